Context: an optimization exercise on an open-source flow, tuned for small area, a short achievable clock period and few clock cycles. The choices shown serve that exercise and are no tape-out recipe.
Function was checked by simulation only, so behaviour that the tests miss may differ from the original.
The runs stand in the order in which they began. Some may have run side by side, so a run need not build on the results above it, and the first need not be the original design.
The series may have gaps, and a smaller design here may also do less where the tests do not look.

$ cat flow/run.sh
#!/bin/bash
# synth_recipe.tcl (not shown) runs the flow's synth.tcl, then flattens the netlist and writes it again
# the make line also repeats each setting of config.mk as NAME=value (left out here)
make -C /OpenROAD-flow-scripts/flow DESIGN_CONFIG=/design/flow/config.mk WORK_HOME=/design/flow/orfs CLKGATE_MAP_FILE= SYNTH_SCRIPT=/design/flow/synth_recipe.tcl finish
$ cat flow/config.mk
export PLATFORM = sky130hd
export DESIGN_NAME = exclusive_type_job_dispatcher_top
export DESIGN_NICKNAME = exclusive_type_job_dispatcher_top
export VERILOG_FILES = /design/flow/design.v
export SDC_FILE = /design/flow/constraint.sdc
export NUM_CORES = 4
export LEC_CHECK = 0
export CAP_MARGIN = 20
export CORE_MARGIN = 2
export CORE_UTILIZATION = 45
export PLACE_DENSITY = 0.6
export SLEW_MARGIN = 20
$ cat flow/constraint.sdc
create_clock -name core_clock -period 7.0 [get_ports {clk}]
set_input_delay 1.4000 -clock core_clock [delete_from_list [all_inputs] [get_ports {clk}]]
set_output_delay 1.4000 -clock core_clock [all_outputs]
set_load 0.01 [all_outputs]
$ cat flow/design.v
package ejd_pkg;
  localparam int PENDING_DEPTH = 16;
  localparam int ACTIVE_DEPTH  = 16;
  localparam int ID_WIDTH      = 16;
  localparam int QUEUE_DEPTH   = 2;
  localparam int TYPE_W     = 32;
  localparam int DONE_W     = 16;
  localparam int JOB_ID_W   = 16;
  localparam int CMD_W      = 2;
  localparam int STATUS_W   = 3;
  localparam int OP_W       = 2;
  localparam int PEND_IDX_W = $clog2(PENDING_DEPTH);
  localparam int PEND_CNT_W = $clog2(PENDING_DEPTH + 1);
  localparam int ACT_IDX_W  = $clog2(ACTIVE_DEPTH);
  localparam int QPTR_W     = (QUEUE_DEPTH > 1) ? $clog2(QUEUE_DEPTH) : 1;
  localparam int QCNT_W     = $clog2(QUEUE_DEPTH + 1);
  localparam logic [CMD_W-1:0] CMD_SCHED = 2'd0;
  localparam logic [CMD_W-1:0] CMD_DISP  = 2'd1;
  localparam logic [CMD_W-1:0] CMD_DONE  = 2'd2;
  localparam logic [CMD_W-1:0] CMD_NOP   = 2'd3;
  localparam logic [OP_W-1:0] OP_SCHED = 2'd0;
  localparam logic [OP_W-1:0] OP_DISP  = 2'd1;
  localparam logic [OP_W-1:0] OP_DONE  = 2'd2;
  localparam logic [OP_W-1:0] OP_NOP   = 2'd3;
  localparam logic [STATUS_W-1:0] STAT_OK         = 3'd0;
  localparam logic [STATUS_W-1:0] STAT_DISABLED   = 3'd1;
  localparam logic [STATUS_W-1:0] STAT_FULL       = 3'd2;
  localparam logic [STATUS_W-1:0] STAT_NONE       = 3'd3;
  localparam logic [STATUS_W-1:0] STAT_NOT_ACTIVE = 3'd4;
  typedef struct packed {
    logic [CMD_W-1:0]  cmd;
    logic [TYPE_W-1:0] job_type;
    logic              exclusive;
    logic [DONE_W-1:0] done_id;
  } req_t;
  typedef struct packed {
    logic [STATUS_W-1:0] status;
    logic [JOB_ID_W-1:0] job_id;
    logic [TYPE_W-1:0]   out_type;
  } rsp_t;
  typedef struct packed {
    logic [OP_W-1:0]   op;
    logic [TYPE_W-1:0] job_type;
    logic              exclusive;
    logic [DONE_W-1:0] done_id;
  } op_t;
  typedef struct packed {
    logic              excl;
    logic [TYPE_W-1:0] jtype;
  } pend_type_t;
endpackage
module ejd_front (
  input  logic          clk,
  input  logic          rst,
  input  logic          push,
  output logic          full,
  input  ejd_pkg::req_t req,
  output logic          q_valid,
  output ejd_pkg::op_t  q_data,
  input  logic          q_take
);
  localparam int OP_T_W = ejd_pkg::OP_W + ejd_pkg::TYPE_W + 1 + ejd_pkg::DONE_W;
  logic [OP_T_W-1:0]             ent [ejd_pkg::QUEUE_DEPTH];
  logic [ejd_pkg::QPTR_W-1:0]    wr_ptr;
  logic [ejd_pkg::QPTR_W-1:0]    rd_ptr;
  logic [ejd_pkg::QCNT_W-1:0]    cnt;
  ejd_pkg::op_t                  cls;
  logic                          do_push;
  logic                          do_pop;
  always_comb begin
    cls.job_type  = req.job_type;
    cls.exclusive = req.exclusive;
    cls.done_id   = req.done_id;
    unique case (req.cmd)
      ejd_pkg::CMD_SCHED: cls.op = ejd_pkg::OP_SCHED;
      ejd_pkg::CMD_DISP:  cls.op = ejd_pkg::OP_DISP;
      ejd_pkg::CMD_DONE:  cls.op = ejd_pkg::OP_DONE;
      ejd_pkg::CMD_NOP:   cls.op = ejd_pkg::OP_NOP;
    endcase
  end
  assign full    = (cnt == ejd_pkg::QCNT_W'(ejd_pkg::QUEUE_DEPTH));
  assign q_valid = (cnt != '0);
  assign q_data  = ent[rd_ptr];
  assign do_push = push && !full;
  assign do_pop  = q_take && q_valid;
  always_ff @(posedge clk) begin
    if (do_push) begin
      ent[wr_ptr] <= cls;
    end
  end
  always_ff @(posedge clk) begin
    if (rst) begin
      wr_ptr <= '0;
      rd_ptr <= '0;
      cnt    <= '0;
    end else begin
      if (do_push) begin
        wr_ptr <= (wr_ptr == ejd_pkg::QPTR_W'(ejd_pkg::QUEUE_DEPTH - 1)) ? '0 : wr_ptr + 1'b1;
      end
      if (do_pop) begin
        rd_ptr <= (rd_ptr == ejd_pkg::QPTR_W'(ejd_pkg::QUEUE_DEPTH - 1)) ? '0 : rd_ptr + 1'b1;
      end
      if (do_push && !do_pop) begin
        cnt <= cnt + 1'b1;
      end else if (do_pop && !do_push) begin
        cnt <= cnt - 1'b1;
      end
    end
  end
endmodule
module ejd_back (
  input  logic          clk,
  input  logic          rst,
  input  logic          q_valid,
  input  ejd_pkg::op_t  q_data,
  output logic          q_take,
  input  logic          cfg_valid,
  output logic          cfg_ready,
  input  logic          cfg_data,
  output logic          empty,
  input  logic          pop,
  output ejd_pkg::rsp_t rsp
);
  localparam logic [2:0] S_IDLE   = 3'd0;
  localparam logic [2:0] S_SCAN   = 3'd1;
  localparam logic [2:0] S_PICK   = 3'd2;
  localparam logic [2:0] S_SLOT   = 3'd3;
  localparam logic [2:0] S_COMMIT = 3'd4;
  localparam int PD = ejd_pkg::PENDING_DEPTH;
  localparam int AD = ejd_pkg::ACTIVE_DEPTH;
  logic [2:0]                      state;
  logic [2:0]                      state_next;
  logic                            enable;
  logic [ejd_pkg::PEND_CNT_W-1:0]  pend_count;
  logic [AD-1:0]                   act_valid;
  logic [ejd_pkg::ID_WIDTH-1:0]    next_id;
  logic                            out_valid;
  logic [ejd_pkg::ACT_IDX_W-1:0]   scan_idx;
  ejd_pkg::op_t                    cur;
  logic [ejd_pkg::ID_WIDTH-1:0]    pend_ids   [PD];
  logic                            pend_excl  [PD];
  logic [ejd_pkg::TYPE_W-1:0]      pend_jtype [PD];
  logic [ejd_pkg::ID_WIDTH-1:0]    act_ids    [AD];
  logic [ejd_pkg::TYPE_W-1:0]      act_types  [AD];
  logic [PD-1:0]                   blocked;
  logic                            pick_found;
  logic [ejd_pkg::PEND_IDX_W-1:0]  pick_idx;
  logic [ejd_pkg::ID_WIDTH-1:0]    pick_id;
  logic [ejd_pkg::TYPE_W-1:0]      pick_type;
  logic                            slot_ok;
  logic [ejd_pkg::ACT_IDX_W-1:0]   slot_idx;
  ejd_pkg::rsp_t                   out_rsp;
  logic                            commit;
  logic                            pick_found_c;
  logic [ejd_pkg::PEND_IDX_W-1:0]  pick_idx_c;
  logic                            slot_ok_c;
  logic [ejd_pkg::ACT_IDX_W-1:0]   slot_idx_c;
  logic                            done_hit;
  logic [ejd_pkg::ACT_IDX_W-1:0]   done_idx;
  logic                            sched_ok;
  logic                            disp_ok;
  logic [ejd_pkg::ID_WIDTH-1:0]    id_inc;
  ejd_pkg::rsp_t                   res;
  assign cfg_ready = 1'b1;
  assign q_take    = (state == S_IDLE) && q_valid;
  assign commit    = (state == S_COMMIT) && (!out_valid || pop);
  assign empty     = !out_valid;
  assign rsp       = out_rsp;
  assign id_inc    = next_id + 1'b1;
  always_comb begin
    pick_found_c = 1'b0;
    pick_idx_c   = '0;
    for (int i = PD - 1; i >= 0; i--) begin
      if ((ejd_pkg::PEND_CNT_W'(i) < pend_count) &&
          (!pend_excl[i] || !blocked[i])) begin
        pick_found_c = 1'b1;
        pick_idx_c   = ejd_pkg::PEND_IDX_W'(i);
      end
    end
  end
  always_comb begin
    logic                          hit;
    logic [ejd_pkg::ACT_IDX_W-1:0] hit_idx;
    logic                          fre;
    logic [ejd_pkg::ACT_IDX_W-1:0] fre_idx;
    hit     = 1'b0;
    hit_idx = '0;
    fre     = 1'b0;
    fre_idx = '0;
    for (int j = AD - 1; j >= 0; j--) begin
      if (act_valid[j] && (act_ids[j] == pick_id)) begin
        hit     = 1'b1;
        hit_idx = ejd_pkg::ACT_IDX_W'(j);
      end
      if (!act_valid[j]) begin
        fre     = 1'b1;
        fre_idx = ejd_pkg::ACT_IDX_W'(j);
      end
    end
    slot_ok_c  = hit || fre;
    slot_idx_c = hit ? hit_idx : fre_idx;
  end
  always_comb begin
    done_hit = 1'b0;
    done_idx = '0;
    for (int j = AD - 1; j >= 0; j--) begin
      if (act_valid[j] && (32'(act_ids[j]) == 32'(cur.done_id))) begin
        done_hit = 1'b1;
        done_idx = ejd_pkg::ACT_IDX_W'(j);
      end
    end
  end
  always_comb begin
    sched_ok = 1'b0;
    disp_ok  = 1'b0;
    res      = '0;
    unique case (cur.op)
      ejd_pkg::OP_SCHED: begin
        if (!enable) begin
          res.status = ejd_pkg::STAT_DISABLED;
        end else if (pend_count >= ejd_pkg::PEND_CNT_W'(PD)) begin
          res.status = ejd_pkg::STAT_FULL;
        end else begin
          sched_ok   = 1'b1;
          res.status = ejd_pkg::STAT_OK;
          res.job_id = ejd_pkg::JOB_ID_W'(next_id);
        end
      end
      ejd_pkg::OP_DISP: begin
        if (pick_found && slot_ok) begin
          disp_ok      = 1'b1;
          res.status   = ejd_pkg::STAT_OK;
          res.job_id   = ejd_pkg::JOB_ID_W'(pick_id);
          res.out_type = pick_type;
        end else begin
          res.status = ejd_pkg::STAT_NONE;
        end
      end
      ejd_pkg::OP_DONE: begin
        if ((cur.done_id == '0) || !done_hit) begin
          res.status = ejd_pkg::STAT_NOT_ACTIVE;
        end else begin
          res.status = ejd_pkg::STAT_OK;
        end
      end
      ejd_pkg::OP_NOP: begin
        res.status = ejd_pkg::STAT_OK;
      end
    endcase
  end
  always_comb begin
    state_next = state;
    unique case (state)
      S_IDLE: begin
        if (q_valid) begin
          state_next = (q_data.op == ejd_pkg::OP_DISP) ? S_SCAN : S_COMMIT;
        end
      end
      S_SCAN: begin
        if (scan_idx == ejd_pkg::ACT_IDX_W'(AD - 1)) begin
          state_next = S_PICK;
        end
      end
      S_PICK:   state_next = S_SLOT;
      S_SLOT:   state_next = S_COMMIT;
      S_COMMIT: begin
        if (commit) begin
          state_next = S_IDLE;
        end
      end
      default:  state_next = S_IDLE;
    endcase
  end
  always_ff @(posedge clk) begin
    if (rst) begin
      state      <= S_IDLE;
      enable     <= 1'b0;
      pend_count <= '0;
      act_valid  <= '0;
      next_id    <= ejd_pkg::ID_WIDTH'(1);
      out_valid  <= 1'b0;
      scan_idx   <= '0;
    end else begin
      state <= state_next;
      if (cfg_valid && cfg_ready) begin
        enable <= cfg_data;
      end
      if (q_take) begin
        scan_idx <= '0;
      end else if (state == S_SCAN) begin
        scan_idx <= scan_idx + 1'b1;
      end
      if (commit) begin
        out_valid <= 1'b1;
      end else if (pop) begin
        out_valid <= 1'b0;
      end
      if (commit && sched_ok) begin
        pend_count <= pend_count + 1'b1;
        next_id    <= (id_inc == '0) ? ejd_pkg::ID_WIDTH'(1) : id_inc;
      end
      if (commit && disp_ok) begin
        pend_count          <= pend_count - 1'b1;
        act_valid[slot_idx] <= 1'b1;
      end
      if (commit && (cur.op == ejd_pkg::OP_DONE) && (cur.done_id != '0) && done_hit) begin
        act_valid[done_idx] <= 1'b0;
      end
    end
  end
  always_ff @(posedge clk) begin
    if (q_take) begin
      cur     <= q_data;
      blocked <= '0;
    end
    if (state == S_SCAN) begin
      for (int i = 0; i < PD; i++) begin
        if (act_valid[scan_idx] && (act_types[scan_idx] == pend_jtype[i])) begin
          blocked[i] <= 1'b1;
        end
      end
    end
    if (state == S_PICK) begin
      pick_found <= pick_found_c;
      pick_idx   <= pick_idx_c;
      pick_id    <= pend_ids[pick_idx_c];
      pick_type  <= pend_jtype[pick_idx_c];
    end
    if (state == S_SLOT) begin
      slot_ok  <= slot_ok_c;
      slot_idx <= slot_idx_c;
    end
    if (commit) begin
      out_rsp <= res;
    end
    if (commit && sched_ok) begin
      pend_ids[pend_count[ejd_pkg::PEND_IDX_W-1:0]]         <= next_id;
      pend_excl[pend_count[ejd_pkg::PEND_IDX_W-1:0]]  <= cur.exclusive;
      pend_jtype[pend_count[ejd_pkg::PEND_IDX_W-1:0]] <= cur.job_type;
    end
    if (commit && disp_ok) begin
      act_ids[slot_idx]   <= pick_id;
      act_types[slot_idx] <= pick_type;
      for (int k = 0; k < PD - 1; k++) begin
        if (ejd_pkg::PEND_IDX_W'(k) >= pick_idx) begin
          pend_ids[k]   <= pend_ids[k + 1];
          pend_excl[k]  <= pend_excl[k + 1];
          pend_jtype[k] <= pend_jtype[k + 1];
        end
      end
    end
  end
endmodule
module exclusive_type_job_dispatcher_top (
  input  logic          clk,
  input  logic          rst,
  input  logic          push,
  output logic          full,
  input  ejd_pkg::req_t req,
  output logic          empty,
  input  logic          pop,
  output ejd_pkg::rsp_t rsp,
  input  logic          cfg_valid,
  output logic          cfg_ready,
  input  logic          cfg_data
);
  logic         q_valid;
  ejd_pkg::op_t q_data;
  logic         q_take;
  ejd_front u_front (
    .clk     (clk),
    .rst     (rst),
    .push    (push),
    .full    (full),
    .req     (req),
    .q_valid (q_valid),
    .q_data  (q_data),
    .q_take  (q_take)
  );
  ejd_back u_back (
    .clk       (clk),
    .rst       (rst),
    .q_valid   (q_valid),
    .q_data    (q_data),
    .q_take    (q_take),
    .cfg_valid (cfg_valid),
    .cfg_ready (cfg_ready),
    .cfg_data  (cfg_data),
    .empty     (empty),
    .pop       (pop),
    .rsp       (rsp)
  );
endmodule
==> flow_summary.toml, run 1 <==
[floorplanning]
core_area_mm2 = 0.205
initial_utilization = 0.453
chipHeight_um = 458
num_io_pins = 111
std_cell_rows = 166
die_x_um = 458
die_area_mm2 = 0.210

[setup_path]
critPathTopFamily = "simple AND/OR/NAND/NOR gates"
critPathBufInv = 2
cp-start-kind = "flip-flop"
worstSetupEndpointType = "flip-flop"
worst-path-max-fanout = 24
critPathMaxStageDelay_ns = 0.81
worst-path-stages = 10
rrSetupSlack_ns = 1.87
r2r_cells = 10
required_ns = 7.54
r2r-start = "u_back.pend_count[4]"
cp_cell_sequence = "inv_1 -> a22o_1 -> o2111ai_1 -> nor2b_1 -> o41ai_1 -> nor2_1 -> nand2_2 -> buf_4 -> o22ai_1 -> or4_1"
r2r_end = "u_back.pick_type[20]"
crit_path_top_delay_cell = "dfxtp_1"
path_class = "flip-flop to flip-flop"
critPathArrivalTime_ns = 5.67

[sta]
slew_violations = 0
timing.slew.headroom = 0.228
fin_skew_ns = 0.0488
fin_ws_ns = 1.87
timing.final.crit_share = 0.733
fin_crit_ns = 5.13
setup_viol = 0
tightest_slew_ns = 1.16
finalHoldViolCount = 0
rsz0062_at_grt = "false"
fmax_mhz = 195

[synth]
synth_area_per_cell_um2 = 14.4
async_flop_share = 0
mappedNetlistArea_mm2 = 0.0927
synth_sequential_area_ratio = 0.603
ys_warn_count = 2
synthCells = 6446
ys_types = 86
syn-num-nets = 6517
ys.flop_type = "edfxtp_1"
synth_edf_count = 1814
synth_seq_cells = 1885

[global_routing]
antenna_found_initial = 10
grt_first_pass_wirelength_mm = 403
grt_max_degree = 55
grt_overflow = 0
grt_pass1_vias = 55800
grt_usage = 0.264

[detailed_routing]
dr.pass1.iters = 6
wl_per_cell_um = 30.1
detail_route.iter0.violations = 6232
ant_nets = 0
drc = 0
viasPerCell = 6.04
wirelength_mm = 281
vias = 56400

[min_path]
hold_start = "u_back.pend_ids[8][9]"
hold-path-endpoint = "u_back.pend_ids[7][9]"
whs_path_depth = 2
hold_class = "flip-flop to flip-flop"

[placed_design]
dpl.hpwl_mm = 190
io_buffer_count = 109
globalplace.congestion = 0.950
dp_cells = 8950
pre_cts_slack_ns = 1.51

[clocking]
cts_buffer_depth = 3
clk_latency_ns = 0.86
clkSlewWorstSetupHoldPaths_ns = 0.06
cts_root_buf = "clkbuf_16"
post_cts_resize_count = 0
h-tree-depth = 4
cts.sinks = 1885
cts_tree = "built"
postCtsHoldBufs = 0
postCtsSetupBuffers = 0
cts_made_buffers = 203

[final_layout]
final_nets = 6538
fin_cells = 9335
drive_gt1_frac = 0.216
syn_to_final_growth_pct = 11.8

[outcome]
status = "no timing/DRC/antenna violations"

[job]
maxCapViolations = 0
[cells in the final DEF, fill, tap and decap left out, drive strengths merged, types with 62 or more instances in the layout]
cell type | Yosys | final
xor2 | 499 | 499
mux4 | 165 | 165
buf | 155 | 157
edfxtp | 1814 | 1814
xnor2 | 541 | 541
nand2 | 460 | 460
o22ai | 175 | 175
nor2 | 138 | 138
mux2 | 701 | 701
clkinv | 2 | 92
clkbuf | 294 | 255
mux2i | 368 | 368
dfxtp | 71 | 71
clkdlybuf4s50 | 0 | 108
nand4 | 181 | 181
nor4 | 163 | 163
nand3 | 72 | 72
nor3 | 62 | 62
[logic make-up after synthesis]
group,Yosys count,synth area share
buf+inv,476,0.0222
xor+xnor,1040,0.0990
fa+ha+maj,14,0.00189
simple gates,1353,0.0771
other cells,1,0.0000405
mux,1234,0.165
flops,1885,0.603
compound gates,443,0.0317
[worst max-delay path by stage]
stage / endpoint / slack [ns] / start
after global placement: u_back.pend_jtype[14][4] / 1.61 / pop
after detailed placement: u_back.pend_jtype[14][15] / 1.51 / pop
final: u_back.pick_type[20] / 1.87 / u_back.pend_count[4]
after global routing: u_back.pick_type[5] / 1.78 / u_back.pend_count[4]
after CTS: u_back.pick_type[20] / 2.09 / u_back.pend_count[4]
after floorplan: u_back.pend_excl[13] / -0.58 / pop
[metal layers]
metal / GRT usage / wire length [um] / up-vias
li1: - / - / 24600
met1: 0.378 / 122000 / 29000
met2: 0.400 / 125000 / 2366
met3: 0.0403 / 20400 / 466
met4: 0.111 / 12500 / 0
met5: 0 / 0 / -
[through the flow]
step | TNS (ns) | hold slack [ns] | utilization | cell area, um^2
after CTS | 0 | 0.510 | 0.506 | 104000
after global placement | 0 | 0.487 | 0.474 | 97000
after global routing | 0 | 0.534 | 0.506 | 104000
after floorplan | -113.94 | 0.406 | - | 92700
final | 0 | 0.506 | 0.506 | 104000
after detailed placement | 0 | 0.502 | 0.474 | 97000
[final cells by class]
| type | count | area [um^2] |
|---|---|---|
| Antenna cell | 4 | 10.0 |
| Clock buffer | 255 | 5350 |
| Clock inverter | 126 | 1250 |
| Fill cell | 17100 | 101000 |
| Inverter | 27 | 105 |
| Multi-Input combinational cell | 4085 | 35200 |
| Sequential cell | 1885 | 55900 |
| Tap cell | 2688 | 3360 |
| Timing Repair Buffer | 265 | 2410 |
[worst register-to-register path, cell delays in order (launching register included)]
cell       delay [ns]
dfxtp_1          0.81
inv_1            0.21
a22o_1           0.29
o2111ai_1        0.17
nor2b_1          0.09
o41ai_1          0.70
nor2_1           0.45
nand2_2          0.59
buf_4            0.43
o22ai_1          0.29
or4_1            0.78
[Yosys cell counts (all sizes together), types with 71 or more instances]
cell / number / area share
buf: 155 / 0.0092
clkbuf: 294 / 0.012
dfxtp: 71 / 0.015
edfxtp: 1814 / 0.59
mux2: 701 / 0.085
mux2i: 368 / 0.040
mux4: 165 / 0.040
nand2: 460 / 0.019
nand3: 72 / 0.0039
nand4: 181 / 0.012
nor2: 138 / 0.0056
nor4: 163 / 0.012
o22ai: 175 / 0.012
xnor2: 541 / 0.052
xor2: 499 / 0.047
[state kept, by name, summed over array words and instances (netlist names), 32 cells and up, named ones only]
name	cells
u_back.act_ids	256
u_back.act_types	512
u_back.cur	51
u_back.out_rsp	51
u_back.pend_ids	256
u_back.pend_jtype	512
u_back.pick_type	32
u_front.ent	102
Testbench counts, summed over its fixed seeds: cycles 63,140.
Power of run 1 is not shown: the default activity estimate is doubtful for this run.
==> run 2: changes to the inputs <==
==> flow/design.v (replaced) <==
package ejd_pkg;
  localparam int PENDING_DEPTH = 16;
  localparam int ACTIVE_DEPTH  = 16;
  localparam int ID_WIDTH      = 16;
  localparam int QUEUE_DEPTH   = 2;
  localparam int TYPE_W     = 32;
  localparam int DONE_W     = 16;
  localparam int JOB_ID_W   = 16;
  localparam int CMD_W      = 2;
  localparam int STATUS_W   = 3;
  localparam int OP_W       = 2;
  localparam int PEND_IDX_W = $clog2(PENDING_DEPTH);
  localparam int PEND_CNT_W = $clog2(PENDING_DEPTH + 1);
  localparam int ACT_IDX_W  = $clog2(ACTIVE_DEPTH);
  localparam int QPTR_W     = (QUEUE_DEPTH > 1) ? $clog2(QUEUE_DEPTH) : 1;
  localparam int QCNT_W     = $clog2(QUEUE_DEPTH + 1);
  localparam logic [CMD_W-1:0] CMD_SCHED = 2'd0;
  localparam logic [CMD_W-1:0] CMD_DISP  = 2'd1;
  localparam logic [CMD_W-1:0] CMD_DONE  = 2'd2;
  localparam logic [CMD_W-1:0] CMD_NOP   = 2'd3;
  localparam logic [OP_W-1:0] OP_SCHED = 2'd0;
  localparam logic [OP_W-1:0] OP_DISP  = 2'd1;
  localparam logic [OP_W-1:0] OP_DONE  = 2'd2;
  localparam logic [OP_W-1:0] OP_NOP   = 2'd3;
  localparam logic [STATUS_W-1:0] STAT_OK         = 3'd0;
  localparam logic [STATUS_W-1:0] STAT_DISABLED   = 3'd1;
  localparam logic [STATUS_W-1:0] STAT_FULL       = 3'd2;
  localparam logic [STATUS_W-1:0] STAT_NONE       = 3'd3;
  localparam logic [STATUS_W-1:0] STAT_NOT_ACTIVE = 3'd4;
  typedef struct packed {
    logic [CMD_W-1:0]  cmd;
    logic [TYPE_W-1:0] job_type;
    logic              exclusive;
    logic [DONE_W-1:0] done_id;
  } req_t;
  typedef struct packed {
    logic [STATUS_W-1:0] status;
    logic [JOB_ID_W-1:0] job_id;
    logic [TYPE_W-1:0]   out_type;
  } rsp_t;
  typedef struct packed {
    logic [OP_W-1:0]   op;
    logic [TYPE_W-1:0] job_type;
    logic              exclusive;
    logic [DONE_W-1:0] done_id;
  } op_t;
  typedef struct packed {
    logic              excl;
    logic [TYPE_W-1:0] jtype;
  } pend_type_t;
endpackage
module ejd_front (
  input  logic          push,
  output logic          full,
  input  ejd_pkg::req_t req,
  output logic          q_valid,
  output ejd_pkg::op_t  q_data,
  input  logic          q_ready
);
  assign full              = !q_ready;
  assign q_valid           = push;
  assign q_data.op         = req.cmd;
  assign q_data.job_type   = req.job_type;
  assign q_data.exclusive  = req.exclusive;
  assign q_data.done_id    = req.done_id;
endmodule
module ejd_back (
  input  logic          clk,
  input  logic          rst,
  input  logic          q_valid,
  input  ejd_pkg::op_t  q_data,
  output logic          q_ready,
  input  logic          cfg_valid,
  output logic          cfg_ready,
  input  logic          cfg_data,
  output logic          empty,
  input  logic          pop,
  output ejd_pkg::rsp_t rsp
);
  localparam int PD = ejd_pkg::PENDING_DEPTH;
  localparam int AD = ejd_pkg::ACTIVE_DEPTH;
  localparam int TW = ejd_pkg::TYPE_W;
  localparam int IW = ejd_pkg::ID_WIDTH;
  localparam int NO = PD * (PD - 1) / 2;
  logic                   enable;
  logic [IW-1:0]          next_id;
  logic                   out_valid;
  ejd_pkg::rsp_t          out_rsp;
  logic                   slow;       
  logic [IW-1:0]          slow_id;    
  logic [PD-1:0]          pv;
  logic [PD-1:0]          pex;
  logic [PD-1:0]          elig;       
  logic [PD-1:0]          maybe_hit;  
  logic [PD-1:0]          wrapped;    
  logic [PD-1:0][IW-1:0]  pid;
  logic [PD-1:0][TW-1:0]  pty;
  logic [NO-1:0]          older;      
  logic [NO-1:0]          peq;        
  logic [PD-1:0][AD-1:0]  mt;         
  logic [AD-1:0]          av;
  logic [AD-1:0][IW-1:0]  aid;
  logic [AD-1:0][TW-1:0]  aty;
  logic                   go;
  logic                   stall;
  logic                   commit;
  logic                   is_sched, is_disp, is_done;
  logic                   sched_go, disp_go, done_go, wrap_go;
  logic [PD-1:0]          pick;
  logic                   found;
  logic                   pick_wrapped;
  logic [IW-1:0]          pick_id;
  logic [TW-1:0]          pick_type;
  logic [IW-1:0]          look_id;
  logic [AD-1:0]          id_eq;
  logic [AD-1:0]          hitv;
  logic                   anyhit;
  logic [AD-1:0]          afree;
  logic                   anyfree;
  logic [AD-1:0]          slot;
  logic                   disp_ok;
  logic                   done_ok;
  logic [AD-1:0]          kill;
  logic [PD-1:0]          pfree;
  logic                   pfull;
  logic                   sched_ok;
  logic [AD-1:0]          newrow;
  logic [PD-1:0]          newpeq;
  logic [PD-1:0]          newcol;
  logic                   new_blk;
  logic [PD-1:0]          elig_nx;
  logic [IW-1:0]          id_inc;
  ejd_pkg::rsp_t          res;
  assign cfg_ready = 1'b1;
  assign empty     = !out_valid;
  assign rsp       = out_rsp;
  assign id_inc    = next_id + 1'b1;
  assign is_sched  = (q_data.op == ejd_pkg::OP_SCHED);
  assign is_disp   = (q_data.op == ejd_pkg::OP_DISP);
  assign is_done   = (q_data.op == ejd_pkg::OP_DONE);
  assign stall     = !slow && |(elig & maybe_hit);
  assign q_ready   = (!out_valid || pop) && !stall;
  assign commit    = q_valid && q_ready;
  always_comb begin
    for (int i = 0; i < PD; i++) begin
      logic beat;
      beat = 1'b0;
      for (int k = 0; k < PD; k++) begin
        if (k < i) begin
          beat = beat | (elig[k] && older[k * (2 * PD - k - 1) / 2 + (i - k - 1)]);
        end else if (k > i) begin
          beat = beat | (elig[k] && !older[i * (2 * PD - i - 1) / 2 + (k - i - 1)]);
        end
      end
      pick[i] = elig[i] && !beat;
    end
    found = |elig;
  end
  always_comb begin
    pick_id      = '0;
    pick_type    = '0;
    pick_wrapped = 1'b0;
    for (int i = 0; i < PD; i++) begin
      pick_id      = pick_id   | (pid[i] & {IW{pick[i]}});
      pick_type    = pick_type | (pty[i] & {TW{pick[i]}});
      pick_wrapped = pick_wrapped | (pick[i] && wrapped[i]);
    end
  end
  always_comb begin
    if (is_done) begin
      look_id = q_data.done_id;
    end else if (is_disp) begin
      look_id = slow_id;
    end else begin
      look_id = next_id;
    end
    for (int j = 0; j < AD; j++) begin
      id_eq[j] = av[j] && (aid[j] == look_id);
    end
  end
  always_comb begin
    logic seen;
    seen = 1'b0;
    for (int j = 0; j < AD; j++) begin
      afree[j] = !av[j] && !seen;
      seen     = seen | !av[j];
    end
    anyfree = !(&av);
    hitv    = slow ? id_eq : '0;
    anyhit  = |hitv;
    slot    = anyhit ? hitv : afree;
    disp_ok = found && (anyhit || anyfree);
  end
  assign done_ok = (q_data.done_id != '0) && |id_eq;
  always_comb begin
    logic seen;
    seen = 1'b0;
    for (int i = 0; i < PD; i++) begin
      pfree[i] = !pv[i] && !seen;
      seen     = seen | !pv[i];
    end
    pfull    = &pv;
    sched_ok = enable && !pfull;
  end
  assign sched_go = commit && is_sched && sched_ok;
  assign disp_go  = commit && is_disp && disp_ok;
  assign done_go  = commit && is_done && done_ok;
  assign wrap_go  = sched_go && (id_inc == '0);
  always_comb begin
    for (int j = 0; j < AD; j++) begin
      newrow[j] = (q_data.job_type == aty[j]);
    end
    new_blk = |(newrow & av);
    for (int i = 0; i < PD; i++) begin
      newpeq[i] = (q_data.job_type == pty[i]);
    end
    for (int i = 0; i < PD; i++) begin
      logic c;
      c = 1'b0;
      for (int p = 0; p < PD; p++) begin
        if (p < i) begin
          c = c | (pick[p] && peq[p * (2 * PD - p - 1) / 2 + (i - p - 1)]);
        end else if (p > i) begin
          c = c | (pick[p] && peq[i * (2 * PD - i - 1) / 2 + (p - i - 1)]);
        end
      end
      newcol[i] = c;
    end
  end
  always_comb begin
    kill = '0;
    if (done_go) begin
      kill = id_eq;
    end else if (disp_go) begin
      kill = hitv;
    end
    for (int i = 0; i < PD; i++) begin
      if (sched_go && pfree[i]) begin
        elig_nx[i] = !(q_data.exclusive && new_blk);
      end else if (disp_go && pick[i]) begin
        elig_nx[i] = 1'b0;
      end else begin
        elig_nx[i] = pv[i] && !(pex[i] && (|(mt[i] & av & ~kill) || (disp_go && newcol[i])));
      end
    end
  end
  always_comb begin
    res = '0;
    unique case (q_data.op)
      ejd_pkg::OP_SCHED: begin
        if (!enable) begin
          res.status = ejd_pkg::STAT_DISABLED;
        end else if (pfull) begin
          res.status = ejd_pkg::STAT_FULL;
        end else begin
          res.status = ejd_pkg::STAT_OK;
          res.job_id = next_id;
        end
      end
      ejd_pkg::OP_DISP: begin
        if (disp_ok) begin
          res.status   = ejd_pkg::STAT_OK;
          res.job_id   = pick_id;
          res.out_type = pick_type;
        end else begin
          res.status = ejd_pkg::STAT_NONE;
        end
      end
      ejd_pkg::OP_DONE: begin
        res.status = done_ok ? ejd_pkg::STAT_OK : ejd_pkg::STAT_NOT_ACTIVE;
      end
      default: begin
        res.status = ejd_pkg::STAT_OK;
      end
    endcase
  end
  always_ff @(posedge clk) begin
    if (rst) begin
      enable    <= 1'b0;
      next_id   <= IW'(1);
      out_valid <= 1'b0;
      slow      <= 1'b0;
      pv        <= '0;
      elig      <= '0;
      av        <= '0;
    end else begin
      if (cfg_valid) begin
        enable <= cfg_data;
      end
      if (commit) begin
        out_valid <= 1'b1;
      end else if (pop) begin
        out_valid <= 1'b0;
      end
      if (stall) begin
        slow <= 1'b1;
      end else if (commit) begin
        slow <= 1'b0;
      end
      if (commit) begin
        elig <= elig_nx;
      end
      if (sched_go) begin
        pv      <= pv | pfree;
        next_id <= (id_inc == '0) ? IW'(1) : id_inc;
      end
      if (disp_go) begin
        pv <= pv & ~pick;
        av <= av | slot;
      end
      if (done_go) begin
        av <= av & ~id_eq;
      end
    end
  end
  always_ff @(posedge clk) begin
    if (commit) begin
      out_rsp <= res;
    end
    if (stall) begin
      slow_id <= pick_id;
    end
    if (wrap_go) begin
      wrapped <= wrapped | pv;
    end
    if (sched_go) begin
      for (int i = 0; i < PD; i++) begin
        if (pfree[i]) begin
          pid[i]       <= next_id;
          pex[i]       <= q_data.exclusive;
          pty[i]       <= q_data.job_type;
          mt[i]        <= newrow;
          maybe_hit[i] <= |id_eq;
          wrapped[i]   <= wrap_go;
        end
      end
      for (int a = 0; a < PD; a++) begin
        for (int b = a + 1; b < PD; b++) begin
          if (pfree[b]) begin
            older[a * (2 * PD - a - 1) / 2 + (b - a - 1)] <= 1'b1;
            peq[a * (2 * PD - a - 1) / 2 + (b - a - 1)]   <= newpeq[a];
          end
          if (pfree[a]) begin
            older[a * (2 * PD - a - 1) / 2 + (b - a - 1)] <= 1'b0;
            peq[a * (2 * PD - a - 1) / 2 + (b - a - 1)]   <= newpeq[b];
          end
        end
      end
    end
    if (disp_go) begin
      for (int i = 0; i < PD; i++) begin
        if (pick_wrapped || wrapped[i]) begin
          maybe_hit[i] <= 1'b1;
        end
      end
      for (int j = 0; j < AD; j++) begin
        if (slot[j]) begin
          aid[j] <= pick_id;
          aty[j] <= pick_type;
          for (int i = 0; i < PD; i++) begin
            mt[i][j] <= newcol[i];
          end
        end
      end
    end
  end
endmodule
module exclusive_type_job_dispatcher_top (
  input  logic          clk,
  input  logic          rst,
  input  logic          push,
  output logic          full,
  input  ejd_pkg::req_t req,
  output logic          empty,
  input  logic          pop,
  output ejd_pkg::rsp_t rsp,
  input  logic          cfg_valid,
  output logic          cfg_ready,
  input  logic          cfg_data
);
  logic         q_valid;
  ejd_pkg::op_t q_data;
  logic         q_ready;
  ejd_front u_front (
    .push    (push),
    .full    (full),
    .req     (req),
    .q_valid (q_valid),
    .q_data  (q_data),
    .q_ready (q_ready)
  );
  ejd_back u_back (
    .clk       (clk),
    .rst       (rst),
    .q_valid   (q_valid),
    .q_data    (q_data),
    .q_ready   (q_ready),
    .cfg_valid (cfg_valid),
    .cfg_ready (cfg_ready),
    .cfg_data  (cfg_data),
    .empty     (empty),
    .pop       (pop),
    .rsp       (rsp)
  );
endmodule
==> flow_summary.toml, run 2 <==
[synth]
yosysTopAreaCell = "edfxtp_1"
synth_sequential_area_ratio = 0.634
ys_warn_count = 1
synth_seq_cells = 2214
synth_common_cells = "edfxtp_1 (1859), xor2_1 (767), nand2_1 (505), xnor2_1 (502), a22oi_1 (412)"
synthMostInstantiatedCell = "edfxtp_1"
synthCells = 7671
synth_area_per_cell_um2 = 12.9
mappedNetlistArea_mm2 = 0.0993
syn-num-nets = 7729
async_flop_share = 0
ys.flop_type = "edfxtp_1"
synth_top_area_frac = 0.562
synth.area.top_cells = "edfxtp_1 (56%), dfxtp_1 (7.2%), xor2_1 (6.8%), xnor2_1 (4.4%), a22oi_1 (3.1%)"
synth_edf_count = 1859
ys_types = 95

[clocking]
h-tree-depth = 4
cts_tree = "built"
postCtsHoldBufs = 0
post_cts_resize_count = 0
postCtsSetupBuffers = 0
clk_latency_ns = 0.92
cts_root_buf = "clkbuf_16"
clkSlewWorstSetupHoldPaths_ns = 0.06
cts_made_buffers = 227
cts.sinks = 2214
cts_buffer_depth = 3

[final_layout]
final_nets = 7878
drive_gt1_frac = 0.113
mostFrequentLayoutCells = "edfxtp_1 (1859), xor2_1 (767), nand2_1 (504), xnor2_1 (502), a22oi_1 (412)"
fill_cells = 18700
fin_cells = 10900
reg_top3 = "u_back.aty x512, u_back.pty x512"
final_common_cell = "edfxtp_1"
syn_to_final_growth_pct = 13.4

[setup_path]
crit_top_cell = "buf_4"
worst-path-max-fanout = 21
crit_path_top_delay_cell = "o221ai_2"
critPathBufInv = 4
required_ns = 7.82
critPathTopFamily = "compound AO/OA/AOI/OAI gates"
critPathArrivalTime_ns = 6.59
path_class = "input pin to flip-flop"
cp_cell_sequence = "buf_2 -> buf_4 -> xor2_2 -> o221ai_2 -> buf_4 -> xor2_1 -> nand4_1 -> nor4_4 -> buf_4 -> nor2b_2 -> a222oi_1 -> nand3_1 -> a2111oi_1 -> o2111ai_1 -> a2111oi_0 -> o21ai_1 -> a21oi_1"
worstSetupEndpointType = "flip-flop"
critPathMaxStageDelay_ns = 0.79
cp-start-kind = "input pin"

[sta]
setup_viol = 0
rsz0062_at_grt = "false"
fmax_mhz = 173
timing.final.crit_share = 0.823
fin_skew_ns = 0.0441
setup_tns_ns = 0
finalHoldViolCount = 0
tightest_slew_ns = 1.36
timing.slew.headroom = 0.0850
slew_violations = 0
fin_crit_ns = 5.76

[floorplanning]
chipHeight_um = 474
num_io_pins = 111
die_x_um = 474
die_area_mm2 = 0.224
initial_utilization = 0.452
core_area_mm2 = 0.220
std_cell_rows = 172

[placed_design]
globalplace.congestion = 1.06
io_buffer_count = 109
dp_cells = 10500
dpl.hpwl_mm = 272

[detailed_routing]
dr_wl_met3_mm = 55.9
drc = 0
wirelength_mm = 422
dr.pass1.iters = 9
viasPerCell = 6.84
ant_nets = 0
vias = 74500
detail_route.iter0.violations = 14000
wl_per_cell_um = 38.7
wl_met1_mm = 153
highest_layer = "met5"
dr_wl_met2_mm = 183

[global_routing]
grt_max_degree = 82
grt_overflow = 0
grt_first_pass_wirelength_mm = 574
antenna_found_initial = 25
grt_pass1_vias = 69500
grt_usage = 0.367

[min_path]
hold_class = "flip-flop to flip-flop"

[job]
maxCapViolations = 0

[outcome]
status = "no timing/DRC/antenna violations"
==> run 2: cell count changes after synthesis, sizes merged, moves of 141 or more <==
cell | before | now
mux2 | 701 | 4
a22oi | 6 | 412
dfxtp | 71 | 355
xor2 | 499 | 768
mux2i | 368 | 120
a21oi | 56 | 287
mux4 | 165 | 0
nand4 | 181 | 343
o21ai | 56 | 213
o22ai | 175 | 26
a211oi | 1 | 142
==> run 2: cell families after synthesis <==
family / count (synthesis) / share of synthesized area
flops: 2214 / 0.634
simple gates: 1792 / 0.0968
compound gates: 1575 / 0.115
xor+xnor: 1271 / 0.112
buf+inv: 693 / 0.0286
mux: 124 / 0.0127
fa+ha+maj: 1 / 0.000126
other cells: 1 / 0.0000378
==> run 2: path summary, 6_finish.rpt <==
check / from / to / slack, ns / cells after the start
max: req[49] / u_back.elig[8] / 1.24 / 17
min: u_back.wrapped[14] / u_back.wrapped[14] / 0.48 / 2
max reg2reg: u_back.pv[1] / u_back.elig[12] / 1.30 / 15
min reg2reg: u_back.wrapped[14] / u_back.wrapped[14] / 0.48 / 2
==> run 2: per-layer routing <==
layer	vias up	global-route usage
met4	16	0.212
met1	37400	0.480
li1	29600	-
met3	1354	0.102
met2	6189	0.548
met5	-	0
==> run 2: final cells by class <==
| cell class | instances | area [um^2] | share of cell area |
|---|---|---|---|
| inverters | 116 | 458 | 0.00407 |
| repair buffers | 497 | 4400 | 0.0391 |
| well taps | 2871 | 3590 | 0.0319 |
| clock inverters | 115 | 1150 | 0.0102 |
| flip-flops and latches | 2214 | 62900 | 0.559 |
| diodes | 12 | 30.0 | 0.000267 |
| multi-input cells | 4764 | 33800 | 0.300 |
| clock buffers | 308 | 6210 | 0.0552 |
==> run 2: tightest hold or removal path, cell delays in order, from the launching register on <==
cell and delay [ns]:
dfxtp_1 0.33, nand2_1 0.06, nand2_1 0.05
==> run 2: metrics by stage <==
stage / util / setup WS [ns] / instance area, um^2 / hold WS [ns]
after floorplan: - / 0.0832 / 99300 / 0.415
after global placement: 0.479 / 0.405 / 105000 / 0.454
after detailed placement: 0.479 / 0.477 / 105000 / 0.450
after CTS: 0.513 / 1.40 / 113000 / 0.477
after global routing: 0.513 / 0.974 / 113000 / 0.495
final: 0.513 / 1.24 / 113000 / 0.480
Testbench counts for the RTL of run 2, summed over its fixed seeds: cycles 8,008.
Power of run 2 is not shown: the default activity estimate is doubtful for this run.
==> run 3: changes to the inputs <==
--- a/flow/design.v
+++ b/flow/design.v
@@ -84,10 +84,15 @@
   localparam int NO = PD * (PD - 1) / 2;
   logic                   enable;
   logic [IW-1:0]          next_id;
-  logic                   out_valid;
+  logic                   out_valid;   
   ejd_pkg::rsp_t          out_rsp;
+  logic                   sk_valid;    
+  ejd_pkg::rsp_t          sk_rsp;
+  logic                   busy;        
+  logic                   st2;        
   logic                   slow;       
   logic [IW-1:0]          slow_id;    
+  logic [AD-1:0]          slow_hit;   
   logic [PD-1:0]          pv;
   logic [PD-1:0]          pex;
   logic [PD-1:0]          elig;       
@@ -101,8 +106,10 @@
   logic [AD-1:0]          av;
   logic [AD-1:0][IW-1:0]  aid;
   logic [AD-1:0][TW-1:0]  aty;
-  logic                   go;
   logic                   stall;
+  logic                   stall_nx;
+  logic                   slow_nx;
+  logic                   sk_nx;
   logic                   commit;
   logic                   is_sched, is_disp, is_done;
   logic                   sched_go, disp_go, done_go, wrap_go;
@@ -138,9 +145,8 @@
   assign is_sched  = (q_data.op == ejd_pkg::OP_SCHED);
   assign is_disp   = (q_data.op == ejd_pkg::OP_DISP);
   assign is_done   = (q_data.op == ejd_pkg::OP_DONE);
-  assign stall     = !slow && |(elig & maybe_hit);
-  assign q_ready   = (!out_valid || pop) && !stall;
-  assign commit    = q_valid && q_ready;
+  assign q_ready   = !busy;
+  assign commit    = q_valid && !busy;
   always_comb begin
     for (int i = 0; i < PD; i++) begin
       logic beat;
@@ -167,10 +173,10 @@
     end
   end
   always_comb begin
-    if (is_done) begin
-      look_id = q_data.done_id;
-    end else if (is_disp) begin
+    if (st2) begin
       look_id = slow_id;
+    end else if (is_done) begin
+      look_id = q_data.done_id;
     end else begin
       look_id = next_id;
     end
@@ -186,7 +192,7 @@
       seen     = seen | !av[j];
     end
     anyfree = !(&av);
-    hitv    = slow ? id_eq : '0;
+    hitv    = slow ? slow_hit : '0;
     anyhit  = |hitv;
     slot    = anyhit ? hitv : afree;
     disp_ok = found && (anyhit || anyfree);
@@ -240,7 +246,7 @@
       end else if (disp_go && pick[i]) begin
         elig_nx[i] = 1'b0;
       end else begin
-        elig_nx[i] = pv[i] && !(pex[i] && (|(mt[i] & av & ~kill) || (disp_go && newcol[i])));
+        elig_nx[i] = pv[i] && !(pex[i] && |(mt[i] & av & ~kill)) && !(pex[i] && disp_go && newcol[i]);
       end
     end
   end
@@ -274,11 +280,29 @@
       end
     endcase
   end
+  always_comb begin
+    if (st2) begin
+      slow_nx = 1'b1;
+    end else if (commit) begin
+      slow_nx = 1'b0;
+    end else begin
+      slow_nx = slow;
+    end
+    stall_nx = !stall && !st2 && !slow_nx && (
+                 |((elig | ((done_go || (disp_go && anyhit)) ? pv : '0)) & maybe_hit) ||
+                 (sched_go && |id_eq) ||
+                 (disp_go && |(pv & wrapped)));
+    sk_nx = (commit && out_valid && !pop) || (sk_valid && !pop);
+  end
   always_ff @(posedge clk) begin
     if (rst) begin
       enable    <= 1'b0;
       next_id   <= IW'(1);
       out_valid <= 1'b0;
+      sk_valid  <= 1'b0;
+      stall     <= 1'b0;
+      st2       <= 1'b0;
+      busy      <= 1'b0;
       slow      <= 1'b0;
       pv        <= '0;
       elig      <= '0;
@@ -287,16 +311,16 @@
       if (cfg_valid) begin
         enable <= cfg_data;
       end
-      if (commit) begin
+      if (commit || sk_valid) begin
         out_valid <= 1'b1;
       end else if (pop) begin
         out_valid <= 1'b0;
       end
-      if (stall) begin
-        slow <= 1'b1;
-      end else if (commit) begin
-        slow <= 1'b0;
-      end
+      sk_valid <= sk_nx;
+      slow     <= slow_nx;
+      stall    <= stall_nx;
+      st2      <= stall;
+      busy     <= stall_nx || stall || sk_nx;
       if (commit) begin
         elig <= elig_nx;
       end
@@ -314,36 +338,53 @@
     end
   end
   always_ff @(posedge clk) begin
-    if (commit) begin
+    if (sk_valid) begin
+      if (pop) begin
+        out_rsp <= sk_rsp;
+      end
+    end else if (commit && (!out_valid || pop)) begin
       out_rsp <= res;
     end
+    if (commit && out_valid && !pop) begin
+      sk_rsp <= res;
+    end
     if (stall) begin
       slow_id <= pick_id;
     end
+    if (st2) begin
+      slow_hit <= id_eq;
+    end
     if (wrap_go) begin
       wrapped <= wrapped | pv;
     end
-    if (sched_go) begin
-      for (int i = 0; i < PD; i++) begin
-        if (pfree[i]) begin
-          pid[i]       <= next_id;
-          pex[i]       <= q_data.exclusive;
-          pty[i]       <= q_data.job_type;
-          mt[i]        <= newrow;
-          maybe_hit[i] <= |id_eq;
-          wrapped[i]   <= wrap_go;
+    for (int i = 0; i < PD; i++) begin
+      if (pfree[i]) begin
+        pid[i]       <= next_id;
+        pex[i]       <= q_data.exclusive;
+        pty[i]       <= q_data.job_type;
+        mt[i]        <= newrow;
+        maybe_hit[i] <= |id_eq;
+        wrapped[i]   <= wrap_go;
+      end
+    end
+    for (int a = 0; a < PD; a++) begin
+      for (int b = a + 1; b < PD; b++) begin
+        if (pfree[b]) begin
+          older[a * (2 * PD - a - 1) / 2 + (b - a - 1)] <= 1'b1;
+          peq[a * (2 * PD - a - 1) / 2 + (b - a - 1)]   <= newpeq[a];
+        end
+        if (pfree[a]) begin
+          older[a * (2 * PD - a - 1) / 2 + (b - a - 1)] <= 1'b0;
+          peq[a * (2 * PD - a - 1) / 2 + (b - a - 1)]   <= newpeq[b];
         end
       end
-      for (int a = 0; a < PD; a++) begin
-        for (int b = a + 1; b < PD; b++) begin
-          if (pfree[b]) begin
-            older[a * (2 * PD - a - 1) / 2 + (b - a - 1)] <= 1'b1;
-            peq[a * (2 * PD - a - 1) / 2 + (b - a - 1)]   <= newpeq[a];
-          end
-          if (pfree[a]) begin
-            older[a * (2 * PD - a - 1) / 2 + (b - a - 1)] <= 1'b0;
-            peq[a * (2 * PD - a - 1) / 2 + (b - a - 1)]   <= newpeq[b];
-          end
+    end
+    for (int j = 0; j < AD; j++) begin
+      if (afree[j] || (disp_go && hitv[j])) begin
+        aid[j] <= pick_id;
+        aty[j] <= pick_type;
+        for (int i = 0; i < PD; i++) begin
+          mt[i][j] <= newcol[i];
         end
       end
     end
@@ -353,15 +394,6 @@
           maybe_hit[i] <= 1'b1;
         end
       end
-      for (int j = 0; j < AD; j++) begin
-        if (slot[j]) begin
-          aid[j] <= pick_id;
-          aty[j] <= pick_type;
-          for (int i = 0; i < PD; i++) begin
-            mt[i][j] <= newcol[i];
-          end
-        end
-      end
     end
   end
 endmodule
--- a/flow/config.mk
+++ b/flow/config.mk
@@ -9,4 +9,6 @@
 export CORE_MARGIN = 2
 export CORE_UTILIZATION = 45
 export PLACE_DENSITY = 0.6
+export SETUP_SLACK_MARGIN = 4.0
 export SLEW_MARGIN = 20
+export TNS_END_PERCENT = 5
==> flow_summary.toml, run 3 <==
[final_layout]
multi_input_area_mm2 = 0.0349
syn_to_final_growth_pct = 20.3
drive_gt1_frac = 0.192
final_common_cell = "edfxtp_1"
reg_top3 = "u_back.aty x512, u_back.pty x512"
fill_cells = 18500
mostFrequentLayoutCells = "edfxtp_1 (2078), xnor2_1 (748), nand2_1 (700), a22oi_1 (524), xor2_1 (504)"
fin_cells = 11500
register_area_mm2 = 0.0666
final_nets = 8314

[global_routing]
antenna_found_initial = 18
grt_max_degree = 81
grt_first_pass_wirelength_mm = 567
grt_overflow = 0
grt_usage = 0.353
grt_pass1_vias = 70300

[detailed_routing]
wirelength_mm = 423
vias = 75500
viasPerCell = 6.59
ant_nets = 0
drc = 0
wl_per_cell_um = 36.9
dr.pass1.iters = 10
detail_route.iter0.violations = 14100

[setup_path]
critPathArrivalTime_ns = 4.70
worst-path-max-fanout = 36
cp-start-kind = "input pin"
required_ns = 7.71
rrSetupSlack_ns = 3.12
path_class = "input pin to flip-flop"
worstSetupEndpointType = "flip-flop"

[synth]
synth_area_per_cell_um2 = 13.0
synth_sequential_area_ratio = 0.655
async_flop_share = 0
synthMostInstantiatedCell = "edfxtp_1"
synth.area.top_cells = "edfxtp_1 (61%), xnor2_1 (6.5%), xor2_1 (4.6%), dfxtp_1 (4.1%), a22oi_1 (4.0%)"
syn-num-nets = 7878
synth_common_cells = "edfxtp_1 (2078), xnor2_1 (753), nand2_1 (720), a22oi_1 (538), xor2_1 (535)"
synth_top_area_frac = 0.614
ys_warn_count = 1
yosysTopAreaCell = "edfxtp_1"
ys.flop_type = "edfxtp_1"
synthCells = 7820
synth_seq_cells = 2285
mappedNetlistArea_mm2 = 0.102
ys_types = 105
synth_edf_count = 2078

[sta]
tightest_slew_ns = 1.12
setup_tns_ns = 0
timing.final.crit_share = 0.570
fin_crit_ns = 3.99
setup_viol = 0
fin_skew_ns = 0.0613
fin_ws_ns = 3.01
slew_violations = 0
fmax_mhz = 250
rsz0062_at_grt = "true"
timing.slew.headroom = 0.254
hold_ws_ns = 0.474
finalHoldViolCount = 0

[placed_design]
globalplace.congestion = 1.05
pre_cts_slack_ns = 0.737
dp_cells = 10600
dpl.hpwl_mm = 251
io_buffer_count = 109

[job]
maxCapViolations = 0

[floorplanning]
initial_utilization = 0.452
die_area_mm2 = 0.230
num_io_pins = 111
std_cell_rows = 174
core_area_mm2 = 0.225
die_x_um = 479
chipHeight_um = 479

[clocking]
clk_latency_ns = 0.93
cts_buffer_depth = 3
clkSlewWorstSetupHoldPaths_ns = 0.06
h-tree-depth = 4
cts_root_buf = "clkbuf_16"
cts_made_buffers = 238
cts_tree = "built"
cts.sinks = 2285
postCtsHoldBufs = 0

[outcome]
status = "no timing/DRC/antenna violations"

[min_path]
hold_class = "flip-flop to flip-flop"
run 3: changes by cell type after synthesis, sizes merged, moves of 117 or more:
cell and change:
nor2 +338, dfxtp -148, a22oi +130, edfxtp +219, mux2i -117, a211oi -130, a21oi -191, o21ai +214
xnor2 +250, nand2 +224, xor2 -232
run 3: cell type report:
cell class / instances / share of cell area
Multi-Input combinational cell: 4832 / 0.286
Antenna cell: 7 / 0.000143
Inverter: 136 / 0.00668
Clock buffer: 312 / 0.0522
Tap cell: 2992 / 0.0306
Sequential cell: 2285 / 0.545
Timing Repair Buffer: 754 / 0.0689
Timing Repair inverter: 9 / 0.000676
Clock inverter: 136 / 0.0100
run 3: what timing repair did:
item                       in CTS  in global routing
resized for setup             807                206
setup endpoints to repair    3246               3154
setup buffers                 279                 69
gates cloned                   37                 22
pin swaps                     189                 90
run 3: cell families after synthesis:
logic type	count (synthesis)	synth area share
compound gates	1418	0.0996
xor+xnor	1289	0.111
fa+ha+maj	1	0.000123
buf+inv	717	0.0309
flops	2285	0.655
mux	21	0.00229
other cells	1	0.0000369
simple gates	2088	0.101
run 3: worst paths after layout:
kind,cells after the start,end,start
worst max-delay path,7,u_back.peq[55],req[41]
worst min-delay path,2,u_back.older[1],u_back.older[1]
worst max register to register,10,u_back.aty[109],u_back.elig[1]
worst min register to register,2,u_back.older[1],u_back.older[1]
run 3: critical path, cell delays in order:
cell and delay [ns]:
buf_4 0.24, buf_8 0.24, xnor2_1 0.66, nand4_1 0.33, nor4_4 0.90, nand2_1 0.50, o21ai_0 0.35
run 3: routing by layer:
layer	part of all wire	up-vias	track usage
li1	-	30100	-
met1	0.36	37900	0.463
met2	0.43	6191	0.526
met3	0.14	1306	0.0959
met4	0.074	8	0.209
met5	0.00014	-	0
run 3: stage by stage:
step	area [um^2]	util
2_1_floorplan	102000	-
3_3_place_gp	106000	0.474
3_5_place_dp	106000	0.474
4_1_cts	120000	0.536
5_1_grt	122000	0.544
6_report	122000	0.544
Testbench counts for the RTL of run 3, summed over its fixed seeds: cycles 8,008.
Power of run 3 is not shown: the default activity estimate is doubtful for this run.
==> run 4: changes to the inputs <==
--- a/flow/design.v
+++ b/flow/design.v
@@ -93,6 +93,7 @@
   logic                   slow;       
   logic [IW-1:0]          slow_id;    
   logic [AD-1:0]          slow_hit;   
+  logic                   slow_any;   
   logic [PD-1:0]          pv;
   logic [PD-1:0]          pex;
   logic [PD-1:0]          elig;       
@@ -122,13 +123,15 @@
   logic [AD-1:0]          id_eq;
   logic [AD-1:0]          hitv;
   logic                   anyhit;
-  logic [AD-1:0]          afree;
+  logic [AD-1:0]          afree;      
+  logic [AD-1:0]          afree_nx;
   logic                   anyfree;
   logic [AD-1:0]          slot;
   logic                   disp_ok;
   logic                   done_ok;
   logic [AD-1:0]          kill;
-  logic [PD-1:0]          pfree;
+  logic [PD-1:0]          pfree;      
+  logic [PD-1:0]          pfree_nx;
   logic                   pfull;
   logic                   sched_ok;
   logic [AD-1:0]          newrow;
@@ -185,28 +188,37 @@
     end
   end
   always_comb begin
-    logic seen;
-    seen = 1'b0;
-    for (int j = 0; j < AD; j++) begin
-      afree[j] = !av[j] && !seen;
-      seen     = seen | !av[j];
-    end
     anyfree = !(&av);
     hitv    = slow ? slow_hit : '0;
-    anyhit  = |hitv;
+    anyhit  = slow && slow_any;
     slot    = anyhit ? hitv : afree;
     disp_ok = found && (anyhit || anyfree);
   end
   assign done_ok = (q_data.done_id != '0) && |id_eq;
+  assign pfull    = &pv;
+  assign sched_ok = enable && !pfull;
   always_comb begin
-    logic seen;
+    logic [PD-1:0] pu;
+    logic [AD-1:0] au;
+    logic          seen;
+    pu   = pv | pfree;
     seen = 1'b0;
     for (int i = 0; i < PD; i++) begin
-      pfree[i] = !pv[i] && !seen;
-      seen     = seen | !pv[i];
+      pfree_nx[i] = !pu[i] && !seen;
+      seen        = seen | !pu[i];
+    end
+    if (!sched_go) begin
+      pfree_nx = (disp_go && pfull) ? pick : pfree;
+    end
+    au   = av | afree;
+    seen = 1'b0;
+    for (int j = 0; j < AD; j++) begin
+      afree_nx[j] = !au[j] && !seen;
+      seen        = seen | !au[j];
+    end
+    if (!(disp_go && !anyhit)) begin
+      afree_nx = (done_go && !anyfree) ? id_eq : afree;
     end
-    pfull    = &pv;
-    sched_ok = enable && !pfull;
   end
   assign sched_go = commit && is_sched && sched_ok;
   assign disp_go  = commit && is_disp && disp_ok;
@@ -307,6 +319,8 @@
       pv        <= '0;
       elig      <= '0;
       av        <= '0;
+      pfree     <= PD'(1);
+      afree     <= AD'(1);
     end else begin
       if (cfg_valid) begin
         enable <= cfg_data;
@@ -324,6 +338,8 @@
       if (commit) begin
         elig <= elig_nx;
       end
+      pfree <= pfree_nx;
+      afree <= afree_nx;
       if (sched_go) begin
         pv      <= pv | pfree;
         next_id <= (id_inc == '0) ? IW'(1) : id_inc;
@@ -353,6 +369,7 @@
     end
     if (st2) begin
       slow_hit <= id_eq;
+      slow_any <= |id_eq;
     end
     if (wrap_go) begin
       wrapped <= wrapped | pv;
@@ -380,7 +397,7 @@
       end
     end
     for (int j = 0; j < AD; j++) begin
-      if (afree[j] || (disp_go && hitv[j])) begin
+      if (afree[j] || (hitv[j] && commit && is_disp && found)) begin
         aid[j] <= pick_id;
         aty[j] <= pick_type;
         for (int i = 0; i < PD; i++) begin
--- a/flow/config.mk
+++ b/flow/config.mk
@@ -7,8 +7,8 @@
 export LEC_CHECK = 0
 export CAP_MARGIN = 20
 export CORE_MARGIN = 2
-export CORE_UTILIZATION = 45
-export PLACE_DENSITY = 0.6
+export CORE_UTILIZATION = 55
+export PLACE_DENSITY = 0.65
 export SETUP_SLACK_MARGIN = 4.0
 export SLEW_MARGIN = 20
 export TNS_END_PERCENT = 5
==> flow_summary.toml, run 4 <==
[sta]
timing.final.crit_share = 0.578
rsz0062_at_grt = "true"
fmax_mhz = 247
setup_tns_ns = 0
slew_violations = 0
fin_crit_ns = 4.04
setup_viol = 0
tightest_slew_ns = 1.24
timing.slew.headroom = 0.167
finalHoldViolCount = 0
hold_ws_ns = 0.484
fin_skew_ns = 0.0487

[global_routing]
grt_pass1_vias = 70200
antenna_found_initial = 14
grt_usage = 0.408
grt_max_degree = 114
grt_overflow = 0
grt_first_pass_wirelength_mm = 550

[synth]
synth_edf_count = 2079
ys.flop_type = "edfxtp_1"
synth_top_area_frac = 0.602
synthMostInstantiatedCell = "edfxtp_1"
synth_seq_cells = 2318
synthCells = 7955
ys_types = 89
yosysTopAreaCell = "edfxtp_1"
synth.area.top_cells = "edfxtp_1 (60%), xor2_1 (10%), dfxtp_1 (4.6%), a22oi_1 (3.6%), nor4_1 (2.2%)"
synth_area_per_cell_um2 = 13.0
synth_common_cells = "edfxtp_1 (2079), xor2_1 (1186), a22oi_1 (501), nand2_1 (460), nor2_1 (451)"
ys_warn_count = 1
mappedNetlistArea_mm2 = 0.104
syn-num-nets = 8013
synth_sequential_area_ratio = 0.648
async_flop_share = 0

[setup_path]
r2r_cells = 12
worstSetupEndpointType = "flip-flop"
critPathArrivalTime_ns = 4.46
path_class = "flip-flop to flip-flop"
cp-startpoint = "u_back.elig[12]"
crit_path_top_delay_cell = "clkinvlp_4"
worst-path-max-fanout = 34
r2r_end = "u_back.aty[381]"
required_ns = 7.42
cp_cell_sequence = "buf_12 -> clkinvlp_4 -> buf_4 -> o211ai_1 -> nor4_4 -> bufbuf_16 -> a22o_1 -> a221oi_1 -> nand3_1 -> nor2_1 -> buf_4 -> clkinvlp_4"
critPathMaxStageDelay_ns = 0.57
endpoint = "u_back.aty[381]"
r2r-start = "u_back.elig[12]"
rrSetupSlack_ns = 2.96
cp-start-kind = "flip-flop"

[final_layout]
mostFrequentLayoutCells = "edfxtp_1 (2079), xor2_1 (1170), a22oi_1 (484), nand2_1 (457), nor2_1 (390)"
multi_input_area_mm2 = 0.0364
reg_top3 = "u_back.aty x512, u_back.pty x512"
final_nets = 8371
register_area_mm2 = 0.0673
fill_cells = 13600
drive_gt1_frac = 0.186
final_common_cell = "edfxtp_1"
syn_to_final_growth_pct = 18.7
final_util = 0.657

[clocking]
postCtsHoldBufs = 0
cts_tree = "built"
clkSlewWorstSetupHoldPaths_ns = 0.06
h-tree-depth = 4
cts_made_buffers = 236
cts.sinks = 2318
clk_latency_ns = 0.90
cts_buffer_depth = 3
cts_root_buf = "clkbuf_16"

[detailed_routing]
vias = 75700
detail_route.iter0.violations = 14700
drc = 0
wirelength_mm = 406
viasPerCell = 6.86
ant_nets = 0
wl_per_cell_um = 36.8
dr.pass1.iters = 9

[placed_design]
dpl.hpwl_mm = 242
io_buffer_count = 109
globalplace.congestion = 0.976

[floorplanning]
die_x_um = 438
core_area_mm2 = 0.188
num_io_pins = 111
std_cell_rows = 159
die_area_mm2 = 0.192
chipHeight_um = 438
initial_utilization = 0.553

[job]
maxCapViolations = 0

[min_path]
hold_class = "flip-flop to flip-flop"

[outcome]
status = "no timing/DRC/antenna violations"
-- run 4: cells by family after synthesis --
kind of cell	share of synthesized area
compound gates	0.103
xor+xnor	0.110
fa+ha+maj	0.000121
buf+inv	0.0272
flops	0.648
mux	0.00361
other cells	0.0000362
simple gates	0.108
-- run 4: what timing repair did --
item,CTS,global route
endpoints found under the hold margin,0,0
resized for setup,592,220
endpoints found under the setup margin,2579,2428
setup buffers,199,74
cloned,22,11
pin swaps,132,80
-- run 4: critical path, delay by kind of cell (launching register included) --
| family | cells | cell delay [ns] |
|---|---|---|
| buf+inv | 6 | 1.70 |
| compound gates | 3 | 1.03 |
| simple gates | 3 | 0.43 |
| flops | 1 | 0.34 |
-- run 4: worst min-delay path by stage --
stage                     cells after the start                   end                  from  slack (ns)
after global routing                          2      u_back.older[45]      u_back.older[45]        0.50
after floorplan                               2  u_back.maybe_hit[11]  u_back.maybe_hit[11]        0.44
after global placement                        2  u_back.maybe_hit[11]  u_back.maybe_hit[11]        0.46
after detailed placement                      2      u_back.older[23]      u_back.older[23]        0.47
after CTS                                     2      u_back.older[23]      u_back.older[23]        0.48
final                                         2      u_back.older[23]      u_back.older[23]        0.48
-- run 4: per-layer routing --
layer / part of all wire / vias up / track usage
li1: - / 30400 / -
met1: 0.36 / 37700 / 0.548
met2: 0.43 / 6300 / 0.599
met3: 0.13 / 1303 / 0.104
met4: 0.074 / 2 / 0.243
met5: 0.000032 / - / 0
-- run 4: area by class of cell --
| class | instances | area share |
|---|---|---|
| Antenna cell | 11 | 0.000223 |
| Clock buffer | 316 | 0.0525 |
| Timing Repair Buffer | 706 | 0.0644 |
| Clock inverter | 132 | 0.0113 |
| Multi-Input combinational cell | 4950 | 0.296 |
| Tap cell | 2495 | 0.0253 |
| Inverter | 101 | 0.00389 |
| Sequential cell | 2318 | 0.547 |
-- run 4: stage by stage --
step,setup slack (ns),cells,instance area [um^2]
after floorplan,2.75,7955,104000
after global placement,0.874,10300,108000
after detailed placement,0.782,10300,108000
after CTS,3.07,10900,121000
after global routing,2.91,11000,123000
final,2.96,11000,123000
Testbench counts for the RTL of run 4, summed over its fixed seeds: cycles 8,008.
Power of run 4 is not shown: the default activity estimate is doubtful for this run.
==> run 5: changes to the inputs <==
--- a/flow/design.v
+++ b/flow/design.v
@@ -86,8 +86,6 @@
   logic [IW-1:0]          next_id;
   logic                   out_valid;   
   ejd_pkg::rsp_t          out_rsp;
-  logic                   sk_valid;    
-  ejd_pkg::rsp_t          sk_rsp;
   logic                   busy;        
   logic                   st2;        
   logic                   slow;       
@@ -110,7 +108,6 @@
   logic                   stall;
   logic                   stall_nx;
   logic                   slow_nx;
-  logic                   sk_nx;
   logic                   commit;
   logic                   is_sched, is_disp, is_done;
   logic                   sched_go, disp_go, done_go, wrap_go;
@@ -120,7 +117,8 @@
   logic [IW-1:0]          pick_id;
   logic [TW-1:0]          pick_type;
   logic [IW-1:0]          look_id;
-  logic [AD-1:0]          id_eq;
+  logic [AD-1:0]          id_eq;      
+  logic [AD-1:0]          dhit;       
   logic [AD-1:0]          hitv;
   logic                   anyhit;
   logic [AD-1:0]          afree;      
@@ -148,8 +146,8 @@
   assign is_sched  = (q_data.op == ejd_pkg::OP_SCHED);
   assign is_disp   = (q_data.op == ejd_pkg::OP_DISP);
   assign is_done   = (q_data.op == ejd_pkg::OP_DONE);
-  assign q_ready   = !busy;
-  assign commit    = q_valid && !busy;
+  assign q_ready   = (!out_valid || pop) && !busy;
+  assign commit    = q_valid && q_ready;
   always_comb begin
     for (int i = 0; i < PD; i++) begin
       logic beat;
@@ -176,15 +174,10 @@
     end
   end
   always_comb begin
-    if (st2) begin
-      look_id = slow_id;
-    end else if (is_done) begin
-      look_id = q_data.done_id;
-    end else begin
-      look_id = next_id;
-    end
+    look_id = st2 ? slow_id : next_id;
     for (int j = 0; j < AD; j++) begin
       id_eq[j] = av[j] && (aid[j] == look_id);
+      dhit[j]  = av[j] && (aid[j] == q_data.done_id);
     end
   end
   always_comb begin
@@ -194,7 +187,7 @@
     slot    = anyhit ? hitv : afree;
     disp_ok = found && (anyhit || anyfree);
   end
-  assign done_ok = (q_data.done_id != '0) && |id_eq;
+  assign done_ok = (q_data.done_id != '0) && |dhit;
   assign pfull    = &pv;
   assign sched_ok = enable && !pfull;
   always_comb begin
@@ -217,7 +210,7 @@
       seen        = seen | !au[j];
     end
     if (!(disp_go && !anyhit)) begin
-      afree_nx = (done_go && !anyfree) ? id_eq : afree;
+      afree_nx = (done_go && !anyfree) ? dhit : afree;
     end
   end
   assign sched_go = commit && is_sched && sched_ok;
@@ -248,7 +241,7 @@
   always_comb begin
     kill = '0;
     if (done_go) begin
-      kill = id_eq;
+      kill = dhit;
     end else if (disp_go) begin
       kill = hitv;
     end
@@ -304,14 +297,12 @@
                  |((elig | ((done_go || (disp_go && anyhit)) ? pv : '0)) & maybe_hit) ||
                  (sched_go && |id_eq) ||
                  (disp_go && |(pv & wrapped)));
-    sk_nx = (commit && out_valid && !pop) || (sk_valid && !pop);
   end
   always_ff @(posedge clk) begin
     if (rst) begin
       enable    <= 1'b0;
       next_id   <= IW'(1);
       out_valid <= 1'b0;
-      sk_valid  <= 1'b0;
       stall     <= 1'b0;
       st2       <= 1'b0;
       busy      <= 1'b0;
@@ -325,16 +316,15 @@
       if (cfg_valid) begin
         enable <= cfg_data;
       end
-      if (commit || sk_valid) begin
+      if (commit) begin
         out_valid <= 1'b1;
       end else if (pop) begin
         out_valid <= 1'b0;
       end
-      sk_valid <= sk_nx;
       slow     <= slow_nx;
       stall    <= stall_nx;
       st2      <= stall;
-      busy     <= stall_nx || stall || sk_nx;
+      busy     <= stall_nx || stall;
       if (commit) begin
         elig <= elig_nx;
       end
@@ -349,21 +339,14 @@
         av <= av | slot;
       end
       if (done_go) begin
-        av <= av & ~id_eq;
+        av <= av & ~dhit;
       end
     end
   end
   always_ff @(posedge clk) begin
-    if (sk_valid) begin
-      if (pop) begin
-        out_rsp <= sk_rsp;
-      end
-    end else if (commit && (!out_valid || pop)) begin
+    if (commit) begin
       out_rsp <= res;
     end
-    if (commit && out_valid && !pop) begin
-      sk_rsp <= res;
-    end
     if (stall) begin
       slow_id <= pick_id;
     end
==> flow_summary.toml, run 5 <==
[outcome]
status = "no timing/DRC/antenna violations"

[synth]
synth_sequential_area_ratio = 0.629
synth_seq_cells = 2266
synthCells = 8133
synth_edf_count = 2028
ys_types = 83
yosysTopAreaCell = "edfxtp_1"
syn-num-nets = 8191
synth.area.top_cells = "edfxtp_1 (58%), xnor2_1 (7.4%), xor2_1 (5.5%), dfxtp_1 (4.6%), a22oi_1 (3.2%)"
synthMostInstantiatedCell = "edfxtp_1"
ys_warn_count = 1
async_flop_share = 0
synth_area_per_cell_um2 = 12.8
synth_common_cells = "edfxtp_1 (2028), xnor2_1 (887), xor2_1 (655), a22oi_1 (443), nor2_1 (421)"
mappedNetlistArea_mm2 = 0.104
synth_top_area_frac = 0.583
ys.flop_type = "edfxtp_1"

[sta]
fmax_mhz = 273
rsz0062_at_grt = "true"
setup_tns_ns = 0
fin_ws_ns = 3.34
finalHoldViolCount = 0
setup_viol = 0
timing.slew.headroom = 0.175
fin_skew_ns = 0.0482
slew_violations = 0
tightest_slew_ns = 1.24
fin_crit_ns = 3.66
timing.final.crit_share = 0.522

[detailed_routing]
vias = 79200
dr.pass1.iters = 10
wl_per_cell_um = 38.9
viasPerCell = 6.97
drc = 0
ant_nets = 0
wirelength_mm = 443
detail_route.iter0.violations = 15500

[global_routing]
grt_overflow = 0
grt_first_pass_wirelength_mm = 582
antenna_found_initial = 31
grt_max_degree = 67
grt_usage = 0.434
grt_pass1_vias = 72800

[placed_design]
place_area_mm2 = 0.109
pre_cts_slack_ns = 0.372
io_buffer_count = 109
dpl.hpwl_mm = 261
globalplace.congestion = 1.01

[final_layout]
final_util = 0.674
reg_top3 = "u_back.aty x512, u_back.pty x512"
final_common_cell = "edfxtp_1"
final_area_mm2 = 0.127
syn_to_final_growth_pct = 21.4
final_nets = 8719
fill_cells = 13600
mostFrequentLayoutCells = "edfxtp_1 (2028), xnor2_1 (846), xor2_1 (642), buf_4 (496), a22oi_1 (427)"
drive_gt1_frac = 0.208

[setup_path]
critPathMaxStageDelay_ns = 0.60
worst-path-max-fanout = 11
critPathArrivalTime_ns = 4.45
cp_cell_sequence = "buf_12 -> clkinvlp_4 -> buf_4 -> o2111ai_4 -> nor4_4 -> buf_12 -> a222oi_1 -> nand3_2 -> nor3_4 -> buf_12 -> o211ai_1 -> a2111oi_4 -> nand3_1 -> a221oi_2"
worstSetupEndpointType = "flip-flop"
path_class = "flip-flop to flip-flop"
critPathBufInv = 5
crit_path_top_delay_cell = "a222oi_1"
crit_top_cell = "buf_12"
cp-start-kind = "flip-flop"
required_ns = 7.79
critPathTopFamily = "compound AO/OA/AOI/OAI gates"

[clocking]
postCtsHoldBufs = 0
cts_tree = "built"
cts_made_buffers = 230
cts_buffer_depth = 3
clkSlewWorstSetupHoldPaths_ns = 0.06
cts.sinks = 2266
cts_root_buf = "clkbuf_16"
h-tree-depth = 4
clk_latency_ns = 0.89

[min_path]
hold_class = "flip-flop to flip-flop"

[floorplanning]
num_io_pins = 111
core_area_mm2 = 0.188
chipHeight_um = 440
die_area_mm2 = 0.193
std_cell_rows = 159
initial_utilization = 0.555
die_x_um = 440

[job]
maxCapViolations = 0
-- run 5: cell count changes after synthesis, moves of 46 or more --
cell | before | now
nand2_1 | 460 | 394
xor2_1 | 1186 | 655
nand4_1 | 173 | 331
clkbuf_1 | 422 | 282
edfxtp_1 | 2079 | 2028
a22oi_1 | 501 | 443
nor4_1 | 362 | 264
buf_4 | 7 | 57
o31ai_1 | 46 | 0
buf_2 | 27 | 165
xnor2_1 | 112 | 887
-- run 5: kinds of logic (layout without fill, tap and decap cells) --
group           after synthesis  in the layout  share of synthesized area
simple gates               2194           2198                      0.111
compound gates             1394           1398                     0.0946
flops                      2266           2266                      0.629
xor+xnor                   1542           1542                      0.129
other cells                   1             16                  0.0000359
buf+inv                     688           1400                     0.0303
mux                          47             47                    0.00577
fa+ha+maj                     1              1                   0.000120
-- run 5: through the flow --
step	hold WS [ns]	std cells
after floorplan	0.424	8133
after global placement	0.430	10400
after detailed placement	0.438	10500
after CTS	0.444	11200
after global routing	0.463	11400
final	0.449	11400
-- run 5: timing repair --
| item | CTS | global route |
|---|---|---|
| cloned | 34 | 22 |
| pin swaps | 174 | 138 |
| endpoints found under the hold margin | 0 | 0 |
| setup endpoints to repair | 2500 | 2149 |
| setup buffers | 289 | 129 |
| resized for setup | 787 | 399 |
-- run 5: area by class of cell --
type / count / area, um^2 / share of cell area
diodes: 15 / 37.5 / 0.000296
clock inverters: 128 / 1270 / 0.00999
flip-flops and latches: 2266 / 65800 / 0.519
multi-input cells: 5187 / 39400 / 0.311
inverters: 71 / 383 / 0.00302
repair inverters: 9 / 65.1 / 0.000513
well taps: 2495 / 3120 / 0.0246
clock buffers: 296 / 6270 / 0.0495
repair buffers: 896 / 10400 / 0.0823
-- run 5: final timing paths --
check | startpoint | endpoint | slack (ns) | cells past startpoint
setup reg to reg | u_back.elig[8] | u_back.elig[8] | 3.34 | 14
setup / recovery | u_back.elig[8] | u_back.elig[8] | 3.34 | 14
hold reg to reg | u_back.pex[3] | u_back.elig[3] | 0.45 | 1
hold / removal | u_back.pex[3] | u_back.elig[3] | 0.45 | 1
-- run 5: worst register-to-register path, delay by kind of cell (launching register included) --
family                 cells  cell delay [ns]
AOI/OAI and AO/OA          5             1.61
buffers and inverters      5             0.82
DFF                        1             0.36
and+or+nand+nor            4             0.77
-- run 5: metal layers --
layer | part of all wire | GRT usage | routed length, um | vias up
met3 | 0.15 | 0.109 | 64600 | 1440
met4 | 0.075 | 0.260 | 33100 | 16
met1 | 0.35 | 0.583 | 157000 | 39500
met2 | 0.43 | 0.638 | 188000 | 6966
met5 | 0.00035 | 0 | 156 | -
li1 | - | - | - | 31300
Testbench counts for the RTL of run 5, summed over its fixed seeds: cycles 8,008.
Power of run 5 is not shown: the default activity estimate is doubtful for this run.

[what the ideal ports hide]
Ports are ideal in the flow. The routed layouts listed here were re-timed in OpenROAD. Step 1, drivers: a clkbuf_16 drives clk and a buf_2 each remaining input, both assumed. Step 2 moves the port delays by t, midway between the first and last clock arrival at a register: inputs arrive t later, outputs are due t later. That takes back most of the time a late clock gives input paths. Three values: ideal ports, drivers, drivers and shift; two values: the first two.
| run | t, ns | setup slack, ns | worst register clock-pin slew, ns | worst slew at a driven data input, ns | cell pins on the clock port's net |
|---|---|---|---|---|---|
| run 1 | 0.927 | 1.872 / 1.872 / 1.471 | 0.07 / 0.07 | 0.06 | 1 |
| run 2 | 0.994 | 1.236 / 1.303 / 0.309 | 0.07 / 0.07 | 0.23 | 1 |
| run 3 | 0.988 | 3.007 / 3.079 / 2.090 | 0.07 / 0.07 | 0.08 | 1 |
| run 4 | 0.974 | 2.955 / 2.955 / 2.046 | 0.07 / 0.07 | 0.09 | 1 |
| run 5 | 0.970 | 3.343 / 3.317 / 2.346 | 0.07 / 0.07 | 0.26 | 1 |
After both steps every run listed still meets setup and hold. For run 5, which loses most, drivers alone change the setup slack by -0.026 ns; drivers and shift together by -0.997 ns.
